What follows belongs to an exercise in optimizing a design on an open flow for small area; a production flow would make more cautious choices.
Only simulation tests tie the RTL to the original design; equivalence was not proved.
Runs are listed by start time; runs that overlapped did not see each other's results, and the first one shown may already differ from the original design.
Not every run is shown, and edits may drop behaviour that the tests do not exercise.

[flow/run.sh]
#!/bin/bash
# synth_recipe.tcl (not shown) runs the flow's synth.tcl, then flattens the netlist and writes it again
# the make line also repeats each setting of config.mk as NAME=value (left out here)
make -C /OpenROAD-flow-scripts/flow DESIGN_CONFIG=/design/flow/config.mk WORK_HOME=/design/flow/orfs CLKGATE_MAP_FILE= SYNTH_SCRIPT=/design/flow/synth_recipe.tcl finish
[flow/config.mk]
export PLATFORM = sky130hd
export DESIGN_NAME = instr_mem_arb
export DESIGN_NICKNAME = instr_mem_arb
export VERILOG_FILES = /design/flow/design.v
export SDC_FILE = /design/flow/constraint.sdc
export NUM_CORES = 4
export LEC_CHECK = 0
export CAP_MARGIN = 20
export CORE_MARGIN = 2
export CORE_UTILIZATION = 40
export PLACE_DENSITY = 0.6
export SLEW_MARGIN = 20
[flow/constraint.sdc]
create_clock -name core_clock -period 5.5 [get_ports {clk}]
set_input_delay 1.1000 -clock core_clock [delete_from_list [all_inputs] [get_ports {clk}]]
set_output_delay 1.1000 -clock core_clock [all_outputs]
set_load 0.01 [all_outputs]
[flow/design.v]
module instr_mem_arb #(
  parameter int NUM_PORTS = 4,
  parameter int DEPTH     = 64,
  parameter int DATA_W    = 32,
  parameter int ADDR_W    = 32
) (
  input  logic                        clk,
  input  logic                        reset,
  input  logic                        load_en,
  input  logic [ADDR_W-1:0]           load_addr,
  input  logic [DATA_W-1:0]           load_data,
  input  logic [NUM_PORTS-1:0]        fetch_req,
  input  logic [NUM_PORTS*ADDR_W-1:0] fetch_addr,
  output logic [NUM_PORTS-1:0]        fetch_gnt,
  output logic [NUM_PORTS-1:0]        fetch_valid,
  output logic [NUM_PORTS*DATA_W-1:0] fetch_instr,
  output logic [NUM_PORTS-1:0]        fetch_fault
);
  localparam int PTR_W = (NUM_PORTS > 1) ? $clog2(NUM_PORTS) : 1;
  localparam int IDX_W = (DEPTH > 1) ? $clog2(DEPTH) : 1;
  localparam int WRD_W = ADDR_W - 2;
  logic [DATA_W-1:0] mem_q [DEPTH];
  logic [PTR_W-1:0]            rr_q, rr_d;
  logic [NUM_PORTS-1:0]        valid_q, valid_d;
  logic [NUM_PORTS-1:0]        fault_q, fault_d;
  logic [NUM_PORTS*DATA_W-1:0] instr_q, instr_d;
  logic [NUM_PORTS-1:0] gnt;
  logic [PTR_W-1:0]     gidx;
  logic                 any_gnt;
  logic [ADDR_W-1:0]    gaddr;
  logic [WRD_W-1:0]     gword, lword;
  logic                 gfault, lok;
  always_comb begin
    gnt     = '0;
    gidx    = '0;
    any_gnt = 1'b0;
    if (reset && !load_en) begin
      for (int i = 0; i < NUM_PORTS; i++) begin
        if (!any_gnt &&
            fetch_req[(int'(rr_q) + i) % NUM_PORTS]) begin
          any_gnt = 1'b1;
          gidx    = PTR_W'((int'(rr_q) + i) % NUM_PORTS);
        end
      end
    end
    if (any_gnt) gnt[gidx] = 1'b1;
  end
  assign gaddr  = fetch_addr[gidx*ADDR_W +: ADDR_W];
  assign gword  = gaddr[ADDR_W-1:2];
  assign gfault = (gaddr[1:0] != 2'b00) ||
                  (gword >= WRD_W'(DEPTH));
  assign lword = load_addr[ADDR_W-1:2];
  assign lok   = load_en && (load_addr[1:0] == 2'b00) &&
                 (lword < WRD_W'(DEPTH));
  always_comb begin
    rr_d    = rr_q;
    valid_d = gnt;
    fault_d = fault_q;
    instr_d = instr_q;
    if (any_gnt) begin
      rr_d = (int'(gidx) == NUM_PORTS - 1) ? '0 : gidx + 1'b1;
      fault_d[gidx] = gfault;
      instr_d[gidx*DATA_W +: DATA_W] =
        gfault ? '0 : mem_q[gword[IDX_W-1:0]];
    end
  end
  always_ff @(posedge clk or negedge reset) begin
    if (!reset) begin
      rr_q    <= '0;
      valid_q <= '0;
      fault_q <= '0;
      instr_q <= '0;
    end else begin
      rr_q    <= rr_d;
      valid_q <= valid_d;
      fault_q <= fault_d;
      instr_q <= instr_d;
    end
  end
  always_ff @(posedge clk) begin
    if (reset && lok) mem_q[lword[IDX_W-1:0]] <= load_data;
  end
  assign fetch_gnt   = gnt;
  assign fetch_valid = valid_q;
  assign fetch_fault = fault_q;
  assign fetch_instr = instr_q;
endmodule
==> run notes, run 1 <==
The initial core utilization is roughly 40%. Max-cap violations in this run came to 0. The placeable core region came out at 217,000 µm².

The number of vias per cell after detailed routing came out at 5.93. The detailed placement HPWL came out at 178,000 µm. The overall via count from detail_route came out at just under 60k. The average footprint of a synthesized cell came out at 13.8 µm². The average routed wire per standard cell came out at 30.3 µm.

The tree is rooted in a clkbuf_16. During placement, the flow inserted port buffers numbering 338. Adding up every negative setup slack in the final design gives 0 ns. For this run, the total global-route usage over all layers was measured as a little over a quarter. The pin count of the biggest net entering global routing is 139. The number of enable flip-flop cells after synthesis came out at 2,048. The number of pins exceeding their max-slew limit in the final report came out at 0. The warning count from the yosys run came out at 1.

Final hold analysis gives a worst-case slack of 0.383 ns. The arrival time at the worst endpoint came out at a little over 4 ns. The global-route wire length before repair came out at 418,000 µm. The area overhead of the layout relative to synthesis came out at 19.1%. The sequential area share after synthesis came out at 74.6%. After detailed routing, the number of remaining DRC violations is 0. The via count of the first global-routing pass came to 55.0k. The gate count after technology mapping came out at ~6.3k. TritonCTS built the clock tree. After floorplanning, the core was divided into 171 placement rows.

The number of library cell types mapped by synthesis came out at 76. The detailed-routing iteration count for the pre-antenna-repair pass is 6. The number of hold violations in the final report is 0. The primary flip-flop cell chosen by synthesis mapping is edfxtp_1.

The y dimension of the die is ~470 µm. The post-synthesis instance area is 87,100 µm². The maximum clock frequency came out at 195 MHz. The run finished with no timing, DRC or antenna violations. The launching element type of the critical path is an input port. By area the synthesized netlist is led by edfxtp_1, nand2_1, dfrtp_1. The I/O pin count is between 300 and 400. The initial antenna violation count came to 23. The nature of the critical path endpoint is an output pin. The clock net in this run drives a total of 2,186 sinks. The number of failing setup endpoints in the final timing report came out at 0.

The clock period minus final worst setup slack is just over 5 ns. The area of the die is 221,000 µm². Cells with a size suffix above 1 make up 12.5% of the layout. The post-place instance area is 96,600 µm². The worst hold path belongs to the class in -> async. The final worst clock skew came out at 0.0476 ns. The iteration-0 DRC count of the detailed router is approximately 8.4k. The total of cells resized after clock tree synthesis came out at 0. The largest driver fanout on the critical path is 19.

The number of placed instances, taps included, is 9,422. For the worst setup path, the data required time is between 4 and 5 ns. After synthesis, the share of flip-flops with an asynchronous set or reset is 6.31%.

The top-area cell type share of the netlist area is 70.6%. Counting every net in the synthesized netlist gives 6,493. The count of nets left with antenna violations once routing finished came out at 0. The buffers inserted during post-CTS setup optimization is 0. The final weighted congestion of routability-driven global placement is 0.875. The number of buffers created by CTS came out at 212. The flip-flop and latch count after synthesis is 2,186.

The residual overflow from global routing is 0. The library cell occupying the most area in the post-synthesis netlist is edfxtp_1. The worst relative slew slack came out at between 20% and 30%. The critical path in this run is classified as in -> out. The worst-margin pin slew is 1.06 ns. The number of buffers added to fix hold violations after cts is 0. Setup repair after global routing left no endpoint under its margin. The final design instance area without fill came out at 104,000 µm². The H-tree depth came out at 4. The die span in x is 471 µm. The number of buffers on the longest clock path is 3.

The later pin in the worst-skew pair is clocked with a latency of 0.86 ns. The fraction of the cycle the final worst path needs is 93.2%. The post-detailed-routing wire length is 297,000 µm. For this run, the post-layout net count is 6,986. The non-filler instance count after layout is just under 10k.

Clock-pin slew was measured on the worst setup and hold paths at 0.06 ns.
## cell type report
class | instances | area (µm²)
fillers | 18400 | 113000
flip-flops and latches | 2186 | 65000
multi-input cells | 3669 | 20600
repair buffers | 687 | 7360
clock buffers | 271 | 5700
well taps | 2854 | 3570
clock inverters | 126 | 1360
inverters | 26 | 100
diodes | 5 | 12.5
## logic make-up after synthesis
group           after synthesis  share of synthesized area (%)
compound gates              708                           6.13
mux                         245                           2.94
fa+ha+maj                     5                         0.0718
simple gates               2711                           13.8
buf+inv                     434                           2.44
flops                      2186                           74.6
## metal layers
layer / part of all wire [%] / track usage (%) / wire length [µm]
met1: 39 / 35.6 / 116000
met2: 46 / 41.2 / 136000
met3: 10 / 5.20 / 30600
met4: 4.9 / 11.1 / 14400
met5: 0.031 / 0 / 91
## final timing paths
| path | start | to | slack [ns] | depth (start not counted) |
|---|---|---|---|---|
| hold reg to reg | instr_q[3] | instr_q[3] | 0.49 | 2 |
| setup / recovery | fetch_req[0] | fetch_gnt[1] | 0.37 | 9 |
| min in group core_clock | instr_q[3] | instr_q[3] | 0.49 | 2 |
| hold / removal | reset | instr_q[3] | 0.38 | 2 |
| max in group asynchronous | reset | instr_q[10] | 4.43 | 2 |
| setup reg to reg | rr_q[1] | instr_q[122] | 0.80 | 15 |
## sequential cells by signal (all words and copies together), names as in the netlist
register / flops
instr_q: 128
rr_q: 2
valid_q: 4
mem_q: 2048
fault_q: 4
## critical path, cell delays in order
cell and delay (ns):
clkdlybuf4s50_1 0.65, or3b_1 0.39, o211ai_2 0.19, nor2_1 0.24, inv_2 0.46, ha_1 0.24, nand2_1 0.08, inv_1 0.11
clkdlybuf4s50_1 0.56
## placed cells by master, fill, tap and decap left out, types with 14 or more instances in the layout
master           instances
edfxtp_1              2048
nand2_1               1719
nand3_1                582
clkdlybuf4s50_1        305
buf_4                  241
clkbuf_16              218
mux2i_1                216
and3_1                 146
dfrtp_1                138
a31oi_1                134
o221ai_1               124
buf_12                 119
a21oi_1                103
a32oi_1                 90
nor2_4                  64
o21ai_0                 60
clkbuf_1                48
a311oi_1                47
clkinv_1                46
clkinv_2                40
nor4_1                  38
nor2_1                  34
a31o_2                  28
bufinv_16               27
nand4_1                 25
inv_1                   24
nor4_2                  24
buf_2                   21
a222oi_1                18
mux2_2                  16
nor3_1                  14
a221o_1                 14
## through the flow
| step | utilization (%) | setup WS, ns |
|---|---|---|
| after floorplan | - | 1.31 |
| after global placement | 44.6 | -0.306 |
| after detailed placement | 44.6 | -0.393 |
| after CTS | 47.8 | 0.409 |
| after global routing | 47.8 | 0.241 |
| final | 47.8 | 0.374 |
## Yosys cell counts (17+ instances only)
| cell | number |
|---|---|
| edfxtp_1 | 2048 |
| o21ai_0 | 60 |
| nand2_1 | 1720 |
| and3_1 | 146 |
| clkbuf_1 | 148 |
| a222oi_1 | 18 |
| buf_1 | 29 |
| buf_2 | 179 |
| a32oi_1 | 90 |
| nor2_1 | 99 |
| o221ai_1 | 124 |
| a31o_2 | 28 |
| mux2i_1 | 219 |
| mux2_2 | 17 |
| buf_4 | 32 |
| nand3_1 | 583 |
| nor4_1 | 38 |
| dfrtp_1 | 138 |
| nand4_1 | 25 |
| a21oi_1 | 103 |
| nor4_2 | 29 |
| inv_1 | 24 |
| a31oi_1 | 134 |
| buf_6 | 20 |
| a311oi_1 | 47 |
Power of run 1 is not shown: the default activity estimate is doubtful for this run.
==> run 2, diff against run 1 <==
==> flow/design.v (replaced) <==
module instr_mem_arb #(
  parameter int NUM_PORTS = 4,
  parameter int DEPTH     = 64,
  parameter int DATA_W    = 32,
  parameter int ADDR_W    = 32
) (
  input  logic                        clk,
  input  logic                        reset,
  input  logic                        load_en,
  input  logic [ADDR_W-1:0]           load_addr,
  input  logic [DATA_W-1:0]           load_data,
  input  logic [NUM_PORTS-1:0]        fetch_req,
  input  logic [NUM_PORTS*ADDR_W-1:0] fetch_addr,
  output logic [NUM_PORTS-1:0]        fetch_gnt,
  output logic [NUM_PORTS-1:0]        fetch_valid,
  output logic [NUM_PORTS*DATA_W-1:0] fetch_instr,
  output logic [NUM_PORTS-1:0]        fetch_fault
);
  logic [DATA_W-1:0] mem_q [DEPTH];
  logic [1:0]  rr_q;
  logic [3:0]  valid_q, fault_q, live_q;
  logic [31:0] instr_n_q [4];
  logic [3:0] req, gnt;
  assign req = fetch_req & {4{reset & ~load_en}};
  always_comb begin
    gnt = '0;
    case (rr_q)
      2'd0: begin
        gnt[0] = req[0];
        gnt[1] = req[1] & ~req[0];
        gnt[2] = req[2] & ~req[1] & ~req[0];
        gnt[3] = req[3] & ~req[2] & ~req[1] & ~req[0];
      end
      2'd1: begin
        gnt[1] = req[1];
        gnt[2] = req[2] & ~req[1];
        gnt[3] = req[3] & ~req[2] & ~req[1];
        gnt[0] = req[0] & ~req[3] & ~req[2] & ~req[1];
      end
      2'd2: begin
        gnt[2] = req[2];
        gnt[3] = req[3] & ~req[2];
        gnt[0] = req[0] & ~req[3] & ~req[2];
        gnt[1] = req[1] & ~req[0] & ~req[3] & ~req[2];
      end
      default: begin
        gnt[3] = req[3];
        gnt[0] = req[0] & ~req[3];
        gnt[1] = req[1] & ~req[0] & ~req[3];
        gnt[2] = req[2] & ~req[1] & ~req[0] & ~req[3];
      end
    endcase
  end
  logic [3:0] pfault;
  logic [5:0] gword;
  logic       gfault, gok;
  always_comb begin
    gword  = '0;
    gfault = 1'b0;
    for (int p = 0; p < 4; p++) begin
      pfault[p] = (|fetch_addr[p*32+8 +: 24]) | (|fetch_addr[p*32 +: 2]);
      gword  = gword  | (fetch_addr[p*32+2 +: 6] & {6{gnt[p]}});
      gfault = gfault | (pfault[p] & gnt[p]);
    end
  end
  assign gok = (|gnt) & ~gfault;
  logic [7:0]  rlo, rhi;
  logic [63:0] rsel;
  always_comb begin
    for (int i = 0; i < 8; i++) begin
      rlo[i] = (gword[2:0] == 3'(i)) & gok;
      rhi[i] = (gword[5:3] == 3'(i));
    end
    for (int w = 0; w < 64; w++) rsel[w] = rlo[w % 8] & rhi[w / 8];
  end
  logic [31:0] rdata;
  always_comb begin
    rdata = '0;
    for (int w = 0; w < 64; w++) rdata = rdata | (mem_q[w] & {32{rsel[w]}});
  end
  logic        lok;
  logic [63:0] wsel;
  assign lok = reset & load_en & (load_addr[1:0] == 2'b00) & (load_addr[31:8] == 24'd0);
  always_comb
    for (int w = 0; w < 64; w++) wsel[w] = lok & (load_addr[7:2] == 6'(w));
  always_ff @(posedge clk)
    for (int w = 0; w < 64; w++)
      if (wsel[w]) mem_q[w] <= load_data;
  always_ff @(posedge clk or negedge reset) begin
    if (!reset) begin
      rr_q    <= '0;
      valid_q <= '0;
      fault_q <= '0;
      live_q  <= '0;
    end else begin
      valid_q <= gnt;
      live_q  <= live_q | gnt;
      for (int p = 0; p < 4; p++) if (gnt[p]) fault_q[p] <= gfault;
      if (gnt[0]) rr_q <= 2'd1;
      if (gnt[1]) rr_q <= 2'd2;
      if (gnt[2]) rr_q <= 2'd3;
      if (gnt[3]) rr_q <= 2'd0;
    end
  end
  always_ff @(posedge clk)
    for (int p = 0; p < 4; p++)
      if (gnt[p]) instr_n_q[p] <= ~rdata;
  assign fetch_gnt   = gnt;
  assign fetch_valid = valid_q;
  assign fetch_fault = fault_q;
  always_comb
    for (int p = 0; p < 4; p++)
      fetch_instr[p*32 +: 32] = ~instr_n_q[p] & {32{live_q[p]}};
endmodule
--- a/flow/config.mk
+++ b/flow/config.mk
@@ -7,6 +7,8 @@
 export LEC_CHECK = 0
 export CAP_MARGIN = 20
 export CORE_MARGIN = 2
-export CORE_UTILIZATION = 40
-export PLACE_DENSITY = 0.6
+export CORE_UTILIZATION = 60
+export CTS_BUF_LIST = sky130_fd_sc_hd__clkbuf_4 sky130_fd_sc_hd__clkbuf_8
+export CTS_CLUSTER_SIZE = 20
+export PLACE_DENSITY = 0.72
 export SLEW_MARGIN = 20
==> run notes, run 2 <==
The flow ran to the end, but the layout failed its checks. The layout checks failed on setup timing. The worst-skew pair later-pin latency came out at 1.10 ns (+0.24 ns). The final-layout worst hold slack came out at 0.366 ns (-0.0163 ns). The maximum clock frequency is 178 MHz (-8.8%). The startpoint identified for the worst register-to-register timing path is rr_q[0]. In the post-synthesis netlist, the cell with the most instances is edfxtp_1. The TritonCTS clock tree is built. The class of the most critical hold timing path is in -> reg.

The async set-reset flop share out of synthesis came out at 0.639% (-5.7 points). The largest driver fanout on the critical path came out at 10 (-9). The worst relative slew slack is 9.70% (-18 points). The post-place instance area is 95,400 µm² (-1.2%). The post-detailed-routing wire length is 345,000 µm (+16%). The number of nets with antenna violations after routing came out at 0 (unchanged). The area of the die is 139,000 µm² (-37%).

The overall via count from detail_route came out at 59.0k (+1.3%). The worst setup path is of the in -> reg kind. The number of standard-cell rows in the floorplan was 135 (-21%). The final design instance area without fill was 102,000 µm² (-1.7%). The die span in x was 372 µm (-21%). The required time at the worst-slack endpoint came to 6.28 ns (+1.88 ns). The total of fill cells in the finished design came out at 7,869 (-57%). The sequential area share after synthesis came out at 80.7% (+6.1 points). The worst-margin pin slew is 1.35 ns (+0.300 ns). The warning count from the yosys run came out at 3 (+2). The fraction of layout instances using a drive strength above 1 came out at 26.4% (+14 points). The worst setup path is captured at a flip-flop. The number of sinks driven by the clock tree came to 2,190 (+0.18%).

The initial core utilization came out at 60.3% (+20 points). The commonest cells after synthesis are edfxtp_1, a22oi_1, nand2_1. The post-route setup TNS came out at -0.488 ns (-0.488 ns).

The worst hold path terminates at mem_q[16][9]. The total global-route track usage is 49.9% (+24 points). Setup repair after global routing left no endpoint under its margin.

The clock-pin slew on the worst setup and hold paths came to 0.06 ns (about the same). The number of buffers on the longest clock path came out at 4 (+1). The number of nets produced by synthesis came out at 4,787 (-26%). The library cells used most frequently in the layout, excluding fill and tap cells, are edfxtp_1, buf_4, a22oi_1, clkbuf_8, clkdlybuf4s50_1. The number of hold violations in the final report came to 0 (unchanged). Along the worst hold path, the cell count comes to 1.

The residual overflow from global routing came to 0 (unchanged). The max-capacitance violation count is 0 (unchanged). The total area of sequential cells is 65,700 µm² (+1.1%).

The startpoint identified for the worst hold timing path is load_data[9]. The number of flip-flops under the largest register name came out at 2,048 (unchanged). The placeable core region came to 135,000 µm² (-38%).

The number of pins exceeding their max-slew limit in the final report is 0 (unchanged). The average routed wire per standard cell came out at 43.3 µm (+43%). The end of the worst register-to-register path is instr_n_q[3][13].

The worst setup slack for register-to-register paths is 0.06 ns (-0.74 ns). The final worst clock skew is 0.0582 ns (+0.0105 ns). The I/O pin count came out at 339 (unchanged). The number of buffers created by CTS is 348 (+64%).

The flip-flop and latch count after synthesis was 2,190 (+0.18%). The post-synthesis instance area is 81,400 µm² (-6.5%). The average footprint of a synthesized cell came out at 17.7 µm² (+28%).

The detailed-routing iteration count for the pre-antenna-repair pass was 10 (+4). The count of input and output buffers came out at 338 (unchanged). The number of remaining DRC errors came to 0 (unchanged). After synthesis, the cell types taking the most area are edfxtp_1, a22oi_1, nand2_1.

The y dimension of the die is 372 µm (-21%). CTS placed an instance of clkbuf_8 at the clock tree root. The final net count is 6,128 (-12%). The multi-input logic area came out at 15,600 µm² (-25%). The number of cells traversed by the worst register-to-register path is 15 (unchanged). The library cell used most frequently in the layout, excluding fill and tap cells, is edfxtp_1. The clock period minus final worst setup slack is 5.62 ns (+0.498 ns). The number of buffers added to fix hold violations after cts is 0 (unchanged). The synthesized design spends more area on one cell type than any other, namely edfxtp_1. The final weighted congestion of routability-driven global placement came out at 1.04 (+18%).

The fraction of the cycle the final worst path needs came out at 102% (+9.0 points). The pin count of the biggest net entering global routing was 65 (-53%). The number of library cell types mapped by synthesis came out at 80 (+5.3%). The arrival time at the worst endpoint came out at 6.41 ns (+2.38 ns). The gate count after technology mapping is 4,588 (-27%).

The detailed placement HPWL came out at 219,000 µm (+23%). The iteration-0 DRC count of the detailed router is 13.6k (+62%). The launching element type of the critical path is an input port. The buffers inserted during post-CTS setup optimization is 0 (unchanged).

The top-area cell type share of the netlist area is 80.3% (+9.6 points). The area overhead of the layout relative to synthesis came out at 25.2%. The global-route wire length before repair is 456,000 µm (+9.1%).

The number of failing setup endpoints in the final timing report came out at 4 (+4). The initial antenna violation count is 25 (+8.7%). The number of enable flip-flop cells after synthesis came out at 2,176 (+6.3%).

The number of vias per cell after detailed routing is 7.40 (+25%). In the synthesized netlist the dominant register cell turns out to be edfxtp_1. The H-tree depth came to 5 (+1). The worst setup margin came to -0.123 ns (-0.498 ns).

The via count of the first global-routing pass is 55.1k (+0.18%).
==> run 2: cells by family (layout without fill, tap and decap cells) <==
family,Yosys count,after routing,share of synthesized area [%]
other,0,23,0
AO/OA/AOI/OAI,1062,1062,10.3
AND/OR/NAND/NOR,1034,1034,6.99
buffers and inverters,259,1843,1.46
flip-flops,2190,2190,80.7
multiplexers,43,43,0.536
==> run 2: layout make-up <==
cell class,instances,share of cell area [%]
diodes,23,0.0565
repair buffers,1244,11.8
well taps,1781,2.19
clock buffers,454,5.49
clock inverters,139,0.760
multi-input cells,2139,15.3
inverters,6,0.0221
flip-flops and latches,2190,64.4
==> run 2: worst max-delay path by stage <==
| stage | cells after the start | end | startpoint | slack (ns) |
|---|---|---|---|---|
| after global placement | 17 | instr_n_q[2][18] | fetch_req[2] | -1.31 |
| after floorplan | 13 | instr_n_q[0][12] | fetch_req[2] | 0.72 |
| final | 16 | instr_n_q[3][13] | fetch_req[2] | -0.12 |
| after global routing | 16 | instr_n_q[3][13] | fetch_req[2] | 0.05 |
| after CTS | 17 | instr_n_q[2][30] | fetch_req[2] | 0.02 |
| after detailed placement | 17 | instr_n_q[2][18] | fetch_req[2] | -1.36 |
==> run 2: worst max-delay path, cell delays in order <==
cell             delay (ns)
clkdlybuf4s50_1        0.61
a21bo_2                0.27
and3_1                 0.22
a32o_1                 0.32
buf_4                  0.15
or3_2                  0.59
buf_4                  0.27
nand3_2                0.22
nor3_2                 0.15
buf_12                 0.17
a2111oi_1              0.84
buf_4                  0.24
nand3_1                0.11
nor3_1                 0.20
buf_4                  0.21
and4b_1                0.70
==> run 2: stage by stage <==
stage                     cells  util, %  setup slack [ns]
after CTS                  7952     75.3            0.0200
after global routing       7962     75.4            0.0485
after floorplan            4588        -             0.723
final                      7976     75.4            -0.123
after global placement     7358     70.6             -1.31
after detailed placement   7359     70.6             -1.36
==> run 2: layer usage <==
metal	global-route usage, %	routed length, µm
met1	61.1	103000
met2	69.1	141000
met3	22.6	66700
met4	38.1	34100
met5	1.96	78
==> run 2: what timing repair did <==
action,in CTS,in global routing
cloned,0,0
resized for setup,2,9
endpoints found under the setup margin,4,28
Power of run 2 is not shown: the default activity estimate is doubtful for this run.
==> run 3, diff against run 2 <==
--- a/flow/design.v
+++ b/flow/design.v
@@ -52,40 +52,50 @@
     endcase
   end
   logic [3:0] pfault;
-  logic [5:0] gword;
-  logic       gfault, gok;
-  always_comb begin
-    gword  = '0;
-    gfault = 1'b0;
+  logic [7:0] plo [4];
+  logic [7:0] phi [4];
+  always_comb
     for (int p = 0; p < 4; p++) begin
       pfault[p] = (|fetch_addr[p*32+8 +: 24]) | (|fetch_addr[p*32 +: 2]);
-      gword  = gword  | (fetch_addr[p*32+2 +: 6] & {6{gnt[p]}});
-      gfault = gfault | (pfault[p] & gnt[p]);
+      for (int i = 0; i < 8; i++) begin
+        plo[p][i] = (fetch_addr[p*32+2 +: 3] == 3'(i)) & ~pfault[p];
+        phi[p][i] = (fetch_addr[p*32+5 +: 3] == 3'(i));
+      end
     end
-  end
-  assign gok = (|gnt) & ~gfault;
   logic [7:0]  rlo, rhi;
   logic [63:0] rsel;
   always_comb begin
-    for (int i = 0; i < 8; i++) begin
-      rlo[i] = (gword[2:0] == 3'(i)) & gok;
-      rhi[i] = (gword[5:3] == 3'(i));
+    rlo = '0;
+    rhi = '0;
+    for (int p = 0; p < 4; p++) begin
+      rlo = rlo | (plo[p] & {8{gnt[p]}});
+      rhi = rhi | (phi[p] & {8{gnt[p]}});
     end
     for (int w = 0; w < 64; w++) rsel[w] = rlo[w % 8] & rhi[w / 8];
   end
-  logic [31:0] rdata;
+  logic [31:0] rraw, rdata;
+  logic        rpol;
   always_comb begin
-    rdata = '0;
-    for (int w = 0; w < 64; w++) rdata = rdata | (mem_q[w] & {32{rsel[w]}});
+    rraw = '0;
+    rpol = 1'b0;
+    for (int w = 0; w < 64; w++) begin
+      rraw = rraw | (mem_q[w] & {32{rsel[w]}});
+      rpol = rpol | (mpol_q[w] & rsel[w]);
+    end
+    rdata = rraw ^ {32{rpol}};
   end
   logic        lok;
   logic [63:0] wsel;
   assign lok = reset & load_en & (load_addr[1:0] == 2'b00) & (load_addr[31:8] == 24'd0);
   always_comb
     for (int w = 0; w < 64; w++) wsel[w] = lok & (load_addr[7:2] == 6'(w));
+  logic [63:0] mpol_q, whold;
+  assign whold = ~wsel;
   always_ff @(posedge clk)
-    for (int w = 0; w < 64; w++)
-      if (wsel[w]) mem_q[w] <= load_data;
+    for (int w = 0; w < 64; w++) begin
+      mem_q[w]  <= ~((mem_q[w] & {32{whold[w]}}) | (load_data & {32{wsel[w]}}));
+      mpol_q[w] <= ~(mpol_q[w] & whold[w]);
+    end
   always_ff @(posedge clk or negedge reset) begin
     if (!reset) begin
       rr_q    <= '0;
@@ -95,7 +105,7 @@
     end else begin
       valid_q <= gnt;
       live_q  <= live_q | gnt;
-      for (int p = 0; p < 4; p++) if (gnt[p]) fault_q[p] <= gfault;
+      for (int p = 0; p < 4; p++) if (gnt[p]) fault_q[p] <= pfault[p];
       if (gnt[0]) rr_q <= 2'd1;
       if (gnt[1]) rr_q <= 2'd2;
       if (gnt[2]) rr_q <= 2'd3;
==> flow/flow/run.sh (new file) <==
#!/bin/bash
# Standard ORFS layout, with two changes:
#  - after the standard synthesis, 2:1 mux cells whose select drives two or
#    more muxes are rewritten as OR-AND cells with one shared inverted
#    select (flow/remap.py); registers are untouched;
#  - port buffers use the smallest buffer cell.
set -euo pipefail
R="$PWD/orfs/results/$FLOW_PLATFORM/instr_mem_arb/base"
bash standard.sh synth > synth.log 2>&1
python3 flow/remap.py "$R/1_2_yosys.v" > remap.log 2>&1
rm -f "$R/1_synth.odb" "$R/1_synth.sdc"
bash standard.sh "BUFFER_PORTS_ARGS=-buffer_cell sky130_fd_sc_hd__buf_1" finish > layout.log 2>&1
==> flow/flow/remap.py (new file) <==
#!/usr/bin/env python3
"""Rewrite 2:1 mux cells of a Yosys netlist as OR-AND cells with a shared
inverted select: mux2i_1 -> o22ai_1, mux2_1 -> o22a_1, plus one inv_1 per
select net. Only select nets that drive two or more such muxes are done.
Usage: remap.py NETLIST (rewritten in place)."""
import re, sys, collections

path = sys.argv[1]
text = open(path).read()
inst = re.compile(
    r"^(\s*)sky130_fd_sc_hd__(mux2i_1|mux2_1)\s+(\S+)\s*\(\s*"
    r"\.A0\(([^()]*)\),\s*\.A1\(([^()]*)\),\s*\.S\(([^()]*)\),\s*\.(Y|X)\(([^()]*)\)\s*\);",
    re.M)
def fix(v):
    v = v.strip()
    return v + " " if v.startswith("\\") else v


found = list(inst.finditer(text))
# A select driven through plain buffers is traced back to the buffer tree's
# root, so the muxes it fans out to share one inverter.
bufs = {}
for b in re.finditer(r"sky130_fd_sc_hd__(?:clk)?buf_\d+\s+\S+\s*\(\s*\.A\(([^()]*)\),\s*\.X\(([^()]*)\)\s*\);", text):
    bufs[fix(b.group(2))] = fix(b.group(1))


def root(n):
    seen = 0
    while n in bufs and seen < 100:
        n = bufs[n]
        seen += 1
    return n


uses = collections.Counter(root(fix(m.group(6))) for m in found)
inv = {}
out, pos, done = [], 0, collections.Counter()
for m in found:
    ind, kind, name, a0, a1, s, opin, y = m.groups()
    a0, a1, s, y = (fix(v) for v in (a0, a1, s, y))
    r = root(s)
    if uses[r] < 2:
        continue
    if r not in inv:
        inv[r] = f"_remap_sn_{len(inv)}_"
    cell = "o22ai_1" if kind == "mux2i_1" else "o22a_1"
    pin = "Y" if kind == "mux2i_1" else "X"
    out.append(text[pos:m.start()])
    out.append(f"{ind}sky130_fd_sc_hd__{cell} {name} (\n{ind}  .A1({a0}),\n"
               f"{ind}  .A2({s}),\n{ind}  .B1({a1}),\n{ind}  .B2({inv[r]}),\n"
               f"{ind}  .{pin}({y})\n{ind});")
    pos = m.end()
    done[kind] += 1
out.append(text[pos:])
text = "".join(out)
decl = "".join(f"  wire {w};\n" for w in inv.values())
cells = "".join(f"  sky130_fd_sc_hd__inv_1 {w}inv (\n    .A({s}),\n    .Y({w})\n  );\n"
                for s, w in inv.items())
top = re.search(r"^module\s+\S+\s*\([^;]*\);\n", text, re.M)
text = text[:top.end()] + decl + text[top.end():]
end = text.rindex("endmodule")
text = text[:end] + cells + text[end:]
open(path, "w").write(text)
print(f"remapped {dict(done)}, {len(inv)} select inverters, {len(found)} muxes seen")
==> flow/standard.sh (new file) <==
#!/bin/bash
# synth_recipe.tcl (not shown) runs the flow's synth.tcl, then flattens the netlist and writes it again
# the make line also repeats each setting of config.mk as NAME=value (left out here)
make -C /OpenROAD-flow-scripts/flow DESIGN_CONFIG=/design/flow/config.mk WORK_HOME=/design/flow/orfs CLKGATE_MAP_FILE= SYNTH_SCRIPT=/design/flow/synth_recipe.tcl "${@:-finish}"
==> flow/config.mk (replaced) <==
export PLATFORM = sky130hd
export DESIGN_NAME = instr_mem_arb
export DESIGN_NICKNAME = instr_mem_arb
export VERILOG_FILES = /design/flow/design.v
export SDC_FILE = /design/flow/constraint.sdc
export NUM_CORES = 4
export LEC_CHECK = 0
export CAP_MARGIN = 20
export CORE_MARGIN = 2
export CORE_UTILIZATION = 50
export CTS_BUF_LIST = sky130_fd_sc_hd__clkbuf_8
export CTS_CLUSTER_DIAMETER = 55
export CTS_CLUSTER_SIZE = 18
export PLACE_DENSITY = 0.62
export SLEW_MARGIN = 20
removed: flow/run.sh
==> run notes, run 3 <==
The placeable core region came to 154,000 µm² (+14%). The total global-route track usage came out at 38.8% (-11 points). The count of buffering cells on the critical path with inverters included came out at 2 (-4). The initial core utilization came out at 50.2% (-10 points).

The stage delay of the slowest cell on the critical path came out at 0.73 ns (-0.11 ns). The final worst clock skew is 0.0513 ns (-0.00690 ns). The most frequent standard cell in the layout excluding fill and tap cells is dfxtp_1.

The number of buffers added to fix hold violations after cts came to 0 (unchanged). The critical path is of the reg -> reg type. The overall via count from detail_route is 68.5k (+16%). The number of remaining DRC errors came out at 0 (unchanged). Broken down by cell family, the worst path's largest delay share belongs to simple AND/OR/NAND/NOR gates. The via count of the first global-routing pass came out at 63.9k (+16%). The path class of the tightest hold or removal check is in -> async. The post-synthesis instance area was 77,100 µm² (-5.3%).

The number of buffers on the longest clock path came to 3 (-1). The top cell types in the final layout, fill and taps aside, are dfxtp_1, o22ai_1, a22oi_1, buf_1, buf_4. The initial antenna violation count is 21 (-16%). The gate count after technology mapping is 7,179 (+56%). The number of nets produced by synthesis is 7,378 (+54%). The number of standard-cell rows in the floorplan came out at 144 (+6.7%).

The number of pins exceeding their max-slew limit in the final report came out at 0 (unchanged). The detailed placement HPWL is 194,000 µm (-11%). The buffers inserted during post-CTS setup optimization is 0 (unchanged). The worst setup margin came out at -0.00767 ns (+0.116 ns). The number of nets with antenna violations after routing is 0 (unchanged). The y dimension of the die is 397 µm (+6.6%). The warning count from the yosys run is 5 (+2). The fraction of layout instances using a drive strength above 1 is 9.79% (-17 points). The detailed-routing iteration count for the pre-antenna-repair pass came out at 10 (unchanged). The final-layout worst hold slack is 0.176 ns (-0.190 ns).

Traced cell by cell, the critical path runs through or3b_4, nand3_2, nor4_1, or4_4, buf_12, a22oi_1, o2bb2ai_1, a221oi_1, nand4_1, buf_4, nor4_2, xor2_1. The number of buffers created by CTS came out at 164 (-53%). The worst setup path is launched from a flip-flop. The number of failing setup endpoints in the final timing report came out at 4 (unchanged). The number of vias per cell after detailed routing came to 7.22 (-2.5%). The violated checks flagged are setup timing. The average footprint of a synthesized cell came out at 10.7 µm² (-39%). The worst-margin pin slew is 1.23 ns (-0.126 ns). Setup repair after global routing left no endpoint under its margin. The number of sinks driven by the clock tree came out at 2,254 (+2.9%). The clock-pin slew on the worst setup and hold paths was 0.11 ns (+0.05 ns). The count of input and output buffers is 338 (unchanged). The fraction of the cycle the final worst path needs was 100% (-2.1 points).

The final weighted congestion of routability-driven global placement came out at 0.933 (-10%). The residual overflow from global routing was 0 (unchanged). The max-capacitance violation count is 0 (unchanged).

The worst setup path is captured at a flip-flop. The I/O pin count came out at 339 (unchanged). The required time at the worst-slack endpoint came out at 6.22 ns (-0.06 ns). The iteration-0 DRC count of the detailed router came out at 9,648 (-29%). The TritonCTS clock tree is built. The clock period minus final worst setup slack came out at 5.51 ns (-0.116 ns). The total of cells resized after clock tree synthesis is 0 (-2).

The largest driver fanout on the critical path came out at 68 (+58). The worst relative slew slack was 18.1% (+8.4 points). The average routed wire per standard cell was 33.4 µm (-23%). From synthesis to final layout, the design area changed by 10.7%. The area of the die came out at 157,000 µm² (+14%). The post-detailed-routing wire length came out at 317,000 µm (-8.2%).

The post-place instance area came out at 81,800 µm² (-14%). The number of hold violations in the final report was 0 (unchanged). The worst-skew pair later-pin latency is 1.01 ns (-0.09 ns).

The final net count came out at 7,534 (+23%). The slowest cell on the critical path is a221oi_1. The H-tree depth came out at 4 (-1). The number of flip-flops under the largest register name came out at 2,048 (unchanged).

The buffer cell driving the clock tree root is clkbuf_8. The die span in x came out at 397 µm (+6.6%). The arrival time at the worst endpoint was 6.23 ns (-0.18 ns). The run finished, with violations left. The final design instance area without fill came out at 85,400 µm² (-16%).

The maximum clock frequency came out at 182 MHz (+2.1%). The global-route wire length before repair is 455,000 µm (-0.12%). The pin count of the biggest net entering global routing is 99 (+52%).
run 3: final timing paths:
check | from | end | slack (ns) | cells after the start
min in group core_clock | mpol_q[58] | mpol_q[58] | 0.39 | 1
setup reg to reg | rr_q[1] | instr_n_q[2][29] | -0.008 | 12
hold reg to reg | mpol_q[58] | mpol_q[58] | 0.39 | 1
hold / removal | reset | live_q[2] | 0.18 | 2
max in group asynchronous | reset | rr_q[0] | 5.15 | 2
setup / recovery | rr_q[1] | instr_n_q[2][29] | -0.008 | 12
run 3: per-stage QoR:
| stage | worst slack (ns) | setup TNS, ns | util (%) | std cells |
|---|---|---|---|---|
| floorplan | 0.407 | 0 | - | 7179 |
| global placement | -0.685 | -14.14 | 53.2 | 9213 |
| detailed placement | -0.673 | -15.27 | 53.3 | 9213 |
| CTS | 0.123 | 0 | 55.5 | 9488 |
| global route | 0.0965 | 0 | 55.6 | 9495 |
| finish | -0.00767 | -0.0299 | 55.6 | 9496 |
run 3: per-layer routing:
layer	up-vias	GRT usage [%]	share of wire (%)
met4	18	21.3	5.9
met3	769	10.5	12
met2	4761	56.4	42
li1	29100	-	-
met1	33800	52.3	40
met5	-	0	0.043
run 3: area by class of cell:
class                      instances  area, µm²
tap                             2044       2560
inverter                          69        259
clock inverter                    96       1040
antenna                            8       20.0
fill                           13300      68300
sequential                      2254      46500
multi-input combinational       4164      28000
timing repair buffer             682       4540
clock buffer                     179       2460
Power of run 3 is not shown: the default activity estimate is doubtful for this run.
==> run 4, diff against run 3 <==
--- a/flow/config.mk
+++ b/flow/config.mk
@@ -12,4 +12,5 @@
 export CTS_CLUSTER_DIAMETER = 55
 export CTS_CLUSTER_SIZE = 18
 export PLACE_DENSITY = 0.62
+export SETUP_SLACK_MARGIN = 0.4
 export SLEW_MARGIN = 20
==> run notes, run 4 <==
The required time at the worst-slack endpoint is 6.26 ns (+0.04 ns). Compared with the post-synthesis result, the final layout area differs by 11.0%. The H-tree depth was 4 (unchanged). The number of buffers on the longest clock path came out at 3 (unchanged). The buffer cell driving the clock tree root is clkbuf_8. The worst setup margin came out at 0.337 ns (+0.345 ns). The final net count came out at 7,544 (+0.13%).

The worst-skew pair later-pin latency came out at 1.00 ns (about the same). The detailed-routing iteration count for the pre-antenna-repair pass is 10 (unchanged). The area of the die is 157,000 µm² (unchanged). The timing startpoint of the critical path is rr_q[1]. Walking the worst path, the cells encountered are or3b_4, nand3_2, nor2_4, a32oi_1, buf_4, a21oi_4, buf_4, o2bb2ai_1, a221oi_1, nand4_1, buf_4, nor4_2, xor2_1.

Counting stages on the worst path, the most repeated cell is buf_4. The detailed placement HPWL is 194,000 µm (unchanged). The worst relative slew slack came out at 19.3% (+1.2 points). The number of buffers created by CTS is 164 (unchanged).

The clock-pin slew on the worst setup and hold paths came to 0.10 ns (about the same). The residual overflow from global routing was 0 (unchanged). The number of standard-cell rows in the floorplan came to 144 (unchanged). The number of flip-flops under the largest register name came out at 2,048 (unchanged). The top cell types in the final layout, fill and taps aside, are dfxtp_1, o22ai_1, a22oi_1, buf_1, buf_4. The worst-margin pin slew is 1.20 ns (-0.0273 ns). The average routed wire per standard cell is 33.5 µm (+0.32%). The gate count after technology mapping is 7,179 (unchanged). Setup repair after global routing could not meet its margin everywhere. The worst register-to-register path begins at rr_q[1].

The final weighted congestion of routability-driven global placement came out at 0.933 (unchanged). The total global-route track usage came out at 38.8% (about the same). The slowest cell on the critical path is nand4_1. The post-synthesis instance area came out at 77,100 µm² (unchanged). The placeable core region came out at 154,000 µm² (unchanged).

The number of remaining DRC errors is 0 (unchanged). The number of hold violations in the final report came out at 0 (unchanged). The fraction of the cycle the final worst path needs came to 93.9% (-6.3 points).

The initial antenna violation count is 24 (+14%). The total of fill cells in the finished design is 13.3k (-0.14%). The worst setup slack for register-to-register paths came to 0.34 ns (+0.34 ns). The post-detailed-routing wire length came out at 319,000 µm (+0.50%). Leaving out fill and tap cells, the most frequent cell in the layout is dfxtp_1. The I/O pin count is 339 (unchanged). The largest driver fanout on the critical path is 22 (-68%). The die span in x is 397 µm (unchanged).

The y dimension of the die is 397 µm (unchanged). The number of vias per cell after detailed routing came out at 7.20 (-0.23%). The run finished with no timing, DRC or antenna violations.

The worst slack after detailed placement came out at -0.673 ns (unchanged). The number of nets with antenna violations after routing came out at 0 (unchanged). The warning count from the yosys run was 5 (unchanged). The via count of the first global-routing pass came to 64.0k (+0.050%). The arrival time at the worst endpoint was 5.92 ns (-0.31 ns). The number of pins exceeding their max-slew limit in the final report came out at 0 (unchanged).

The average footprint of a synthesized cell came out at 10.7 µm² (unchanged). The stage delay of the slowest cell on the critical path is 0.61 ns (-0.12 ns). The worst setup path is launched from a flip-flop.

The worst hold path belongs to the class in -> async. STA classifies the critical path endpoint as a flip-flop. The max-capacitance violation count came out at 0 (unchanged). The overall via count from detail_route is 68.5k (-0.047%). The pin count of the biggest net entering global routing was 99 (unchanged). The iteration-0 DRC count of the detailed router is 9,381 (-2.8%).

The multi-input logic area is 28,200 µm² (+0.52%). The maximum clock frequency came out at 194 MHz (+6.7%). The initial core utilization came out at 50.2% (unchanged). The total area of sequential cells came out at 46,500 µm² (unchanged).

The fraction of layout instances using a drive strength above 1 is 10.1% (+0.27 points). The number of sinks driven by the clock tree came out at 2,254 (unchanged). The number of nets produced by synthesis came out at 7,378 (unchanged). The final worst clock skew was 0.0538 ns (+0.00255 ns).

The clock period minus final worst setup slack is 5.16 ns (-0.345 ns). The number of failing setup endpoints in the final timing report came out at 0 (-4). The TritonCTS clock tree is built. The global-route wire length before repair is 455,000 µm (about the same).

The count of input and output buffers is 338 (unchanged). The worst setup path is of the reg -> reg kind.
[run 4: final timing paths]
| check | depth (start not counted) | to |
|---|---|---|
| max | 13 | instr_n_q[1][31] |
| min | 2 | fault_q[3] |
| max reg2reg | 13 | instr_n_q[1][31] |
| min reg2reg | 1 | mpol_q[58] |
| max in group asynchronous | 2 | rr_q[0] |
| min in group core_clock | 1 | mpol_q[58] |
[run 4: repair_timing]
action	4_1_cts	5_1_grt
pin swaps	0	4
hold buffers	0	0
endpoints found under the setup margin	12	30
endpoints found under the hold margin	0	0
gates resized for setup	5	16
cloned	0	1
setup buffers	0	9
[run 4: area by class of cell]
cell class              count  area share [%]
diodes                     15          0.0438
clock buffers             179            2.88
clock inverters            96            1.22
inverters                  69           0.302
multi-input cells        4165            32.9
flip-flops and latches   2254            54.3
well taps                2044            2.99
repair buffers            691            5.41
[run 4: critical path, delay by kind of cell (launching register included)]
kind | cells | cell delay (ns)
flops | 1 | 0.48
buf+inv | 3 | 0.88
xor+xnor | 1 | 0.29
simple gates | 5 | 1.84
compound gates | 4 | 1.39
[run 4: metal layers]
layer | GRT usage, % | wire, µm
met1 | 52.4 | 126000
met2 | 56.3 | 133000
met3 | 10.4 | 39500
met4 | 21.4 | 19400
met5 | 0 | 354
[run 4: metrics by stage]
step / TNS (ns) / utilization, % / cell area, µm² / hold slack [ns] / instances
final: 0 / 55.7 / 85600 / 0.163 / 9513
after global routing: 0 / 55.7 / 85600 / 0.161 / 9505
after CTS: 0 / 55.6 / 85400 / 0.0786 / 9488
after detailed placement: -15.27 / 53.3 / 81800 / 0.364 / 9213
after global placement: -14.14 / 53.2 / 81800 / 0.359 / 9213
after floorplan: 0 / - / 77100 / 0.353 / 7179
Power of run 4 is not shown: the default activity estimate is doubtful for this run.
==> run 5, diff against run 4 <==
--- a/flow/design.v
+++ b/flow/design.v
@@ -75,15 +75,15 @@
   end
   logic [31:0] rraw, rdata;
   logic        rpol;
-  always_comb begin
-    rraw = '0;
-    rpol = 1'b0;
-    for (int w = 0; w < 64; w++) begin
-      rraw = rraw | (mem_q[w] & {32{rsel[w]}});
-      rpol = rpol | (mpol_q[w] & rsel[w]);
+  for (genvar b = 0; b < 32; b++) begin : g_rd
+    logic [63:0] col;
+    for (genvar w = 0; w < 64; w++) begin : g_col
+      assign col[w] = mem_q[w][b];
     end
-    rdata = rraw ^ {32{rpol}};
+    rd_slice u_rd (.s(rsel), .d(col), .y(rraw[b]));
   end
+  rd_slice u_rd_pol (.s(rsel), .d(mpol_q), .y(rpol));
+  assign rdata = rraw ^ {32{rpol}};
   logic        lok;
   logic [63:0] wsel;
   assign lok = reset & load_en & (load_addr[1:0] == 2'b00) & (load_addr[31:8] == 24'd0);
@@ -122,3 +122,10 @@
     for (int p = 0; p < 4; p++)
       fetch_instr[p*32 +: 32] = ~instr_n_q[p] & {32{live_q[p]}};
 endmodule
+module rd_slice (
+  input  logic [63:0] s,
+  input  logic [63:0] d,
+  output logic        y
+);
+  assign y = |(s & d);
+endmodule
==> flow/flow/run.sh (replaced) <==
#!/bin/bash
# Standard ORFS layout, with these changes:
#  - the standard synthesis runs with the read-port slice (rd_slice) kept as
#    a black box; flow/inline_slices.py then puts a gate-level rd_slice in
#    place of each instance, with flat names;
#  - 2:1 mux cells whose select drives two or more muxes are rewritten as
#    OR-AND cells with one shared inverted select, and nor2b cells sharing
#    an inverted input get one shared inverter (flow/remap.py);
#    registers are untouched;
#  - port buffers use the smallest buffer cell.
set -uo pipefail
R="$PWD/orfs/results/$FLOW_PLATFORM/instr_mem_arb/base"
# Synthesis; its last step (reading the netlist into a database) fails
# while rd_slice is still a black box, so only the netlist is kept.
bash standard.sh SYNTH_BLACKBOXES=rd_slice synth > synth.log 2>&1
grep -q "^module instr_mem_arb" "$R/1_2_yosys.v" || { echo "no netlist"; exit 1; }
set -e
python3 flow/remap.py "$R/1_2_yosys.v" > remap.log 2>&1
python3 flow/inline_slices.py "$R/1_2_yosys.v" > inline.log 2>&1
rm -f "$R/1_synth.odb" "$R/1_synth.sdc"
bash standard.sh SYNTH_BLACKBOXES=rd_slice "BUFFER_PORTS_ARGS=-buffer_cell sky130_fd_sc_hd__buf_1" finish > layout.log 2>&1
==> flow/flow/inline_slices.py (new file) <==
#!/usr/bin/env python3
"""Replace each instance of the black-box module rd_slice in a flat Yosys
netlist by its gate-level implementation, inlined into the top module with
flat instance and wire names:
  20 a222oi_1 + 2 a22oi_1 (one AND-OR group of 3 or 2 inputs each), then
  4 nand4_1 + 2 nand3_1, 2 nor3_1 and a nand2_1:
  y = OR over i of (s[i] & d[i]).
Usage: inline_slices.py NETLIST (rewritten in place)."""
import re, sys

path = sys.argv[1]
text = open(path).read()
inst = re.compile(r"^\s*rd_slice\s+(\S+)\s*\((.*?)\);\s*$", re.M | re.S)
conn = re.compile(r"\.(\w+)\((.*?)\)\s*(?:,|$)", re.S)


def elems(v, width):
    v = v.strip()
    if v.startswith("{"):
        body = v[1:-1]
        parts = [p.strip() for p in body.split(",")]
        parts = [p + " " if p.startswith("\\") else p for p in parts]
        assert len(parts) == width, (len(parts), width)
        return parts[::-1]          # index 0 = LSB
    name = v + " " if v.startswith("\\") and not v.endswith(" ") else v
    if width == 1:
        return [name]
    return [f"{name.rstrip()}[{i}]" if not name.startswith("\\") else f"{name.rstrip()} [{i}]"
            for i in range(width)]


wires, cells = [], []
count = 0


def expand(m):
    global count
    body = m.group(2)
    pins = {}
    for c in conn.finditer(body):
        pins[c.group(1)] = c.group(2)
    s = elems(pins["s"], 64)
    d = elems(pins["d"], 64)
    y = elems(pins["y"], 1)[0]
    k = count
    count += 1
    p = f"rdsl{k}_"
    n = [f"{p}n{i}" for i in range(22)]
    o = [f"{p}o{i}" for i in range(6)]
    mm = [f"{p}m{i}" for i in range(2)]
    wires.extend(n + o + mm)
    out = []
    for g in range(20):
        i = 3 * g
        out.append(f"  sky130_fd_sc_hd__a222oi_1 {p}g{g} (.A1({s[i]}), .A2({d[i]}), "
                   f".B1({s[i+1]}), .B2({d[i+1]}), .C1({s[i+2]}), .C2({d[i+2]}), .Y({n[g]}));")
    out.append(f"  sky130_fd_sc_hd__a22oi_1 {p}g20 (.A1({s[60]}), .A2({d[60]}), "
               f".B1({s[61]}), .B2({d[61]}), .Y({n[20]}));")
    out.append(f"  sky130_fd_sc_hd__a22oi_1 {p}g21 (.A1({s[62]}), .A2({d[62]}), "
               f".B1({s[63]}), .B2({d[63]}), .Y({n[21]}));")
    for h in range(4):
        out.append(f"  sky130_fd_sc_hd__nand4_1 {p}h{h} (.A({n[4*h]}), .B({n[4*h+1]}), "
                   f".C({n[4*h+2]}), .D({n[4*h+3]}), .Y({o[h]}));")
    out.append(f"  sky130_fd_sc_hd__nand3_1 {p}h4 (.A({n[16]}), .B({n[17]}), .C({n[18]}), .Y({o[4]}));")
    out.append(f"  sky130_fd_sc_hd__nand3_1 {p}h5 (.A({n[19]}), .B({n[20]}), .C({n[21]}), .Y({o[5]}));")
    out.append(f"  sky130_fd_sc_hd__nor3_1 {p}j0 (.A({o[0]}), .B({o[1]}), .C({o[2]}), .Y({mm[0]}));")
    out.append(f"  sky130_fd_sc_hd__nor3_1 {p}j1 (.A({o[3]}), .B({o[4]}), .C({o[5]}), .Y({mm[1]}));")
    out.append(f"  sky130_fd_sc_hd__nand2_1 {p}j2 (.A({mm[0]}), .B({mm[1]}), .Y({y}));")
    return "\n".join(out) + "\n"


text = inst.sub(expand, text)
assert "rd_slice" not in text, "rd_slice left in the netlist"
top = re.search(r"^module\s+\S+\s*\([^;]*\);\n", text, re.M)
text = text[:top.end()] + "".join(f"  wire {w};\n" for w in wires) + text[top.end():]
open(path, "w").write(text)
print(f"inlined {count} rd_slice instances")
--- a/flow/flow/remap.py
+++ b/flow/flow/remap.py
@@ -1,7 +1,9 @@
 #!/usr/bin/env python3
 """Rewrite 2:1 mux cells of a Yosys netlist as OR-AND cells with a shared
 inverted select: mux2i_1 -> o22ai_1, mux2_1 -> o22a_1, plus one inv_1 per
-select net. Only select nets that drive two or more such muxes are done.
+select net; likewise nor2b_1 -> nor2_1 with a shared inverted B_N.
+Only select nets that drive two or more such cells are done; selects
+driven through plain buffers share their root's inverter.
 Usage: remap.py NETLIST (rewritten in place)."""
 import re, sys, collections
 
@@ -53,6 +55,30 @@
     done[kind] += 1
 out.append(text[pos:])
 text = "".join(out)
+# nor2b_1 cells (Y = !A & B_N) sharing a B_N net become nor2_1 cells fed by
+# one shared inverter of that net.
+nb = re.compile(
+    r"^(\s*)sky130_fd_sc_hd__nor2b_1\s+(\S+)\s*\(\s*"
+    r"\.A\(([^()]*)\),\s*\.B_N\(([^()]*)\),\s*\.Y\(([^()]*)\)\s*\);",
+    re.M)
+nfound = list(nb.finditer(text))
+nuses = collections.Counter(root(fix(m.group(4))) for m in nfound)
+out, pos = [], 0
+for m in nfound:
+    ind, name, a, bn, y = m.groups()
+    a, y = fix(a), fix(y)
+    bn = root(fix(bn))
+    if nuses[bn] < 2:
+        continue
+    if bn not in inv:
+        inv[bn] = f"_remap_sn_{len(inv)}_"
+    out.append(text[pos:m.start()])
+    out.append(f"{ind}sky130_fd_sc_hd__nor2_1 {name} (\n{ind}  .A({a}),\n"
+               f"{ind}  .B({inv[bn]}),\n{ind}  .Y({y})\n{ind});")
+    pos = m.end()
+    done["nor2b_1"] += 1
+out.append(text[pos:])
+text = "".join(out)
 decl = "".join(f"  wire {w};\n" for w in inv.values())
 cells = "".join(f"  sky130_fd_sc_hd__inv_1 {w}inv (\n    .A({s}),\n    .Y({w})\n  );\n"
                 for s, w in inv.items())
==> flow/config.mk (replaced) <==
export PLATFORM = sky130hd
export DESIGN_NAME = instr_mem_arb
export DESIGN_NICKNAME = instr_mem_arb
export VERILOG_FILES = /design/flow/design.v
export SDC_FILE = /design/flow/constraint.sdc
export NUM_CORES = 4
export LEC_CHECK = 0
export CAP_MARGIN = 10
export CORE_MARGIN = 2
export CORE_UTILIZATION = 56
export CTS_BUF_LIST = sky130_fd_sc_hd__clkbuf_8
export CTS_CLUSTER_DIAMETER = 50
export CTS_CLUSTER_SIZE = 16
export PLACE_DENSITY = 0.68
export SETUP_SLACK_MARGIN = 0.35
export SLEW_MARGIN = 10
==> run notes, run 5 <==
The flow ran to the end and the layout has no timing, DRC or antenna violations. The final design instance area without fill came to 83,300 µm² (-2.8%). The y dimension of the die is 367 µm (-7.4%). In this run the worst setup path begins at rr_q[0]. CTS placed an instance of clkbuf_8 at the clock tree root.

The number of pins exceeding their max-slew limit in the final report was 0 (unchanged). The worst relative slew slack came out at 12.3% (-7.0 points). The final weighted congestion of routability-driven global placement came out at 0.988 (+6.0%). Compared with the post-synthesis result, the final layout area differs by 12.5%. The path class of the tightest hold or removal check is reg -> reg.

The area of the die is 135,000 µm² (-14%). The placeable core region came to 131,000 µm² (-15%). Setup repair after global routing left no endpoint under its margin. The post-place instance area came out at 79,400 µm² (-2.9%).

The fraction of layout instances using a drive strength above 1 is 12.6% (+2.6 points). The total area of sequential cells is 46,500 µm² (unchanged). STA classifies the critical path startpoint as a flip-flop. The H-tree depth is 4 (unchanged). The gate count after technology mapping is 6,442 (-10%). The final worst clock skew is 0.0598 ns (+0.00596 ns). The utilization after layout is 63.4% (+7.7 points). The TritonCTS clock tree is built. The total of fill cells in the finished design came out at 10.6k (-21%). The global-route wire length before repair was 411,000 µm (-9.8%). The clock-pin slew on the worst setup and hold paths came out at 0.10 ns (about the same). The via count of the first global-routing pass is 61.8k (-3.4%).

The iteration-0 DRC count of the detailed router came to 12.7k (+35%). The pin count of the biggest net entering global routing came out at 65 (-34%). The total global-route track usage came out at 40.0% (+1.2 points). The post-synthesis instance area came out at 74,000 µm² (-4.1%). The overall via count from detail_route came to 67.3k (-1.7%). The post-detailed-routing wire length is 284,000 µm (-11%). The arrival time at the worst endpoint came out at 5.82 ns (-0.10 ns). The startpoint identified for the worst hold timing path is mpol_q[44]. The average footprint of a synthesized cell came out at 11.5 µm² (+6.9%). The number of remaining DRC errors is 0 (unchanged). The average routed wire per standard cell is 32.2 µm (-3.9%). The number of failing setup endpoints in the final timing report came to 0 (unchanged).

The number of sinks driven by the clock tree is 2,254 (unchanged). The detailed-routing iteration count for the pre-antenna-repair pass is 14 (+4). The max-capacitance violation count is 0 (unchanged). The count of input and output buffers came out at 338 (unchanged). The residual overflow from global routing came out at 0 (unchanged). In the layout the commonest cells are dfxtp_1, o22ai_1, a222oi_1, buf_4, buf_1.

The worst setup path is captured at a flip-flop. The worst-margin pin slew is 1.31 ns (+0.105 ns). The worst-skew pair later-pin latency is 0.98 ns (-0.02 ns).

The detailed placement HPWL came out at 182,000 µm (-6.1%). The number of buffers created by CTS came out at 179 (+9.1%). The die span in x is 367 µm (-7.4%). The number of standard-cell rows in the floorplan is 133 (-7.6%). The warning count from the yosys run is 5 (unchanged).

The number of nets produced by synthesis came to 6,641 (-10%). The number of vias per cell after detailed routing is 7.64 (+6.1%). The fraction of the cycle the final worst path needs came out at 92.2% (-1.7 points).

The I/O pin count came out at 339 (unchanged). The startpoint of the lowest-slack register-to-register path is rr_q[0]. The multi-input logic area is 25,800 µm² (-8.3%). The largest driver fanout on the critical path is 17 (-23%). The clock period minus final worst setup slack is 5.07 ns (-0.0922 ns). The number of flip-flops under the largest register name is 2,048 (unchanged). The initial core utilization came out at 56.3% (+6.2 points). The number of nets with antenna violations after routing was 0 (unchanged). The number of buffers on the longest clock path came to 3 (unchanged). The initial antenna violation count is 24 (unchanged). The number of hold violations in the final report is 0 (unchanged). The critical path is of the reg -> reg type. The required time at the worst-slack endpoint is 6.25 ns (about the same). The maximum clock frequency is 197 MHz (+1.8%). Leaving out fill and tap cells, the most frequent cell in the layout is dfxtp_1. The final net count came out at 7,143 (-5.3%).
-- run 5: cell types whose count changed in the layout (fill, tap and decap cells not counted), moves of 125 or more --
cell and change:
nor2b_1 -125, nand2_1 -161, a22o_1 -198, a22oi_1 -492, a21oi_1 -160, a222oi_1 +564
-- run 5: per-layer routing --
| layer | track usage [%] | share of wire, % | up-vias | routed length (µm) |
|---|---|---|---|---|
| met2 | 55.8 | 41 | 5010 | 117000 |
| met3 | 12.8 | 15 | 786 | 41500 |
| met1 | 55.2 | 38 | 33500 | 109000 |
| li1 | - | - | 28000 | - |
| met5 | 0 | 0.073 | - | 207 |
| met4 | 21.1 | 5.7 | 28 | 16300 |
-- run 5: worst paths after layout --
check | slack [ns] | depth (start not counted) | endpoint
min reg2reg | 0.40 | 1 | mpol_q[44]
max | 0.43 | 16 | instr_n_q[0][20]
max in group asynchronous | 4.78 | 2 | rr_q[1]
min | 0.40 | 1 | mpol_q[44]
max reg2reg | 0.43 | 16 | instr_n_q[0][20]
min in group asynchronous | 0.44 | 2 | rr_q[0]
-- run 5: timing repair --
item	4_1_cts	5_1_grt
setup buffers	0	1
endpoints found under the setup margin	0	128
hold buffers	0	0
gates resized for setup	0	6
-- run 5: worst max-delay path, stage by stage (launching register included) --
cell	delay, ns
dfrtp_1	0.52
or3b_1	0.44
o211ai_1	0.11
buf_4	0.18
buf_4	0.18
nor4b_1	0.08
a32oi_2	0.23
buf_12	0.20
a21oi_4	0.18
buf_4	0.27
buf_4	0.18
a222oi_1	0.65
nand4_1	0.45
nor3_2	0.50
buf_4	0.19
nand2_1	0.08
xnor2_1	0.37
-- run 5: cell type report --
| cell class | instances | area share, % |
|---|---|---|
| antenna | 9 | 0.0270 |
| timing repair buffer | 776 | 5.74 |
| clock buffer | 197 | 3.26 |
| clock inverter | 89 | 1.14 |
| inverter | 75 | 0.338 |
| multi-input combinational | 3658 | 31.0 |
| tap | 1755 | 2.64 |
| sequential | 2254 | 55.8 |
-- run 5: per-stage QoR --
step | hold WS, ns | worst slack (ns) | TNS [ns] | cells
after floorplan | 0.368 | 0.371 | 0 | 6442
after global placement | 0.376 | -0.223 | -3.79 | 8513
after detailed placement | 0.382 | -0.329 | -4.44 | 8513
after CTS | 0.400 | 0.368 | 0 | 8799
after global routing | 0.400 | 0.352 | 0 | 8810
final | 0.403 | 0.429 | 0 | 8813
Power of run 5 is not shown: the default activity estimate is doubtful for this run.
==> run 6, diff against run 5 <==
==> flow/config.mk (replaced) <==
export PLATFORM = sky130hd
export DESIGN_NAME = instr_mem_arb
export DESIGN_NICKNAME = instr_mem_arb
export VERILOG_FILES = /design/flow/design.v
export SDC_FILE = /design/flow/constraint.sdc
export NUM_CORES = 4
export LEC_CHECK = 0
export CAP_MARGIN = 20
export CORE_MARGIN = 2
export CORE_UTILIZATION = 50
export CTS_BUF_LIST = sky130_fd_sc_hd__clkbuf_8
export CTS_CLUSTER_DIAMETER = 50
export CTS_CLUSTER_SIZE = 16
export PLACE_DENSITY = 0.62
export SETUP_SLACK_MARGIN = 0.35
export SLEW_MARGIN = 20
==> run notes, run 6 <==
The class of the most critical hold timing path is reg -> reg. The detailed-routing iteration count for the pre-antenna-repair pass came out at 14 (unchanged). The H-tree depth is 4 (unchanged). The required time at the worst-slack endpoint came to 6.17 ns (-0.08 ns). The fraction of the cycle the final worst path needs came out at 95.3% (+3.1 points). The number of buffers on the longest clock path is 3 (unchanged). The slowest cell on the critical path is a222oi_1. The count of input and output buffers is 338 (unchanged). The final net count is 7,140 (-0.042%). The global-route wire length before repair is 424,000 µm (+3.3%). The area of the die came out at 151,000 µm² (+12%).

The startpoint of the lowest-slack register-to-register path is rr_q[1]. Among the stages of the critical path, the cell type that occurs most often is buf_4. The arrival time at the worst endpoint came out at 5.91 ns (+0.09 ns). The total global-route track usage is 37.4% (-2.6 points). The number of flip-flops under the largest register name is 2,048 (unchanged).

The total of cells resized after clock tree synthesis came out at 0 (unchanged). The endpoint of the worst hold path is mpol_q[3]. The worst setup margin is 0.260 ns (-0.170 ns). The critical path goes through or3b_1, o211ai_1, buf_4, nor4b_1, a32oi_2, buf_4, a21oi_4, buf_12, a222oi_1, nand4_1, buf_4, nor3_1, nand2_1, xnor2_1.

The post-place instance area is 80,100 µm² (+0.90%). Grouping stages by cell kind, the critical path spends the most delay in simple AND/OR/NAND/NOR gates. The number of standard-cell rows in the floorplan is 141 (+6.0%).

The worst slack after detailed placement is -0.346 ns (-0.0167 ns). The maximum clock frequency is 191 MHz (-3.2%). The most frequent standard cell in the layout excluding fill and tap cells is dfxtp_1. The worst relative slew slack is 18.9% (+6.5 points). The max-capacitance violation count is 0 (unchanged). The worst setup path is captured at a flip-flop. The final weighted congestion of routability-driven global placement is 0.960 (-2.9%). The number of nets produced by synthesis is 6,641 (unchanged). The run finished with no timing, DRC or antenna violations. The warning count from the yosys run came out at 5 (unchanged). The overall via count from detail_route is 67.3k (-0.051%). The number of remaining DRC errors was 0 (unchanged). The area growth from synthesis to layout is 13.7%. The number of hold violations in the final report came out at 0 (unchanged). The pin count of the biggest net entering global routing is 65 (unchanged).

The largest driver fanout on the critical path came out at 33 (+16). The number of failing setup endpoints in the final timing report came out at 0 (unchanged). The y dimension of the die is 389 µm (+5.8%). In this run the critical register-to-register path is captured at instr_n_q[1][19].

The worst setup path is launched from a flip-flop. The worst setup slack for register-to-register paths is 0.26 ns (-0.17 ns). The stage delay of the slowest cell on the critical path is 0.90 ns (+0.25 ns).

The detailed placement HPWL is 188,000 µm (+3.2%). Setup repair after global routing left no endpoint under its margin. The initial antenna violation count came out at 30 (+25%). The TritonCTS clock tree is built. The average footprint of a synthesized cell came out at 11.5 µm² (unchanged). The I/O pin count was 339 (unchanged). The tree is rooted in a clkbuf_8. The clock period minus final worst setup slack is 5.24 ns (+0.170 ns).

The gate count after technology mapping came to 6,442 (unchanged). The clock-pin slew on the worst setup and hold paths came out at 0.10 ns (about the same). The die span in x is 389 µm (+5.8%). The number of pins exceeding their max-slew limit in the final report came out at 0 (unchanged). The final-layout worst hold slack came to 0.404 ns (+0.00186 ns). The number of sinks driven by the clock tree came out at 2,254 (unchanged). The post-detailed-routing wire length is 297,000 µm (+4.7%).

The number of vias per cell after detailed routing came out at 7.48 (-2.1%). The average routed wire per standard cell is 33.0 µm (+2.5%). The initial core utilization came out at 50.2% (-6.1 points). The via count of the first global-routing pass came to 61.4k (-0.67%). The count of buffering cells on the critical path with inverters included is 4 (-2). The residual overflow from global routing came out at 0 (unchanged). The final worst clock skew came to 0.0514 ns (-0.00837 ns). The number of cells traversed by the worst hold path is 1 (unchanged). The fraction of layout instances using a drive strength above 1 is 12.9% (+0.27 points). The worst-skew pair later-pin latency is 0.96 ns (-0.02 ns).

The critical path is of the reg -> reg type. Leaving out fill and tap cells, the most frequent cells in the layout are dfxtp_1, o22ai_1, a222oi_1, buf_4, buf_1. The final design instance area without fill is 84,100 µm² (+1.0%). The post-synthesis instance area came out at 74,000 µm² (unchanged). The iteration-0 DRC count of the detailed router came out at 11.6k (-8.9%). The startpoint identified for the worst hold timing path is mpol_q[3]. The placeable core region is 147,000 µm² (+12%). The number of cells traversed by the worst register-to-register path came to 14 (-2). The number of nets with antenna violations after routing is 0 (unchanged). The worst-margin pin slew came out at 1.22 ns (-0.0900 ns). The number of buffers created by CTS is 182 (+1.7%).
## run 6: layer usage
metal	global-route usage [%]	routed length, µm	vias to the layer above
met2	53.2	124000	4737
met3	9.68	39400	698
li1	-	-	28100
met5	0	142	-
met4	18.6	16200	22
met1	52.6	118000	33700
## run 6: worst max-delay path by stage
stage	to	slack, ns	cells after the start	start
after global routing	instr_n_q[2][31]	0.39	13	rr_q[1]
after detailed placement	instr_n_q[0][0]	-0.35	16	reset
final	instr_n_q[1][19]	0.26	14	rr_q[1]
after CTS	instr_n_q[3][0]	0.39	14	rr_q[1]
after floorplan	instr_n_q[0][10]	0.37	14	fetch_req[2]
after global placement	instr_n_q[0][0]	-0.34	16	reset
## run 6: layout make-up
type / count / area (µm²)
inverter: 75 / 282
fill: 12500 / 63200
sequential: 2254 / 46500
tap: 1930 / 2410
clock inverter: 93 / 976
antenna: 13 / 32.5
clock buffer: 209 / 2880
timing repair buffer: 770 / 5000
multi-input combinational: 3658 / 26000
## run 6: metrics by stage
stage          std cells  TNS (ns)  utilization (%)
6_report            9002         0             57.1
5_1_grt             8997         0             57.1
4_1_cts             8981         0             57.0
3_5_place_dp        8679     -8.37             54.4
3_3_place_gp        8676     -8.23             54.4
2_1_floorplan       6442         0                -
## run 6: repair_timing
item,CTS,global route
hold buffers,0,0
endpoints found under the setup margin,0,24
setup buffers,0,8
Power of run 6 is not shown: the default activity estimate is doubtful for this run.
==> run 7, diff against run 6 <==
==> flow/config.mk (replaced) <==
export PLATFORM = sky130hd
export DESIGN_NAME = instr_mem_arb
export DESIGN_NICKNAME = instr_mem_arb
export VERILOG_FILES = /design/flow/design.v
export SDC_FILE = /design/flow/constraint.sdc
export NUM_CORES = 4
export LEC_CHECK = 0
export CAP_MARGIN = 10
export CORE_MARGIN = 2
export CORE_UTILIZATION = 62
export CTS_BUF_LIST = sky130_fd_sc_hd__clkbuf_8
export CTS_CLUSTER_DIAMETER = 50
export CTS_CLUSTER_SIZE = 18
export PLACE_DENSITY = 0.74
export SETUP_SLACK_MARGIN = 0.25
export SLEW_MARGIN = 10
==> run notes, run 7 <==
Clock tree synthesis selected as its root buffer the cell clkbuf_8. The highest metal layer with signal wires is met5. The number of failing setup endpoints in the final timing report is 0 (unchanged).

The initial antenna violation count came out at 15 (-50%). The average footprint of a synthesized cell is 11.5 µm² (unchanged). The via count of the first global-routing pass was 63.1k (+2.8%).

The area overhead of the layout relative to synthesis is 11.9%. The average routed wire per standard cell came out at 33.1 µm (+0.17%). The fraction of the cycle the final worst path needs came out at 95.8% (+0.53 points). The number of buffers added to fix hold violations after cts is 0 (unchanged). The placeable core region came out at 118,000 µm² (-20%). The warning count from the yosys run is 5 (unchanged). The multi-input logic area came out at 25,700 µm² (-1.2%).

The met3 wirelength from detailed routing came out at 45,600 µm (+16%). The count of input and output buffers came out at 338 (unchanged). The routed length on met1 came out at 103,000 µm (-12%). The count of buffering cells on the critical path with inverters included is 6 (+2). The number of hold violations in the final report is 0 (unchanged). The clock period minus final worst setup slack is 5.27 ns (+0.0291 ns).

The utilization after layout came to 70.0% (+13 points). The global-route wire length before repair is 412,000 µm (-2.7%). The amount of wire on met2 after detailed routing is 115,000 µm (-7.2%).

The number of buffers on the longest clock path is 3 (unchanged). The maximum clock frequency is 190 MHz (-0.55%). The buffers inserted during post-CTS setup optimization is 0 (unchanged). The I/O pin count came to 339 (unchanged).

The initial core utilization is 62.6% (+12 points). The worst setup path is captured at a flip-flop. Leaving out fill and tap cells, the most frequent cells in the layout are dfxtp_1, o22ai_1, a222oi_1, buf_4, buf_1. Traced cell by cell, the critical path runs through buf_1, nor2b_1, nand3_1, buf_4, nor3_1, a32oi_1, buf_4, a21oi_2, buf_4, a222oi_1, nand4_1, buf_4, nor3_1, buf_4, nand2_1, xnor2_1.

The number of cells traversed by the worst register-to-register path came out at 15 (+1). The final net count was 7,144 (+0.056%). The max-capacitance violation count came out at 2 (+2). The worst-margin pin slew is 1.54 ns (+0.324 ns). The post-synthesis instance area was 74,000 µm² (unchanged). The most frequent standard cell in the layout excluding fill and tap cells is dfxtp_1. The largest driver fanout on the critical path came out at 21 (-36%). The fraction of layout instances using a drive strength above 1 is 12.7% (-0.25 points).

The detailed-routing iteration count for the pre-antenna-repair pass came out at 14 (unchanged). The pin count of the biggest net entering global routing was 65 (unchanged). The H-tree depth is 4 (unchanged).

The post-detailed-routing wire length came out at 285,000 µm (-4.3%). The gate count after technology mapping came out at 6,442 (unchanged). The overall via count from detail_route came out at 67.8k (+0.77%).

The number of sinks driven by the clock tree was 2,254 (unchanged). The worst relative slew slack came out at -2.76% (-22 points). The total global-route track usage came out at 44.8% (+7.4 points).

The number of standard-cell rows in the floorplan came to 126 (-11%). By instance count, the cell type seen most on the critical path is buf_4. The die span in x is 349 µm (-10%).

The number of stages on the worst setup path was 16 (+2). The final weighted congestion of routability-driven global placement was 0.997 (+3.8%). The y dimension of the die is 349 µm (-10%). The detailed placement HPWL came out at 179,000 µm (-4.6%). STA classifies the critical path startpoint as an input port. The flow ran to the end, but the layout failed its checks. The number of remaining DRC errors came out at 0 (unchanged). The iteration-0 DRC count of the detailed router came to 13.2k (+14%).

The total of fill cells in the finished design is 8,646 (-31%). The residual overflow from global routing is 0 (unchanged). The final worst clock skew is 0.0336 ns (-0.0178 ns). The number of vias per cell after detailed routing was 7.88 (+5.5%). Setup repair after global routing left no endpoint under its margin. The number of nets produced by synthesis came to 6,641 (unchanged). The worst-skew pair later-pin latency is 0.94 ns (-0.02 ns). The worst setup path is of the in -> reg kind.

The stage delay of the slowest cell on the critical path is 0.75 ns (-0.15 ns). The area of the die is 122,000 µm² (-19%). The number of nets with antenna violations after routing is 0 (unchanged). The clock-pin slew on the worst setup and hold paths came out at 0.10 ns (about the same). The cell family contributing the most delay on the critical path is buffers and inverters. The arrival time at the worst endpoint came to 5.98 ns (+0.07 ns). The checks that failed: capacitance limit, slew limit.

The number of pins exceeding their max-slew limit in the final report came out at 15 (+15). The TritonCTS clock tree is built. The required time at the worst-slack endpoint is 6.21 ns (+0.04 ns). The number of flip-flops under the largest register name came out at 2,048 (unchanged). The number of buffers created by CTS came out at 166 (-8.8%).

The slowest stage of the critical path belongs to the cell nor3_1. In this run the worst hold path is classified as in -> async. The total area of sequential cells is 46,500 µm² (unchanged).
## run 7: timing repair
action,4_1_cts,5_1_grt
pin swaps,0,1
gates resized for setup,1,6
setup endpoints to repair,4,21
## run 7: metrics by stage
stage          TNS (ns)  hold WS [ns]  setup slack, ns  instance area, µm²  std cells
2_1_floorplan         0         0.368            0.263               74200       6442
3_3_place_gp     -12.93         0.376           -0.739               79200       8311
3_5_place_dp     -13.63         0.382           -0.832               79200       8311
4_1_cts               0         0.274            0.291               82700       8588
5_1_grt               0         0.297            0.254               82800       8597
6_report              0         0.311            0.230               82800       8602
## run 7: layout make-up
| type | instances | area share (%) |
|---|---|---|
| multi-input combinational | 3658 | 31.1 |
| timing repair buffer | 790 | 5.95 |
| clock inverter | 90 | 1.05 |
| clock buffer | 187 | 3.11 |
| tap | 1536 | 2.32 |
| antenna | 12 | 0.0363 |
| sequential | 2254 | 56.1 |
| inverter | 75 | 0.340 |
## run 7: final timing paths
kind,start,end,slack (ns)
worst max-delay path,load_en,instr_n_q[3][5],0.23
worst min-delay path,reset,rr_q[1],0.31
worst max register to register,rr_q[0],instr_n_q[3][5],0.27
worst min register to register,mpol_q[0],mpol_q[0],0.40
max in group asynchronous,reset,live_q[2],4.70
min in group core_clock,mpol_q[0],mpol_q[0],0.40
## run 7: routing by layer
layer / vias up / GRT usage [%]
met5: - / 0.0785
met4: 8 / 29.6
met3: 964 / 15.5
met2: 5497 / 61.7
met1: 33200 / 59.5
li1: 28100 / -
Power of run 7 is not shown: the default activity estimate is doubtful for this run.
==> run 8, diff against run 7 <==
--- a/flow/config.mk
+++ b/flow/config.mk
@@ -7,10 +7,10 @@
 export LEC_CHECK = 0
 export CAP_MARGIN = 10
 export CORE_MARGIN = 2
-export CORE_UTILIZATION = 62
+export CORE_UTILIZATION = 56
 export CTS_BUF_LIST = sky130_fd_sc_hd__clkbuf_8
 export CTS_CLUSTER_DIAMETER = 50
-export CTS_CLUSTER_SIZE = 18
-export PLACE_DENSITY = 0.74
+export CTS_CLUSTER_SIZE = 16
+export PLACE_DENSITY = 0.68
 export SETUP_SLACK_MARGIN = 0.25
 export SLEW_MARGIN = 10
==> run notes, run 8 <==
The non-filler instance count after layout is 8,714 (+1.3%). STA classifies the critical path startpoint as a flip-flop. The area of the die came to 135,000 µm² (+11%). The arrival time at the worst endpoint came out at 6.00 ns (+0.02 ns). The initial antenna violation count came to 30 (+15). The initial core utilization came out at 56.3% (-6.2 points).

The total global-route track usage was 39.7% (-5.1 points). The library cells used most frequently in the layout, excluding fill and tap cells, are dfxtp_1, o22ai_1, a222oi_1, buf_4, buf_1. The number of buffers on the longest clock path is 3 (unchanged).

The residual overflow from global routing is 0 (unchanged). The count of input and output buffers came to 338 (unchanged). The die span in x came out at 367 µm (+5.2%). The number of failing setup endpoints in the final timing report came out at 0 (unchanged). On the critical path the largest part of the delay comes from simple AND/OR/NAND/NOR gates.

The worst relative slew slack is 14.6% (+17 points). The average routed wire per standard cell is 32.4 µm (-2.2%). Compared with the post-synthesis result, the final layout area differs by 11.5%. The detailed-routing iteration count for the pre-antenna-repair pass is 12 (-2). The global-route wire length before repair is 407,000 µm (-1.3%). The overall via count from detail_route is 66.4k (-2.1%).

The run finished with no timing, DRC or antenna violations. The H-tree depth is 4 (unchanged). The fraction of the cycle the final worst path needs came out at 96.1% (+0.25 points). The worst-skew pair later-pin latency came out at 0.97 ns (+0.03 ns).

The buffers inserted during post-CTS setup optimization is 0 (unchanged). The I/O pin count came out at 339 (unchanged). The number of standard-cell rows in the floorplan is 133 (+5.6%). The number of pins exceeding their max-slew limit in the final report came out at 0 (-15). TritonCTS built the clock tree. The y dimension of the die is 367 µm (+5.2%).

The final net count was 7,042 (-1.4%). The largest driver fanout on the critical path came out at 28 (+33%). The number of nets produced by synthesis came out at 6,641 (unchanged).

The post-detailed-routing wire length was 282,000 µm (-0.95%). The number of buffers added to fix hold violations after cts came out at 0 (unchanged). The final worst clock skew came to 0.0456 ns (+0.0120 ns). Setup repair after global routing left no endpoint under its margin. The slowest cell on the critical path is nor3_1. The number of remaining DRC errors came to 0 (unchanged). The clock period minus final worst setup slack is 5.28 ns (+0.0135 ns).

The fraction of layout instances using a drive strength above 1 came out at 11.4% (-1.2 points). The cell sitting at the root of the clock tree is a clkbuf_8. The number of sinks driven by the clock tree came out at 2,254 (unchanged). The detailed placement HPWL came out at 178,000 µm (-1.1%). The clock-pin slew on the worst setup and hold paths came to 0.10 ns (about the same). The nature of the critical path endpoint is a flip-flop. The worst-margin pin slew came to 1.28 ns (-0.264 ns).

The number of instances in the placed design is 8,417 (+1.3%). The most frequent standard cell in the layout excluding fill and tap cells is dfxtp_1. The warning count from the yosys run came out at 5 (unchanged). The average footprint of a synthesized cell is 11.5 µm² (unchanged). The total of fill cells in the finished design is 10.6k (+23%).

The signal on the critical path passes through or3b_1, o211ai_1, buf_12, nor3_1, a32oi_2, buf_4, a21oi_4, a222oi_1, nand4_1, nor3_1, buf_4, nand2_1, xnor2_1. The number of hold violations in the final report is 0 (unchanged). The via count of the first global-routing pass came out at 60.9k (-3.5%).

The placeable core region came to 131,000 µm² (+11%). The required time at the worst-slack endpoint is 6.22 ns (about the same). The iteration-0 DRC count of the detailed router came out at 11.9k (-10%). The post-synthesis instance area came out at 74,000 µm² (unchanged). The final weighted congestion of routability-driven global placement is 0.998 (+0.19%). The pin count of the biggest net entering global routing is 65 (unchanged). The number of buffers created by CTS came out at 179 (+7.8%). The number of nets with antenna violations after routing is 0 (unchanged). The maximum clock frequency was 189 MHz (-0.26%). The tightest min-delay check is of the in -> async type. The count of buffering cells on the critical path with inverters included is 3 (-3).

The gate count after technology mapping came to 6,442 (unchanged). The stage delay of the slowest cell on the critical path came out at 0.68 ns (-0.07 ns). The max-capacitance violation count came out at 0 (-2). The number of flip-flops under the largest register name is 2,048 (unchanged). The startpoint-to-endpoint class of the critical path is reg -> reg. The number of vias per cell after detailed routing came out at 7.62 (-3.3%).
-- run 8: layout make-up --
cell class	instances	area, µm²	share of cell area (%)
diodes	12	30.0	0.0364
clock buffers	199	2740	3.32
clock inverters	86	940	1.14
inverters	75	282	0.341
multi-input cells	3658	25900	31.4
flip-flops and latches	2254	46500	56.3
well taps	1755	2200	2.66
repair buffers	675	3940	4.78
-- run 8: stage by stage --
stage / setup WS (ns) / setup TNS, ns / hold WS, ns / instance area, µm² / util, %
2_1_floorplan: 0.263 / 0 / 0.368 / 74200 / -
3_3_place_gp: -0.606 / -9.68 / 0.375 / 78800 / 60.0
3_5_place_dp: -0.657 / -9.94 / 0.381 / 78800 / 60.0
4_1_cts: 0.468 / 0 / 0.258 / 82500 / 62.8
5_1_grt: 0.330 / 0 / 0.299 / 82500 / 62.8
6_report: 0.217 / 0 / 0.313 / 82500 / 62.8
-- run 8: repair_timing --
action,4_1_cts,5_1_grt
endpoints found under the hold margin,0,0
setup endpoints to repair,4,0
gates resized for setup,1,0
-- run 8: routing by layer --
layer  global-route usage, %  wire length, µm  part of all wire (%)
met1                    53.8           107000                    38
met2                    56.5           118000                    42
met3                    13.6            42300                    15
met4                    19.2            14600                   5.2
met5                       0              162                 0.057
-- run 8: final timing paths --
| path | start | endpoint | slack [ns] | cells after the start |
|---|---|---|---|---|
| max reg2reg | rr_q[0] | instr_n_q[1][0] | 0.22 | 13 |
| max in group asynchronous | reset | live_q[1] | 4.82 | 2 |
| max | rr_q[0] | instr_n_q[1][0] | 0.22 | 13 |
| min in group core_clock | mpol_q[38] | mpol_q[38] | 0.40 | 1 |
| min | reset | valid_q[0] | 0.31 | 2 |
| min reg2reg | mpol_q[38] | mpol_q[38] | 0.40 | 1 |
-- run 8: worst register-to-register path, delay by kind of cell (launching register included) --
| kind | cells | cell delay [ns] |
|---|---|---|
| buffers and inverters | 3 | 0.74 |
| XOR/XNOR | 1 | 0.42 |
| flip-flops | 1 | 0.52 |
| AO/OA/AOI/OAI | 4 | 1.61 |
| AND/OR/NAND/NOR | 5 | 1.79 |
Power of run 8 is not shown: the default activity estimate is doubtful for this run.

==> re-timing with driven ports <==
Ports are ideal in the flow. The routed layouts listed here were re-timed in OpenROAD. Step 1, drivers: a clkbuf_16 drives clk and a buf_2 each remaining input, both assumed. Step 2 adds t to the input delays and takes it off the output delays; t is the mean of the earliest and latest rising clock arrival at the registers after step 1. Input paths then give back, and output paths get back, about the clock's delay inside the block. a / b / c = no drivers / after step 1 / after step 2; a / b = the first two.
run	shift t [ns]	setup WS [ns]	slew at the worst register clock pin (ns)
run 1	0.937	0.374 / 0.346 / -0.466	0.07 / 0.07
run 2	1.150	-0.123 / -0.075 / -1.225	0.07 / 0.07
run 3	1.053	-0.008 / -0.008 / -0.830	0.12 / 0.12
run 4	1.046	0.337 / 0.337 / -0.594	0.12 / 0.12
run 5	1.033	0.429 / 0.429 / -0.322	0.11 / 0.11
run 6	1.032	0.260 / 0.259 / -0.552	0.11 / 0.11
run 7	1.008	0.230 / 0.268 / -0.727	0.11 / 0.11
run 8	1.023	0.217 / 0.217 / -0.708	0.11 / 0.11
For run 2, which loses most, drivers alone change the setup slack by +0.048 ns; drivers and shift together by -1.102 ns.
